Context: an optimization exercise on an open-source flow, tuned for small area and a short achievable clock period. The choices shown serve that exercise and are no tape-out recipe.
In this exercise RTL edits were held to simulation tests only and were not proved equivalent to the original.
Runs are listed by start time; runs that overlapped did not see each other's results, and the first one shown may already differ from the original design.
Some runs may be left out. An edit can pass the tests and still lose a function that they never use.

$ cat flow/run.sh
#!/bin/bash
# synth_recipe.tcl (not shown) runs the flow's synth.tcl, then flattens the netlist and writes it again
# the make line also repeats each setting of config.mk as NAME=value (left out here)
make -C /OpenROAD-flow-scripts/flow DESIGN_CONFIG=/design/flow/config.mk WORK_HOME=/design/flow/orfs CLKGATE_MAP_FILE= SYNTH_SCRIPT=/design/flow/synth_recipe.tcl finish
$ cat flow/config.mk
export PLATFORM = sky130hd
export DESIGN_NAME = data_memory_ctrl
export DESIGN_NICKNAME = data_memory_ctrl
export VERILOG_FILES = /design/flow/design.v
export SDC_FILE = /design/flow/constraint.sdc
export NUM_CORES = 4
export LEC_CHECK = 0
export CAP_MARGIN = 20
export CORE_MARGIN = 2
export CORE_UTILIZATION = 40
export SLEW_MARGIN = 20
$ cat flow/constraint.sdc
create_clock -name core_clock -period 5.0 [get_ports {clk}]
set_input_delay 1.0000 -clock core_clock [delete_from_list [all_inputs] [get_ports {clk}]]
set_output_delay 1.0000 -clock core_clock [all_outputs]
set_load 0.01 [all_outputs]
$ cat flow/design.v
package mem_pkg;
  typedef enum logic {
    CLEAR,
    IDLE
  } mem_state_t;
  localparam int unsigned DATA_W_DEF = 8;
  localparam int unsigned ADDR_W_DEF = 8;
endpackage
module mem_array #(
  parameter int unsigned DATA_W = 8,
  parameter int unsigned ADDR_W = 8
) (
  input  logic              clk,
  input  logic              rst,
  input  logic              we,
  input  logic              re,
  input  logic [ADDR_W-1:0] addr,
  input  logic [DATA_W-1:0] wdata,
  output logic [DATA_W-1:0] rdata
);
  localparam int unsigned DEPTH = 2 ** ADDR_W;
  logic [DATA_W-1:0] mem [DEPTH];
  always_ff @(posedge clk) begin
    if (we) begin
      mem[addr] <= wdata;
    end
  end
  always_ff @(posedge clk) begin
    if (rst) begin
      rdata <= '0;
    end else if (re) begin
      rdata <= mem[addr];
    end
  end
endmodule
module data_memory_ctrl #(
  parameter int unsigned DATA_W         = mem_pkg::DATA_W_DEF,
  parameter int unsigned ADDR_W         = mem_pkg::ADDR_W_DEF,
  parameter bit          CLEAR_ON_RESET = 1'b1
) (
  input  logic              clk,
  input  logic              reset,
  input  logic              req_valid,
  output logic              req_ready,
  input  logic              req_write,
  input  logic [ADDR_W-1:0] req_addr,
  input  logic [DATA_W-1:0] req_wdata,
  output logic              rsp_valid,
  input  logic              rsp_ready,
  output logic [DATA_W-1:0] rsp_rdata,
  output logic              busy
);
  localparam logic [ADDR_W-1:0] LastAddr = '1;
  mem_pkg::mem_state_t state;
  logic [ADDR_W-1:0] clear_cnt;
  logic              req_fire;
  logic              rd_fire;
  logic              mem_we;
  logic [ADDR_W-1:0] mem_addr;
  logic [DATA_W-1:0] mem_wdata;
  assign busy      = (state == mem_pkg::CLEAR);
  assign req_ready = (state == mem_pkg::IDLE) && (!rsp_valid || rsp_ready);
  assign req_fire  = req_valid && req_ready;
  assign rd_fire   = req_fire && !req_write;
  always_comb begin
    mem_we    = req_fire && req_write;
    mem_addr  = req_addr;
    mem_wdata = req_wdata;
    if (state == mem_pkg::CLEAR) begin
      mem_we    = 1'b1;
      mem_addr  = clear_cnt;
      mem_wdata = '0;
    end
  end
  always_ff @(posedge clk) begin
    if (reset) begin
      state     <= CLEAR_ON_RESET ? mem_pkg::CLEAR : mem_pkg::IDLE;
      clear_cnt <= '0;
      rsp_valid <= 1'b0;
    end else begin
      unique case (state)
        mem_pkg::CLEAR: begin
          clear_cnt <= clear_cnt + 1'b1;
          if (clear_cnt == LastAddr) begin
            state <= mem_pkg::IDLE;
          end
        end
        mem_pkg::IDLE: begin
          if (rd_fire) begin
            rsp_valid <= 1'b1;
          end else if (rsp_ready) begin
            rsp_valid <= 1'b0;
          end
        end
        default: state <= mem_pkg::IDLE;
      endcase
    end
  end
  mem_array #(
    .DATA_W(DATA_W),
    .ADDR_W(ADDR_W)
  ) u_mem (
    .clk  (clk),
    .rst  (reset),
    .we   (mem_we),
    .re   (rd_fire),
    .addr (mem_addr),
    .wdata(mem_wdata),
    .rdata(rsp_rdata)
  );
endmodule
==> metrics.csv, run 1 <==
stage,metric,value,unit
synth,synth_cell_types,66,
global_routing,use_met1,0.312,
timing,max-slew-margin-rel,0.202,
floorplanning,pin_count,32,
timing,period_needed,4.59,ns
clocking,ctsHoldBuffers,0,
setup_path,setup.worst_path.start_class,flop,
timing,ratio_of_final_minimum_period_to_clock_period,0.918,
routing,drt-wirelength-per-cell,28.7,microns
setup_path,timing.setup.critical_path_class,reg2reg,
clocking,tritoncts,done,
placement,gp_routability_congestion,0.861,
global_routing,grt_start_max_net_pins,177,
layout,antenna_cells_inserted,0,
floorplanning,fp.dieH,448,microns
synth,ys.warnings.count,2,
setup_path,crit_chain,and3b_4 -> o21a_1 -> a2111o_1 -> a2111oi_0 -> buf_4 -> o22a_1 -> a31oi_1 -> buf_4 -> or4b_1 -> o41a_1,
timing,actual_slew_at_the_worst_max_slew_pin,1.20,ns
timing,finalMaxSlewViolations,0,
clocking,ctsResizeCount,0,
setup_path,cp_slowest_stage_delay,0.77,ns
job,max_cap_violations,0,
clocking,cts-buffers-inserted,204,
timing,fmax,0.218,GHz
timing,fin_skew,0.0652,ns
placement,post-dp-hpwl,141000,microns
timing,setup-tns-final,0,ns
routing,ant_nets,0,
synth,postSynth.asyncResetShare,0,
floorplanning,core.rowCount,163,
timing,setup_viol,0,
clocking,postCtsSetupBuffers,0,
layout,most_frequent_standard_cell_in_the_layout_excluding_fill_and_tap_cells,sky130_fd_sc_hd__edfxtp_1,
clocking,clk-insertion-delay-late,0.85,ns
routing,vias_per_cell,6.03,
synth,avgSynthCellArea,16.4,sq um
timing,final-hold-violation-count,0,
placement,buffers_on_ports,31,
hold_path,min_path_type,reg2reg,
routing,initialDrtViolationCount,6057,
synth,netlist_area,79000,sq um
layout,layout-drive-gt1-share,0.157,
floorplanning,initial_core_util,0.401,
synth,yosys_register_bits,2066,
global_routing,grt_pass1_vias,46900,
routing,firstDrtPassIters,6,
outcome,outcome,"complete, no violations",
clocking,cts-root-buf,sky130_fd_sc_hd__clkbuf_16,
layout,net_total_in_the_final_layout,5219,
global_routing,gr_usage_total,0.225,
setup_path,path_max_fanout,31,
setup_path,worst_setup_path_end_kind,flop,
global_routing,grt_antenna_before_repair,4,
routing,routed_wirelength,230000,microns
setup_path,worstPathArrival,5.31,ns
layout,top_library_cells_by_usage_in_the_layout_fill_and_taps_aside,"sky130_fd_sc_hd__edfxtp_1, sky130_fd_sc_hd__a22oi_1, sky130_fd_sc_hd__buf_4",
clocking,cts_num_sinks,2066,
routing,route.detailed.drc,0,
setup_path,cp.required,5.72,ns
synth,seq_area_frac_synth,0.783,
global_routing,top_usage_layer,met2,
clocking,clkTransAtPathRegs,0.06,ns
global_routing,groute.layer.met2.usage,0.362,
floorplanning,die-width,448,microns
setup_path,timing.critical_path.mode_cell,sky130_fd_sc_hd__buf_4,
setup_path,cp_slowest_cell,sky130_fd_sc_hd__dfxtp_2,
global_routing,fraction_of_met3_tracks_used_by_global_routing,0.0372,
synth,synth_ff_type,sky130_fd_sc_hd__edfxtp_1,
floorplanning,design.die.area,201000,sq um
global_routing,global_route_wire_length_before_repair,333000,microns
layout,filler_cell_count,16600,
clocking,cts_max_level,4,
global_routing,grt_overflow,0,
synth,count_of_flip_flops_with_a_built_in_enable_after_synthesis,2048,
routing,vias,48300,
synth,synth_cells,4819,
floorplanning,fp.coreArea,197000,sq um
timing,grt_setup_unrepaired,no,
clocking,clock_path_buffers,3,
layout,layout-area-overhead-vs-synth,16.9,%
-- area by class of cell --
type,instances,area (sq um),area share
well taps,2640,3300,0.0358
clock inverters,118,1060,0.0115
repair buffers,565,5090,0.0552
inverters,7,26.3,0.000285
clock buffers,258,5370,0.0582
flip-flops and latches,2066,61900,0.670
multi-input cells,2353,15600,0.169
-- per-stage QoR --
| stage | area (sq um) | utilization | hold slack, ns | std cells | setup WS [ns] |
|---|---|---|---|---|---|
| after floorplan | 79000 | - | 0.481 | 4819 | 1.12 |
| after global placement | 85900 | 0.436 | 0.489 | 7630 | -0.455 |
| after detailed placement | 85900 | 0.436 | 0.504 | 7631 | -0.410 |
| after CTS | 92300 | 0.469 | 0.516 | 8007 | 0.368 |
| after global routing | 92300 | 0.469 | 0.560 | 8007 | 0.284 |
| final | 92300 | 0.469 | 0.518 | 8007 | 0.411 |
-- kinds of logic after synthesis --
family | count (synthesis) | synth area share
xor gates and xnor gates | 7 | 0.000776
DFF | 2066 | 0.783
AOI/OAI and AO/OA | 1854 | 0.164
and+or+nand+nor | 478 | 0.0285
buffers and inverters | 400 | 0.0213
adders and majority gates | 1 | 0.000158
muxes | 13 | 0.00168
-- routing by layer --
layer	routed length, microns	vias to the layer above	share of wire
met5	13	-	0.000057
met4	7980	2	0.035
met3	19000	382	0.083
met2	110000	2482	0.48
met1	93400	24800	0.41
li1	-	20600	-
-- synthesized netlist by cell type, types with 14 or more instances --
master	number	area, sq um
sky130_fd_sc_hd__edfxtp_1	2048	61500
sky130_fd_sc_hd__a22oi_1	641	4810
sky130_fd_sc_hd__a21oi_1	324	1620
sky130_fd_sc_hd__o21a_1	285	2140
sky130_fd_sc_hd__nor2_1	248	931
sky130_fd_sc_hd__clkbuf_1	237	890
sky130_fd_sc_hd__o21ai_0	186	931
sky130_fd_sc_hd__buf_2	100	500
sky130_fd_sc_hd__a22o_1	98	858
sky130_fd_sc_hd__o22ai_1	65	407
sky130_fd_sc_hd__a2111oi_0	62	543
sky130_fd_sc_hd__nor4_1	61	382
sky130_fd_sc_hd__nor3_1	51	255
sky130_fd_sc_hd__a221oi_1	50	438
sky130_fd_sc_hd__buf_1	47	176
sky130_fd_sc_hd__a41oi_1	30	263
sky130_fd_sc_hd__nand2_1	30	113
sky130_fd_sc_hd__o41ai_1	30	263
sky130_fd_sc_hd__nand3_1	26	130
sky130_fd_sc_hd__dfxtp_1	18	360
sky130_fd_sc_hd__or4_1	15	113
sky130_fd_sc_hd__a31oi_1	14	87.6
sky130_fd_sc_hd__nand4_1	14	87.6
-- worst max-delay path, delay by kind of cell (launching register included) --
family,cells,cell delay (ns)
compound gates,6,2.14
simple gates,2,1.09
flops,1,0.77
buf+inv,2,0.43
-- worst paths after layout --
path                            cells after the start              startpoint                          end  slack (ns)
worst max-delay path                               10        state$_SDFF_PP0_  u_mem.rdata[0]$_SDFFE_PP0P_        0.41
worst min-delay path                                2  rsp_valid$_SDFFE_PP0P_       rsp_valid$_SDFFE_PP0P_        0.52
worst max register to register                     10        state$_SDFF_PP0_  u_mem.rdata[0]$_SDFFE_PP0P_        0.41
worst min register to register                      2  rsp_valid$_SDFFE_PP0P_       rsp_valid$_SDFFE_PP0P_        0.52
-- flip-flops by register name, indices dropped and copies added (netlist names) --
| signal | cells |
|---|---|
| clear_cnt | 8 |
| state | 1 |
| u_mem.rdata | 8 |
| u_mem.mem | 2048 |
| rsp_valid | 1 |
Power of run 1 is not shown: the default activity estimate is doubtful for this run.
==> inputs of run 2 (changes only) <==
==> flow/design.v (replaced) <==
package mem_pkg;
  localparam int unsigned DATA_W_DEF = 8;
  localparam int unsigned ADDR_W_DEF = 8;
endpackage
module mem_aoi222 (
  input  logic a0, b0, a1, b1, a2, b2,
  output logic y
);
  assign y = ~((a0 & b0) | (a1 & b1) | (a2 & b2));
endmodule
module mem_nand4 (
  input  logic a, b, c, d,
  output logic y
);
  assign y = ~(a & b & c & d);
endmodule
module mem_nor2 (
  input  logic a, b,
  output logic y
);
  assign y = ~(a | b);
endmodule
module mem_nor3 (
  input  logic a, b, c,
  output logic y
);
  assign y = ~(a | b | c);
endmodule
module mem_array #(
  parameter int unsigned DATA_W = 8,
  parameter int unsigned ADDR_W = 8
) (
  input  logic                             clk,
  input  logic [2**(ADDR_W/2)-1:0]         wen_lo_n,  
  input  logic [2**(ADDR_W-ADDR_W/2)-1:0]  wen_hi_n,  
  input  logic [DATA_W-1:0]                wdata,
  input  logic [2**(ADDR_W/2)-1:0]         sel_lo_n,  
  input  logic [2**(ADDR_W-ADDR_W/2)-1:0]  sel_hi_n,  
  output logic [DATA_W-1:0]                rdata
);
  localparam int unsigned NLO   = 2 ** (ADDR_W / 2);
  localparam int unsigned NHI   = 2 ** (ADDR_W - ADDR_W / 2);
  localparam int unsigned DEPTH = NLO * NHI;
  logic [DEPTH-1:0]  we;
  logic [DEPTH-1:0]  sel;
  logic [DATA_W-1:0] mem [DEPTH];
  for (genvar h = 0; h < NHI; h++) begin : g_hi
    for (genvar l = 0; l < NLO; l++) begin : g_lo
      mem_nor2 u_we  (.a(wen_hi_n[h]), .b(wen_lo_n[l]), .y(we[h*NLO+l]));
      mem_nor2 u_sel (.a(sel_hi_n[h]), .b(sel_lo_n[l]), .y(sel[h*NLO+l]));
    end
  end
  for (genvar i = 0; i < DEPTH; i++) begin : g_word
    always_ff @(posedge clk) begin
      if (we[i]) mem[i] <= wdata;
    end
  end
  for (genvar b = 0; b < DATA_W; b++) begin : g_bit
    logic [85:0] r1;
    mem_aoi222 u_l1_0 (.a0(sel[0]), .b0(mem[0][b]), .a1(sel[1]), .b1(mem[1][b]), .a2(sel[2]), .b2(mem[2][b]), .y(r1[0]));
    mem_aoi222 u_l1_1 (.a0(sel[3]), .b0(mem[3][b]), .a1(sel[4]), .b1(mem[4][b]), .a2(sel[5]), .b2(mem[5][b]), .y(r1[1]));
    mem_aoi222 u_l1_2 (.a0(sel[6]), .b0(mem[6][b]), .a1(sel[7]), .b1(mem[7][b]), .a2(sel[8]), .b2(mem[8][b]), .y(r1[2]));
    mem_aoi222 u_l1_3 (.a0(sel[9]), .b0(mem[9][b]), .a1(sel[10]), .b1(mem[10][b]), .a2(sel[11]), .b2(mem[11][b]), .y(r1[3]));
    mem_aoi222 u_l1_4 (.a0(sel[12]), .b0(mem[12][b]), .a1(sel[13]), .b1(mem[13][b]), .a2(sel[14]), .b2(mem[14][b]), .y(r1[4]));
    mem_aoi222 u_l1_5 (.a0(sel[15]), .b0(mem[15][b]), .a1(sel[16]), .b1(mem[16][b]), .a2(sel[17]), .b2(mem[17][b]), .y(r1[5]));
    mem_aoi222 u_l1_6 (.a0(sel[18]), .b0(mem[18][b]), .a1(sel[19]), .b1(mem[19][b]), .a2(sel[20]), .b2(mem[20][b]), .y(r1[6]));
    mem_aoi222 u_l1_7 (.a0(sel[21]), .b0(mem[21][b]), .a1(sel[22]), .b1(mem[22][b]), .a2(sel[23]), .b2(mem[23][b]), .y(r1[7]));
    mem_aoi222 u_l1_8 (.a0(sel[24]), .b0(mem[24][b]), .a1(sel[25]), .b1(mem[25][b]), .a2(sel[26]), .b2(mem[26][b]), .y(r1[8]));
    mem_aoi222 u_l1_9 (.a0(sel[27]), .b0(mem[27][b]), .a1(sel[28]), .b1(mem[28][b]), .a2(sel[29]), .b2(mem[29][b]), .y(r1[9]));
    mem_aoi222 u_l1_10 (.a0(sel[30]), .b0(mem[30][b]), .a1(sel[31]), .b1(mem[31][b]), .a2(sel[32]), .b2(mem[32][b]), .y(r1[10]));
    mem_aoi222 u_l1_11 (.a0(sel[33]), .b0(mem[33][b]), .a1(sel[34]), .b1(mem[34][b]), .a2(sel[35]), .b2(mem[35][b]), .y(r1[11]));
    mem_aoi222 u_l1_12 (.a0(sel[36]), .b0(mem[36][b]), .a1(sel[37]), .b1(mem[37][b]), .a2(sel[38]), .b2(mem[38][b]), .y(r1[12]));
    mem_aoi222 u_l1_13 (.a0(sel[39]), .b0(mem[39][b]), .a1(sel[40]), .b1(mem[40][b]), .a2(sel[41]), .b2(mem[41][b]), .y(r1[13]));
    mem_aoi222 u_l1_14 (.a0(sel[42]), .b0(mem[42][b]), .a1(sel[43]), .b1(mem[43][b]), .a2(sel[44]), .b2(mem[44][b]), .y(r1[14]));
    mem_aoi222 u_l1_15 (.a0(sel[45]), .b0(mem[45][b]), .a1(sel[46]), .b1(mem[46][b]), .a2(sel[47]), .b2(mem[47][b]), .y(r1[15]));
    mem_aoi222 u_l1_16 (.a0(sel[48]), .b0(mem[48][b]), .a1(sel[49]), .b1(mem[49][b]), .a2(sel[50]), .b2(mem[50][b]), .y(r1[16]));
    mem_aoi222 u_l1_17 (.a0(sel[51]), .b0(mem[51][b]), .a1(sel[52]), .b1(mem[52][b]), .a2(sel[53]), .b2(mem[53][b]), .y(r1[17]));
    mem_aoi222 u_l1_18 (.a0(sel[54]), .b0(mem[54][b]), .a1(sel[55]), .b1(mem[55][b]), .a2(sel[56]), .b2(mem[56][b]), .y(r1[18]));
    mem_aoi222 u_l1_19 (.a0(sel[57]), .b0(mem[57][b]), .a1(sel[58]), .b1(mem[58][b]), .a2(sel[59]), .b2(mem[59][b]), .y(r1[19]));
    mem_aoi222 u_l1_20 (.a0(sel[60]), .b0(mem[60][b]), .a1(sel[61]), .b1(mem[61][b]), .a2(sel[62]), .b2(mem[62][b]), .y(r1[20]));
    mem_aoi222 u_l1_21 (.a0(sel[63]), .b0(mem[63][b]), .a1(sel[64]), .b1(mem[64][b]), .a2(sel[65]), .b2(mem[65][b]), .y(r1[21]));
    mem_aoi222 u_l1_22 (.a0(sel[66]), .b0(mem[66][b]), .a1(sel[67]), .b1(mem[67][b]), .a2(sel[68]), .b2(mem[68][b]), .y(r1[22]));
    mem_aoi222 u_l1_23 (.a0(sel[69]), .b0(mem[69][b]), .a1(sel[70]), .b1(mem[70][b]), .a2(sel[71]), .b2(mem[71][b]), .y(r1[23]));
    mem_aoi222 u_l1_24 (.a0(sel[72]), .b0(mem[72][b]), .a1(sel[73]), .b1(mem[73][b]), .a2(sel[74]), .b2(mem[74][b]), .y(r1[24]));
    mem_aoi222 u_l1_25 (.a0(sel[75]), .b0(mem[75][b]), .a1(sel[76]), .b1(mem[76][b]), .a2(sel[77]), .b2(mem[77][b]), .y(r1[25]));
    mem_aoi222 u_l1_26 (.a0(sel[78]), .b0(mem[78][b]), .a1(sel[79]), .b1(mem[79][b]), .a2(sel[80]), .b2(mem[80][b]), .y(r1[26]));
    mem_aoi222 u_l1_27 (.a0(sel[81]), .b0(mem[81][b]), .a1(sel[82]), .b1(mem[82][b]), .a2(sel[83]), .b2(mem[83][b]), .y(r1[27]));
    mem_aoi222 u_l1_28 (.a0(sel[84]), .b0(mem[84][b]), .a1(sel[85]), .b1(mem[85][b]), .a2(sel[86]), .b2(mem[86][b]), .y(r1[28]));
    mem_aoi222 u_l1_29 (.a0(sel[87]), .b0(mem[87][b]), .a1(sel[88]), .b1(mem[88][b]), .a2(sel[89]), .b2(mem[89][b]), .y(r1[29]));
    mem_aoi222 u_l1_30 (.a0(sel[90]), .b0(mem[90][b]), .a1(sel[91]), .b1(mem[91][b]), .a2(sel[92]), .b2(mem[92][b]), .y(r1[30]));
    mem_aoi222 u_l1_31 (.a0(sel[93]), .b0(mem[93][b]), .a1(sel[94]), .b1(mem[94][b]), .a2(sel[95]), .b2(mem[95][b]), .y(r1[31]));
    mem_aoi222 u_l1_32 (.a0(sel[96]), .b0(mem[96][b]), .a1(sel[97]), .b1(mem[97][b]), .a2(sel[98]), .b2(mem[98][b]), .y(r1[32]));
    mem_aoi222 u_l1_33 (.a0(sel[99]), .b0(mem[99][b]), .a1(sel[100]), .b1(mem[100][b]), .a2(sel[101]), .b2(mem[101][b]), .y(r1[33]));
    mem_aoi222 u_l1_34 (.a0(sel[102]), .b0(mem[102][b]), .a1(sel[103]), .b1(mem[103][b]), .a2(sel[104]), .b2(mem[104][b]), .y(r1[34]));
    mem_aoi222 u_l1_35 (.a0(sel[105]), .b0(mem[105][b]), .a1(sel[106]), .b1(mem[106][b]), .a2(sel[107]), .b2(mem[107][b]), .y(r1[35]));
    mem_aoi222 u_l1_36 (.a0(sel[108]), .b0(mem[108][b]), .a1(sel[109]), .b1(mem[109][b]), .a2(sel[110]), .b2(mem[110][b]), .y(r1[36]));
    mem_aoi222 u_l1_37 (.a0(sel[111]), .b0(mem[111][b]), .a1(sel[112]), .b1(mem[112][b]), .a2(sel[113]), .b2(mem[113][b]), .y(r1[37]));
    mem_aoi222 u_l1_38 (.a0(sel[114]), .b0(mem[114][b]), .a1(sel[115]), .b1(mem[115][b]), .a2(sel[116]), .b2(mem[116][b]), .y(r1[38]));
    mem_aoi222 u_l1_39 (.a0(sel[117]), .b0(mem[117][b]), .a1(sel[118]), .b1(mem[118][b]), .a2(sel[119]), .b2(mem[119][b]), .y(r1[39]));
    mem_aoi222 u_l1_40 (.a0(sel[120]), .b0(mem[120][b]), .a1(sel[121]), .b1(mem[121][b]), .a2(sel[122]), .b2(mem[122][b]), .y(r1[40]));
    mem_aoi222 u_l1_41 (.a0(sel[123]), .b0(mem[123][b]), .a1(sel[124]), .b1(mem[124][b]), .a2(sel[125]), .b2(mem[125][b]), .y(r1[41]));
    mem_aoi222 u_l1_42 (.a0(sel[126]), .b0(mem[126][b]), .a1(sel[127]), .b1(mem[127][b]), .a2(sel[128]), .b2(mem[128][b]), .y(r1[42]));
    mem_aoi222 u_l1_43 (.a0(sel[129]), .b0(mem[129][b]), .a1(sel[130]), .b1(mem[130][b]), .a2(sel[131]), .b2(mem[131][b]), .y(r1[43]));
    mem_aoi222 u_l1_44 (.a0(sel[132]), .b0(mem[132][b]), .a1(sel[133]), .b1(mem[133][b]), .a2(sel[134]), .b2(mem[134][b]), .y(r1[44]));
    mem_aoi222 u_l1_45 (.a0(sel[135]), .b0(mem[135][b]), .a1(sel[136]), .b1(mem[136][b]), .a2(sel[137]), .b2(mem[137][b]), .y(r1[45]));
    mem_aoi222 u_l1_46 (.a0(sel[138]), .b0(mem[138][b]), .a1(sel[139]), .b1(mem[139][b]), .a2(sel[140]), .b2(mem[140][b]), .y(r1[46]));
    mem_aoi222 u_l1_47 (.a0(sel[141]), .b0(mem[141][b]), .a1(sel[142]), .b1(mem[142][b]), .a2(sel[143]), .b2(mem[143][b]), .y(r1[47]));
    mem_aoi222 u_l1_48 (.a0(sel[144]), .b0(mem[144][b]), .a1(sel[145]), .b1(mem[145][b]), .a2(sel[146]), .b2(mem[146][b]), .y(r1[48]));
    mem_aoi222 u_l1_49 (.a0(sel[147]), .b0(mem[147][b]), .a1(sel[148]), .b1(mem[148][b]), .a2(sel[149]), .b2(mem[149][b]), .y(r1[49]));
    mem_aoi222 u_l1_50 (.a0(sel[150]), .b0(mem[150][b]), .a1(sel[151]), .b1(mem[151][b]), .a2(sel[152]), .b2(mem[152][b]), .y(r1[50]));
    mem_aoi222 u_l1_51 (.a0(sel[153]), .b0(mem[153][b]), .a1(sel[154]), .b1(mem[154][b]), .a2(sel[155]), .b2(mem[155][b]), .y(r1[51]));
    mem_aoi222 u_l1_52 (.a0(sel[156]), .b0(mem[156][b]), .a1(sel[157]), .b1(mem[157][b]), .a2(sel[158]), .b2(mem[158][b]), .y(r1[52]));
    mem_aoi222 u_l1_53 (.a0(sel[159]), .b0(mem[159][b]), .a1(sel[160]), .b1(mem[160][b]), .a2(sel[161]), .b2(mem[161][b]), .y(r1[53]));
    mem_aoi222 u_l1_54 (.a0(sel[162]), .b0(mem[162][b]), .a1(sel[163]), .b1(mem[163][b]), .a2(sel[164]), .b2(mem[164][b]), .y(r1[54]));
    mem_aoi222 u_l1_55 (.a0(sel[165]), .b0(mem[165][b]), .a1(sel[166]), .b1(mem[166][b]), .a2(sel[167]), .b2(mem[167][b]), .y(r1[55]));
    mem_aoi222 u_l1_56 (.a0(sel[168]), .b0(mem[168][b]), .a1(sel[169]), .b1(mem[169][b]), .a2(sel[170]), .b2(mem[170][b]), .y(r1[56]));
    mem_aoi222 u_l1_57 (.a0(sel[171]), .b0(mem[171][b]), .a1(sel[172]), .b1(mem[172][b]), .a2(sel[173]), .b2(mem[173][b]), .y(r1[57]));
    mem_aoi222 u_l1_58 (.a0(sel[174]), .b0(mem[174][b]), .a1(sel[175]), .b1(mem[175][b]), .a2(sel[176]), .b2(mem[176][b]), .y(r1[58]));
    mem_aoi222 u_l1_59 (.a0(sel[177]), .b0(mem[177][b]), .a1(sel[178]), .b1(mem[178][b]), .a2(sel[179]), .b2(mem[179][b]), .y(r1[59]));
    mem_aoi222 u_l1_60 (.a0(sel[180]), .b0(mem[180][b]), .a1(sel[181]), .b1(mem[181][b]), .a2(sel[182]), .b2(mem[182][b]), .y(r1[60]));
    mem_aoi222 u_l1_61 (.a0(sel[183]), .b0(mem[183][b]), .a1(sel[184]), .b1(mem[184][b]), .a2(sel[185]), .b2(mem[185][b]), .y(r1[61]));
    mem_aoi222 u_l1_62 (.a0(sel[186]), .b0(mem[186][b]), .a1(sel[187]), .b1(mem[187][b]), .a2(sel[188]), .b2(mem[188][b]), .y(r1[62]));
    mem_aoi222 u_l1_63 (.a0(sel[189]), .b0(mem[189][b]), .a1(sel[190]), .b1(mem[190][b]), .a2(sel[191]), .b2(mem[191][b]), .y(r1[63]));
    mem_aoi222 u_l1_64 (.a0(sel[192]), .b0(mem[192][b]), .a1(sel[193]), .b1(mem[193][b]), .a2(sel[194]), .b2(mem[194][b]), .y(r1[64]));
    mem_aoi222 u_l1_65 (.a0(sel[195]), .b0(mem[195][b]), .a1(sel[196]), .b1(mem[196][b]), .a2(sel[197]), .b2(mem[197][b]), .y(r1[65]));
    mem_aoi222 u_l1_66 (.a0(sel[198]), .b0(mem[198][b]), .a1(sel[199]), .b1(mem[199][b]), .a2(sel[200]), .b2(mem[200][b]), .y(r1[66]));
    mem_aoi222 u_l1_67 (.a0(sel[201]), .b0(mem[201][b]), .a1(sel[202]), .b1(mem[202][b]), .a2(sel[203]), .b2(mem[203][b]), .y(r1[67]));
    mem_aoi222 u_l1_68 (.a0(sel[204]), .b0(mem[204][b]), .a1(sel[205]), .b1(mem[205][b]), .a2(sel[206]), .b2(mem[206][b]), .y(r1[68]));
    mem_aoi222 u_l1_69 (.a0(sel[207]), .b0(mem[207][b]), .a1(sel[208]), .b1(mem[208][b]), .a2(sel[209]), .b2(mem[209][b]), .y(r1[69]));
    mem_aoi222 u_l1_70 (.a0(sel[210]), .b0(mem[210][b]), .a1(sel[211]), .b1(mem[211][b]), .a2(sel[212]), .b2(mem[212][b]), .y(r1[70]));
    mem_aoi222 u_l1_71 (.a0(sel[213]), .b0(mem[213][b]), .a1(sel[214]), .b1(mem[214][b]), .a2(sel[215]), .b2(mem[215][b]), .y(r1[71]));
    mem_aoi222 u_l1_72 (.a0(sel[216]), .b0(mem[216][b]), .a1(sel[217]), .b1(mem[217][b]), .a2(sel[218]), .b2(mem[218][b]), .y(r1[72]));
    mem_aoi222 u_l1_73 (.a0(sel[219]), .b0(mem[219][b]), .a1(sel[220]), .b1(mem[220][b]), .a2(sel[221]), .b2(mem[221][b]), .y(r1[73]));
    mem_aoi222 u_l1_74 (.a0(sel[222]), .b0(mem[222][b]), .a1(sel[223]), .b1(mem[223][b]), .a2(sel[224]), .b2(mem[224][b]), .y(r1[74]));
    mem_aoi222 u_l1_75 (.a0(sel[225]), .b0(mem[225][b]), .a1(sel[226]), .b1(mem[226][b]), .a2(sel[227]), .b2(mem[227][b]), .y(r1[75]));
    mem_aoi222 u_l1_76 (.a0(sel[228]), .b0(mem[228][b]), .a1(sel[229]), .b1(mem[229][b]), .a2(sel[230]), .b2(mem[230][b]), .y(r1[76]));
    mem_aoi222 u_l1_77 (.a0(sel[231]), .b0(mem[231][b]), .a1(sel[232]), .b1(mem[232][b]), .a2(sel[233]), .b2(mem[233][b]), .y(r1[77]));
    mem_aoi222 u_l1_78 (.a0(sel[234]), .b0(mem[234][b]), .a1(sel[235]), .b1(mem[235][b]), .a2(sel[236]), .b2(mem[236][b]), .y(r1[78]));
    mem_aoi222 u_l1_79 (.a0(sel[237]), .b0(mem[237][b]), .a1(sel[238]), .b1(mem[238][b]), .a2(sel[239]), .b2(mem[239][b]), .y(r1[79]));
    mem_aoi222 u_l1_80 (.a0(sel[240]), .b0(mem[240][b]), .a1(sel[241]), .b1(mem[241][b]), .a2(sel[242]), .b2(mem[242][b]), .y(r1[80]));
    mem_aoi222 u_l1_81 (.a0(sel[243]), .b0(mem[243][b]), .a1(sel[244]), .b1(mem[244][b]), .a2(sel[245]), .b2(mem[245][b]), .y(r1[81]));
    mem_aoi222 u_l1_82 (.a0(sel[246]), .b0(mem[246][b]), .a1(sel[247]), .b1(mem[247][b]), .a2(sel[248]), .b2(mem[248][b]), .y(r1[82]));
    mem_aoi222 u_l1_83 (.a0(sel[249]), .b0(mem[249][b]), .a1(sel[250]), .b1(mem[250][b]), .a2(sel[251]), .b2(mem[251][b]), .y(r1[83]));
    mem_aoi222 u_l1_84 (.a0(sel[252]), .b0(mem[252][b]), .a1(sel[253]), .b1(mem[253][b]), .a2(sel[254]), .b2(mem[254][b]), .y(r1[84]));
    mem_aoi222 u_l1_85 (.a0(sel[255]), .b0(mem[255][b]), .a1(1'b0), .b1(1'b0), .a2(1'b0), .b2(1'b0), .y(r1[85]));
    logic [21:0] r2;
    mem_nand4 u_l2_0 (.a(r1[0]), .b(r1[1]), .c(r1[2]), .d(r1[3]), .y(r2[0]));
    mem_nand4 u_l2_1 (.a(r1[4]), .b(r1[5]), .c(r1[6]), .d(r1[7]), .y(r2[1]));
    mem_nand4 u_l2_2 (.a(r1[8]), .b(r1[9]), .c(r1[10]), .d(r1[11]), .y(r2[2]));
    mem_nand4 u_l2_3 (.a(r1[12]), .b(r1[13]), .c(r1[14]), .d(r1[15]), .y(r2[3]));
    mem_nand4 u_l2_4 (.a(r1[16]), .b(r1[17]), .c(r1[18]), .d(r1[19]), .y(r2[4]));
    mem_nand4 u_l2_5 (.a(r1[20]), .b(r1[21]), .c(r1[22]), .d(r1[23]), .y(r2[5]));
    mem_nand4 u_l2_6 (.a(r1[24]), .b(r1[25]), .c(r1[26]), .d(r1[27]), .y(r2[6]));
    mem_nand4 u_l2_7 (.a(r1[28]), .b(r1[29]), .c(r1[30]), .d(r1[31]), .y(r2[7]));
    mem_nand4 u_l2_8 (.a(r1[32]), .b(r1[33]), .c(r1[34]), .d(r1[35]), .y(r2[8]));
    mem_nand4 u_l2_9 (.a(r1[36]), .b(r1[37]), .c(r1[38]), .d(r1[39]), .y(r2[9]));
    mem_nand4 u_l2_10 (.a(r1[40]), .b(r1[41]), .c(r1[42]), .d(r1[43]), .y(r2[10]));
    mem_nand4 u_l2_11 (.a(r1[44]), .b(r1[45]), .c(r1[46]), .d(r1[47]), .y(r2[11]));
    mem_nand4 u_l2_12 (.a(r1[48]), .b(r1[49]), .c(r1[50]), .d(r1[51]), .y(r2[12]));
    mem_nand4 u_l2_13 (.a(r1[52]), .b(r1[53]), .c(r1[54]), .d(r1[55]), .y(r2[13]));
    mem_nand4 u_l2_14 (.a(r1[56]), .b(r1[57]), .c(r1[58]), .d(r1[59]), .y(r2[14]));
    mem_nand4 u_l2_15 (.a(r1[60]), .b(r1[61]), .c(r1[62]), .d(r1[63]), .y(r2[15]));
    mem_nand4 u_l2_16 (.a(r1[64]), .b(r1[65]), .c(r1[66]), .d(r1[67]), .y(r2[16]));
    mem_nand4 u_l2_17 (.a(r1[68]), .b(r1[69]), .c(r1[70]), .d(r1[71]), .y(r2[17]));
    mem_nand4 u_l2_18 (.a(r1[72]), .b(r1[73]), .c(r1[74]), .d(r1[75]), .y(r2[18]));
    mem_nand4 u_l2_19 (.a(r1[76]), .b(r1[77]), .c(r1[78]), .d(r1[79]), .y(r2[19]));
    mem_nand4 u_l2_20 (.a(r1[80]), .b(r1[81]), .c(r1[82]), .d(r1[83]), .y(r2[20]));
    mem_nand4 u_l2_21 (.a(r1[84]), .b(r1[85]), .c(1'b1), .d(1'b1), .y(r2[21]));
    logic [10:0] r3;
    mem_nor2 u_l3_0 (.a(r2[0]), .b(r2[1]), .y(r3[0]));
    mem_nor2 u_l3_1 (.a(r2[2]), .b(r2[3]), .y(r3[1]));
    mem_nor2 u_l3_2 (.a(r2[4]), .b(r2[5]), .y(r3[2]));
    mem_nor2 u_l3_3 (.a(r2[6]), .b(r2[7]), .y(r3[3]));
    mem_nor2 u_l3_4 (.a(r2[8]), .b(r2[9]), .y(r3[4]));
    mem_nor2 u_l3_5 (.a(r2[10]), .b(r2[11]), .y(r3[5]));
    mem_nor2 u_l3_6 (.a(r2[12]), .b(r2[13]), .y(r3[6]));
    mem_nor2 u_l3_7 (.a(r2[14]), .b(r2[15]), .y(r3[7]));
    mem_nor2 u_l3_8 (.a(r2[16]), .b(r2[17]), .y(r3[8]));
    mem_nor2 u_l3_9 (.a(r2[18]), .b(r2[19]), .y(r3[9]));
    mem_nor2 u_l3_10 (.a(r2[20]), .b(r2[21]), .y(r3[10]));
    logic [2:0] r4;
    mem_nand4 u_l4_0 (.a(r3[0]), .b(r3[1]), .c(r3[2]), .d(r3[3]), .y(r4[0]));
    mem_nand4 u_l4_1 (.a(r3[4]), .b(r3[5]), .c(r3[6]), .d(r3[7]), .y(r4[1]));
    mem_nand4 u_l4_2 (.a(r3[8]), .b(r3[9]), .c(r3[10]), .d(1'b1), .y(r4[2]));
    logic [0:0] r5;
    mem_nor3 u_l5_0 (.a(r4[0]), .b(r4[1]), .c(r4[2]), .y(r5[0]));
    assign rdata[b] = ~r5[0];
  end
endmodule
module data_memory_ctrl #(
  parameter int unsigned DATA_W = mem_pkg::DATA_W_DEF,
  parameter int unsigned ADDR_W = mem_pkg::ADDR_W_DEF
) (
  input  logic              clk,
  input  logic              reset,
  input  logic              req_valid,
  output logic              req_ready,
  input  logic              req_write,
  input  logic [ADDR_W-1:0] req_addr,
  input  logic [DATA_W-1:0] req_wdata,
  output logic              rsp_valid,
  input  logic              rsp_ready,
  output logic [DATA_W-1:0] rsp_rdata,
  output logic              busy
);
  localparam int unsigned LO_W = ADDR_W / 2;
  localparam int unsigned HI_W = ADDR_W - LO_W;
  localparam int unsigned NLO  = 2 ** LO_W;
  localparam int unsigned NHI  = 2 ** HI_W;
  logic [ADDR_W-1:0] clear_cnt;
  logic              clear_done;
  logic              busy_q;
  logic              ready_idle;
  logic              clearing;
  logic              ready_int;
  logic              rd_fire;
  logic              wr_fire;
  logic              clear_done_nxt;
  logic              rsp_valid_nxt;
  assign clearing  = !clear_done;
  assign ready_int = clear_done && (!rsp_valid || rsp_ready);
  assign rd_fire   = req_valid && ready_int && !req_write;
  assign wr_fire   = req_valid && ready_int && req_write;
  assign busy      = busy_q;
  assign req_ready = !busy_q && (ready_idle || rsp_ready);
  assign clear_done_nxt = !reset && (clear_done || (&clear_cnt));
  assign rsp_valid_nxt  = !reset && (rd_fire || (rsp_valid && !rsp_ready));
  always_ff @(posedge clk) begin
    if (reset) clear_cnt <= '0;
    else       clear_cnt <= clear_cnt + 1'b1;
  end
  always_ff @(posedge clk) begin
    clear_done <= clear_done_nxt;
    busy_q     <= !clear_done_nxt;
    rsp_valid  <= rsp_valid_nxt;
    ready_idle <= clear_done_nxt && !rsp_valid_nxt;
  end
  logic [NLO-1:0]    sel_lo_n;
  logic [NHI-1:0]    sel_hi_n;
  logic [NLO-1:0]    wen_lo_n;
  logic [NHI-1:0]    wen_hi_n;
  logic [DATA_W-1:0] mem_wdata;
  logic [DATA_W-1:0] mem_rdata;
  always_comb begin
    for (int l = 0; l < NLO; l++) begin
      sel_lo_n[l] = (req_addr[LO_W-1:0] != LO_W'(l));
      wen_lo_n[l] = !clearing && sel_lo_n[l];
    end
    for (int h = 0; h < NHI; h++) begin
      sel_hi_n[h] = (req_addr[ADDR_W-1:LO_W] != HI_W'(h));
      wen_hi_n[h] = !clearing && !(wr_fire && !sel_hi_n[h]);
    end
  end
  assign mem_wdata = clearing ? '0 : req_wdata;
  mem_array #(
    .DATA_W(DATA_W),
    .ADDR_W(ADDR_W)
  ) u_mem (
    .clk     (clk),
    .wen_lo_n(wen_lo_n),
    .wen_hi_n(wen_hi_n),
    .wdata   (mem_wdata),
    .sel_lo_n(sel_lo_n),
    .sel_hi_n(sel_hi_n),
    .rdata   (mem_rdata)
  );
  always_ff @(posedge clk) begin
    if (reset) begin
      rsp_rdata <= '0;
    end else if (rd_fire) begin
      rsp_rdata <= mem_rdata;
    end
  end
endmodule
==> flow/flow/run.sh (new file) <==
#!/bin/bash
# Own layout flow: the standard synthesis and layout, with these layout changes:
#  - sizing may swap a cell for any cell of the same function (not only the same
#    footprint), so port buffers and gates can be resized freely;
#  - clock tree synthesis inserts no dummy loads and clusters up to 30 sinks per
#    leaf buffer.
# Each step's full output goes to a log file in this folder (ORFS's own per-step
# logs are under orfs/logs/).
set -uo pipefail
bash standard.sh synth > synth.log 2>&1 || exit 1
bash standard.sh finish \
  MATCH_CELL_FOOTPRINT=0 \
  "CTS_ARGS=-sink_clustering_enable -repair_clock_nets -dont_use_dummy_load -sink_clustering_size 30 -sink_clustering_max_diameter 80" \
  > layout.log 2>&1 || exit 1
==> flow/standard.sh (new file) <==
#!/bin/bash
# synth_recipe.tcl (not shown) runs the flow's synth.tcl, then flattens the netlist and writes it again
# the make line also repeats each setting of config.mk as NAME=value (left out here)
make -C /OpenROAD-flow-scripts/flow DESIGN_CONFIG=/design/flow/config.mk WORK_HOME=/design/flow/orfs CLKGATE_MAP_FILE= SYNTH_SCRIPT=/design/flow/synth_recipe.tcl "${@:-finish}"
--- a/flow/config.mk
+++ b/flow/config.mk
@@ -8,4 +8,6 @@
 export CAP_MARGIN = 20
 export CORE_MARGIN = 2
 export CORE_UTILIZATION = 40
+export SETUP_SLACK_MARGIN = 2.3
 export SLEW_MARGIN = 20
+export SYNTH_HIERARCHICAL = 1
removed: flow/run.sh
==> run 2 against run 1 <==
Against the previous run: register-to-register slack improved by 2.0 ns; highest routed layer unchanged; via count decreased by 10%; sequential share of layout area increased by 5.0 points; count of clock-buffer cells in the layout decreased by 160.
==> metrics.csv, run 2 <==
stage,metric,value,unit
outcome,outcome,"complete, no violations",
global_routing,grt_overflow,0,
global_routing,grt_start_max_net_pins,118,
setup_path,timing.critical_path.to,rsp_rdata[4]$_SDFFE_PP0P_,
layout,layout-area-overhead-vs-synth,17.2,%
layout,final_core_utilization,0.471,
timing,actual_slew_at_the_worst_max_slew_pin,1.03,ns
synth,synth_cell_types,34,
layout,net_total_in_the_final_layout,4320,
placement,gp_routability_congestion,0.865,
hold_path,min_path_type,reg2reg,
synth,synth.top_cell.area_share,0.838,
clocking,tritoncts,done,
synth,ys_top_cells_by_area,"sky130_fd_sc_hd__edfxtp_1, sky130_fd_sc_hd__a222oi_1, sky130_fd_sc_hd__nor2_1",
timing,max-slew-margin-rel,0.316,
timing,ratio_of_final_minimum_period_to_clock_period,0.643,
setup_path,critical-path-top-delay-family,simple AND/OR/NAND/NOR gates,
floorplanning,fp.coreArea,183000,sq um
synth,synth_ff_type,sky130_fd_sc_hd__edfxtp_1,
routing,vias,43300,
layout,layout.area.seq,61900,sq um
synth,yosys_register_bits,2068,
job,max_cap_violations,0,
synth,synth_top_cell_by_area,sky130_fd_sc_hd__edfxtp_1,
synth,synth.most_common_cell,sky130_fd_sc_hd__edfxtp_1,
synth,ys.warnings.count,10,
setup_path,critical_path_buf_inv_count,5,
setup_path,crit-reg2reg-launch,clear_done$_DFF_P_,
clocking,cts_num_sinks,2068,
timing,final-hold-violation-count,0,
layout,most_frequent_standard_cell_in_the_layout_excluding_fill_and_tap_cells,sky130_fd_sc_hd__edfxtp_1,
setup_path,path_max_fanout,8,
floorplanning,pin_count,32,
synth,count_of_flip_flops_with_a_built_in_enable_after_synthesis,2048,
synth,seq_area_frac_synth,0.844,
synth,postSynth.asyncResetShare,0,
setup_path,worstPathArrival,3.86,ns
layout,final_cell_area,86000,sq um
setup_path,crit_chain,buf_8 -> nor2b_4 -> buf_12 -> nand3_4 -> buf_12 -> buf_12 -> nor2_4 -> a222oi_1 -> nand4_1 -> nor2_2 -> nand4_1 -> nor3_2 -> inv_1 -> nand2b_1 -> mux2i_1,
floorplanning,die-width,432,microns
timing,grt_setup_unrepaired,yes,
setup_path,depth_of_the_most_critical_reg_to_reg_path,5,
setup_path,timing.setup.critical_path_class,in2reg,
floorplanning,fp.dieH,432,microns
floorplanning,initial_core_util,0.402,
global_routing,global_route_wire_length_before_repair,307000,microns
clocking,clk-insertion-delay-late,0.79,ns
setup_path,reg2reg_setup_slack,2.40,ns
floorplanning,core.rowCount,157,
setup_path,cp.required,5.65,ns
timing,fin_skew,0.0965,ns
global_routing,grt_antenna_before_repair,3,
setup_path,critPathLaunch,req_addr[0],
routing,initialDrtViolationCount,9330,
timing,setup_viol,0,
clocking,clock_path_buffers,3,
routing,drt-wirelength-per-cell,32.7,microns
setup_path,cp_slowest_stage_delay,0.60,ns
clocking,clkTransAtPathRegs,0.11,ns
layout,layout_top_registers,"u_mem.mem x2048, clear_cnt x8, rsp_rdata x8",
layout,top_library_cells_by_usage_in_the_layout_fill_and_taps_aside,"sky130_fd_sc_hd__edfxtp_1, sky130_fd_sc_hd__a222oi_1, sky130_fd_sc_hd__buf_4",
floorplanning,design.die.area,187000,sq um
routing,routed_wirelength,219000,microns
global_routing,grt_pass1_vias,41300,
timing,period_needed,3.21,ns
global_routing,gr_usage_total,0.229,
synth,netlist_area,73400,sq um
layout,filler_cell_count,15100,
layout,register_bank_with_the_most_flops,u_mem.mem,
clocking,cts-buffers-inserted,98,
placement,area_after_dpl,79300,sq um
clocking,cts-root-buf,sky130_fd_sc_hd__clkbuf_16,
routing,vias_per_cell,6.48,
synth,synth_cells,3744,
routing,route.detailed.drc,0,
setup_path,cp_slowest_cell,sky130_fd_sc_hd__a222oi_1,
routing,ant_nets,0,
layout,multiInputGateArea,13900,sq um
routing,firstDrtPassIters,12,
setup_path,r2r-end,u_mem.mem[28][4]$_DFFE_PP_,
placement,buffers_on_ports,31,
synth,avgSynthCellArea,19.6,sq um
setup_path,timing.critical_path.mode_cell,sky130_fd_sc_hd__buf_12,
setup_path,timing.critical_path.depth,15,
clocking,cts_max_level,3,
timing,fmax,0.311,GHz
placement,post-dp-hpwl,134000,microns
setup_path,worst_setup_path_end_kind,flop,
layout,max_ffs_per_register,2048,
timing,finalMaxSlewViolations,0,
setup_path,setup.worst_path.start_class,primary input,
layout,layout-drive-gt1-share,0.226,
synth,synth_top_cells_by_count,"sky130_fd_sc_hd__edfxtp_1, sky130_fd_sc_hd__a222oi_1, sky130_fd_sc_hd__nor2_1, sky130_fd_sc_hd__nand4_1, sky130_fd_sc_hd__a21oi_1",
## run 2: cell types whose count changed in the layout (fill, tap and decap cells not counted), moves of 183 or more
cell / change
sky130_fd_sc_hd__nand4_1: +188
sky130_fd_sc_hd__a222oi_1: +688
sky130_fd_sc_hd__o21ai_0: -183
sky130_fd_sc_hd__a21oi_1: -313
sky130_fd_sc_hd__a22oi_1: -640
sky130_fd_sc_hd__buf_4: -214
sky130_fd_sc_hd__nor2_2: +252
sky130_fd_sc_hd__o21a_1: -284
## run 2: modules after synthesis, one instance, submodules excluded, excerpt
module / area (sq um) / copies in the design / flip-flops and latches / cells inside
mem_aoi222: 10.0 / 688 / 0 / 1
mem_nand4: 6.26 / 200 / 0 / 1
mem_nor3: 10.0 / 8 / 0 / 1
mem_nor2: 3.75 / 600 / 0 / 1
data_memory_ctrl: 1360 / 1 / 20 / 190
## run 2: cell type report
| type | count | share of cell area |
|---|---|---|
| diodes | 1 | 0.0000291 |
| inverters | 10 | 0.000466 |
| repair buffers | 418 | 0.0546 |
| flip-flops and latches | 2068 | 0.720 |
| well taps | 2385 | 0.0347 |
| multi-input cells | 1702 | 0.162 |
| clock buffers | 98 | 0.0285 |
## run 2: worst min-delay path by stage
| stage | endpoint | depth (start not counted) | slack, ns | from |
|---|---|---|---|---|
| 2_1_floorplan | clear_cnt[0]$_SDFF_PP0_ | 1 | 0.43 | clear_cnt[0]$_SDFF_PP0_ |
| 3_3_place_gp | clear_cnt[0]$_SDFF_PP0_ | 1 | 0.45 | clear_cnt[0]$_SDFF_PP0_ |
| 3_5_place_dp | clear_cnt[0]$_SDFF_PP0_ | 1 | 0.46 | clear_cnt[0]$_SDFF_PP0_ |
| 4_1_cts | clear_cnt[0]$_SDFF_PP0_ | 1 | 0.47 | clear_cnt[0]$_SDFF_PP0_ |
| 5_1_grt | clear_cnt[7]$_SDFF_PP0_ | 2 | 0.51 | clear_cnt[7]$_SDFF_PP0_ |
| 6_report | clear_cnt[0]$_SDFF_PP0_ | 1 | 0.47 | clear_cnt[0]$_SDFF_PP0_ |
## run 2: cells by family after synthesis
logic type	Yosys count	synth area share
XOR/XNOR	3	0.000358
other	2	0.000102
multiplexers	8	0.00109
adder cells (fa/ha/maj)	1	0.000171
AND/OR/NAND/NOR	907	0.0563
AO/OA/AOI/OAI	727	0.0969
buffers and inverters	28	0.00150
flip-flops	2068	0.844
## run 2: through the flow
| step | setup slack [ns] | hold slack (ns) | std cells | TNS [ns] |
|---|---|---|---|---|
| final | 1.79 | 0.468 | 6682 | 0 |
| after global routing | 1.77 | 0.508 | 6682 | 0 |
| after CTS | 1.97 | 0.472 | 6659 | 0 |
| after detailed placement | -0.114 | 0.458 | 6418 | -0.270 |
| after global placement | -0.0374 | 0.448 | 6417 | -0.111 |
| after floorplan | 1.91 | 0.430 | 3798 | 0 |
## run 2: worst register-to-register path, stage by stage (launching register included)
cell and delay, ns:
sky130_fd_sc_hd__dfxtp_1 0.29, sky130_fd_sc_hd__buf_4 0.20, sky130_fd_sc_hd__inv_4 0.53, sky130_fd_sc_hd__a31oi_4 0.19
sky130_fd_sc_hd__buf_4 0.32, sky130_fd_sc_hd__nor2_1 0.67
## run 2: repair_timing
action / in CTS / in global routing
pin swaps: 176 / 95
setup buffers: 132 / 20
gates cloned: 11 / 2
resized for setup: 677 / 81
endpoints found under the setup margin: 2036 / 1381
hold buffers: 0 / 0
## run 2: layer usage
layer | share of wire | routed length, microns | track usage
met2 | 0.48 | 104000 | 0.367
met3 | 0.097 | 21200 | 0.0328
met5 | 0.000096 | 21 | 0
met4 | 0.046 | 9970 | 0.0939
met1 | 0.38 | 83300 | 0.314
Power of run 2 is not shown: the default activity estimate is doubtful for this run.
==> inputs of run 3 (changes only) <==
==> flow/flow/run.sh (replaced) <==
#!/bin/bash
# Own layout flow: the standard synthesis and layout, with these layout changes:
#  - sizing may swap a cell for any cell of the same function (not only the same
#    footprint), and the port buffers are buf_4 cells;
#  - before global placement, presize.tcl sizes up the memory's word-line gates
#    and the upper levels of its read tree, which drive long wires;
#  - clock tree synthesis inserts no dummy loads and clusters up to 30 sinks per
#    leaf buffer.
# Each step's full output goes to a log file in this folder (ORFS's own per-step
# logs are under orfs/logs/).
set -uo pipefail
W=$(pwd)
bash standard.sh synth > synth.log 2>&1 || exit 1
bash standard.sh finish \
  MATCH_CELL_FOOTPRINT=0 \
  "BUFFER_PORTS_ARGS=-buffer_cell sky130_fd_sc_hd__buf_4" \
  "PRE_GLOBAL_PLACE_TCL=$W/flow/presize.tcl" \
  WORDLINE_CELL=sky130_fd_sc_hd__nor2_2 \
  "CTS_ARGS=-sink_clustering_enable -repair_clock_nets -dont_use_dummy_load -sink_clustering_size 30 -sink_clustering_max_diameter 80" \
  > layout.log 2>&1 || exit 1
==> flow/flow/presize.tcl (new file) <==
# Before global placement, size the memory's word-line gates and the upper levels of
# its read tree, which drive long wires: the 2-input NORs that drive the write
# enables and read selects (8 loads each), and the tree gates above the first two
# levels.
proc drivers_of {inst} {
  set res {}
  foreach it [$inst getITerms] {
    if {![$it isInputSignal]} continue
    set net [$it getNet]
    if {$net == "NULL"} continue
    foreach d [$net getITerms] { if {[$d isOutputSignal]} { lappend res [[[$d getInst] getMaster] getName] } }
  }
  return $res
}
proc loads_of {inst} {
  set res {}
  foreach it [$inst getITerms] {
    if {![$it isOutputSignal]} continue
    set net [$it getNet]
    if {$net == "NULL"} continue
    foreach d [$net getITerms] { if {[$d isInputSignal]} { lappend res [[[$d getInst] getMaster] getName] } }
  }
  return $res
}
set changes {}
foreach inst [[ord::get_db_block] getInsts] {
  set mn [[$inst getMaster] getName]
  switch $mn {
    sky130_fd_sc_hd__nor2_1 {
      set l [loads_of $inst]
      if {[lsearch $l sky130_fd_sc_hd__edfxtp_1] >= 0 || [lsearch $l sky130_fd_sc_hd__a222oi_1] >= 0} {
        lappend changes [list [$inst getName] $::env(WORDLINE_CELL)]
      } elseif {[lsearch -not [drivers_of $inst] sky130_fd_sc_hd__nand4_1] < 0} {
        lappend changes [list [$inst getName] sky130_fd_sc_hd__nor2_4]
      }
    }
    sky130_fd_sc_hd__nand4_1 {
      set d [drivers_of $inst]
      if {[lsearch $d sky130_fd_sc_hd__nor2_1] >= 0 && [lsearch $d sky130_fd_sc_hd__a222oi_1] < 0} {
        lappend changes [list [$inst getName] sky130_fd_sc_hd__nand4_4]
      }
    }
    sky130_fd_sc_hd__nor3_1 {
      set d [drivers_of $inst]
      if {[lsearch $d sky130_fd_sc_hd__nand4_1] >= 0} {
        lappend changes [list [$inst getName] sky130_fd_sc_hd__nor3_4]
      }
    }
  }
}
array set cnt {}
foreach c $changes {
  replace_cell [lindex $c 0] [lindex $c 1]
  set k [lindex $c 1]; if {![info exists cnt($k)]} {set cnt($k) 0}; incr cnt($k)
}
foreach k [array names cnt] { puts "presize: $cnt($k) cells to $k" }
==> run 3 against run 2 <==
Against the previous run: worst hold slack worse by 0.0051 ns; routed wire length down 0.16%; die area unchanged; sequential share of layout area about the same; setup slack gained 0.10 ns; utilization is essentially flat; final cell count decreased by 1.0%; area after synthesis did not move; first-iteration DRC count down 4.2%.
==> metrics.csv, run 3 <==
stage,metric,value,unit
outcome,outcome,"complete, no violations",
synth,yosys_register_bits,2068,
layout,layout_top_registers,"u_mem.mem x2048, clear_cnt x8, rsp_rdata x8",
layout,max_ffs_per_register,2048,
global_routing,grt_start_max_net_pins,112,
layout,layout-area-overhead-vs-synth,17.2,%
floorplanning,pin_count,32,
layout,filler_cell_count,15000,
synth,postSynth.asyncResetShare,0,
synth,synth.most_common_cell,sky130_fd_sc_hd__edfxtp_1,
timing,actual_slew_at_the_worst_max_slew_pin,1.09,ns
global_routing,grt_overflow,0,
timing,fmax,0.322,GHz
clocking,clock_path_buffers,3,
floorplanning,die-width,432,microns
setup_path,path_max_fanout,8,
timing,worst_slack,1.89,ns
routing,route.detailed.drc,0,
synth,synth_cell_types,34,
routing,vias,42800,
timing,max-slew-margin-rel,0.269,
synth,avgSynthCellArea,19.6,sq um
synth,ys_top_cells_by_area,"sky130_fd_sc_hd__edfxtp_1, sky130_fd_sc_hd__a222oi_1, sky130_fd_sc_hd__nor2_1",
synth,synth.top_cell.area_share,0.838,
layout,register_bank_with_the_most_flops,u_mem.mem,
placement,buffers_on_ports,31,
synth,synth_cells,3744,
timing,setup-tns-final,0,ns
global_routing,gr_usage_total,0.226,
timing,fin_skew,0.0514,ns
clocking,tritoncts,done,
synth,synth_ff_type,sky130_fd_sc_hd__edfxtp_1,
timing,setup_viol,0,
routing,ant_nets,0,
synth,count_of_flip_flops_with_a_built_in_enable_after_synthesis,2048,
synth,synth_top_cells_by_count,"sky130_fd_sc_hd__edfxtp_1, sky130_fd_sc_hd__a222oi_1, sky130_fd_sc_hd__nor2_1, sky130_fd_sc_hd__nand4_1, sky130_fd_sc_hd__a21oi_1",
hold_path,min_path_type,reg2reg,
clocking,clk-insertion-delay-late,0.77,ns
timing,ratio_of_final_minimum_period_to_clock_period,0.622,
layout,top_library_cells_by_usage_in_the_layout_fill_and_taps_aside,"sky130_fd_sc_hd__edfxtp_1, sky130_fd_sc_hd__a222oi_1, sky130_fd_sc_hd__nor2_2",
clocking,cts-buffers-inserted,90,
timing,grt_setup_unrepaired,yes,
global_routing,grt_antenna_before_repair,0,
placement,dpl_worst_slack,0.340,ns
layout,antenna_cells_inserted,0,
setup_path,timing.setup.critical_path_class,in2reg,
global_routing,global_route_wire_length_before_repair,304000,microns
synth,ys.warnings.count,10,
routing,firstDrtPassIters,12,
routing,initialDrtViolationCount,8936,
timing,finalMaxSlewViolations,0,
clocking,ctsHoldBuffers,0,
placement,gp_routability_congestion,0.896,
setup_path,worstPathArrival,3.70,ns
floorplanning,fp.coreArea,183000,sq um
setup_path,setup.worst_path.start_class,primary input,
floorplanning,initial_core_util,0.402,
placement,post-dp-hpwl,132000,microns
layout,most_frequent_standard_cell_in_the_layout_excluding_fill_and_tap_cells,sky130_fd_sc_hd__edfxtp_1,
timing,final-hold-violation-count,0,
clocking,cts_num_sinks,2068,
global_routing,grt_pass1_vias,40500,
routing,routed_wirelength,218000,microns
routing,drt-wirelength-per-cell,33.0,microns
floorplanning,core.rowCount,157,
setup_path,worst_setup_path_end_kind,flop,
hold_path,worst_hold_start,clear_cnt[0]$_SDFF_PP0_,
floorplanning,fp.dieH,432,microns
clocking,cts-root-buf,sky130_fd_sc_hd__clkbuf_16,
clocking,cts_max_level,3,
synth,seq_area_frac_synth,0.844,
setup_path,cp.required,5.59,ns
job,max_cap_violations,0,
timing,period_needed,3.11,ns
setup_path,critPathLaunch,req_addr[3],
routing,vias_per_cell,6.47,
synth,netlist_area,73400,sq um
setup_path,crit-reg2reg-launch,clear_done$_DFF_P_,
synth,synth_top_cell_by_area,sky130_fd_sc_hd__edfxtp_1,
layout,layout-drive-gt1-share,0.276,
layout,net_total_in_the_final_layout,4253,
floorplanning,design.die.area,187000,sq um
clocking,clkTransAtPathRegs,0.08,ns
run 3: cell counts after synthesis:
Identical to the previous run, type by type.
run 3: critical path: stages:
cell                        delay [ns]
sky130_fd_sc_hd__buf_12           0.11
sky130_fd_sc_hd__nor2b_4          0.12
sky130_fd_sc_hd__buf_8            0.14
sky130_fd_sc_hd__buf_4            0.15
sky130_fd_sc_hd__nand3_4          0.14
sky130_fd_sc_hd__buf_12           0.14
sky130_fd_sc_hd__clkbuf_16        0.18
sky130_fd_sc_hd__nor2_2           0.10
sky130_fd_sc_hd__a222oi_1         0.55
sky130_fd_sc_hd__nand4_1          0.32
sky130_fd_sc_hd__nor2_4           0.18
sky130_fd_sc_hd__nand4_4          0.17
sky130_fd_sc_hd__nor3_2           0.21
sky130_fd_sc_hd__inv_1            0.06
sky130_fd_sc_hd__nand2b_1         0.06
sky130_fd_sc_hd__mux2i_1          0.06
run 3: kinds of logic (layout without fill, tap and decap cells):
family,count (synthesis),count (layout),synth area share
DFF,2068,2068,0.844
and+or+nand+nor,907,908,0.0563
AOI/OAI and AO/OA,727,727,0.0969
buffers and inverters,28,458,0.00150
muxes,8,8,0.00109
xor gates and xnor gates,3,3,0.000358
other,2,56,0.000102
adders and majority gates,1,1,0.000171
run 3: Yosys stat by module, one instance, submodules excluded, excerpt:
| module | flops+latches | copies in the design | cell area, sq um |
|---|---|---|---|
| data_memory_ctrl | 20 | 1 | 1360 |
| mem_nor3 | 0 | 8 | 10.0 |
| mem_aoi222 | 0 | 688 | 10.0 |
| mem_nor2 | 0 | 600 | 3.75 |
| mem_nand4 | 0 | 200 | 6.26 |
run 3: worst paths after layout:
path / endpoint / slack (ns) / cells past startpoint
setup / recovery: rsp_rdata[5]$_SDFFE_PP0P_ / 1.89 / 16
hold reg to reg: clear_cnt[0]$_SDFF_PP0_ / 0.46 / 1
setup reg to reg: u_mem.mem[212][7]$_DFFE_PP_ / 2.17 / 5
hold / removal: clear_cnt[0]$_SDFF_PP0_ / 0.46 / 1
run 3: final cells by class:
cell class | instances | area (sq um) | share of cell area
multi-input combinational | 1703 | 14700 | 0.171
sequential | 2068 | 61900 | 0.720
tap | 2385 | 2980 | 0.0347
clock buffer | 90 | 2250 | 0.0262
inverter | 10 | 42.5 | 0.000495
timing repair buffer | 358 | 4120 | 0.0479
run 3: stage by stage:
step | util | instances | area, sq um | hold slack (ns)
2_1_floorplan | - | 3798 | 73600 | 0.430
4_1_cts | 0.464 | 6516 | 84800 | 0.473
3_3_place_gp | 0.441 | 6316 | 80600 | 0.448
3_5_place_dp | 0.441 | 6316 | 80600 | 0.459
5_1_grt | 0.471 | 6614 | 86000 | 0.503
6_report | 0.471 | 6614 | 86000 | 0.463
run 3: what timing repair did:
| item | CTS | global route |
|---|---|---|
| gates cloned | 8 | 5 |
| gates resized for setup | 178 | 56 |
| setup buffers | 102 | 93 |
| endpoints found under the setup margin | 1013 | 1211 |
| pin swaps | 130 | 109 |
run 3: metal layers:
layer | wire length (microns) | share of wire | vias up | track usage
met1 | 83600 | 0.38 | 22500 | 0.309
met5 | 0 | 0 | - | 0
met4 | 8240 | 0.038 | 0 | 0.0857
met2 | 106000 | 0.48 | 2454 | 0.367
li1 | - | - | 17600 | -
met3 | 20600 | 0.094 | 302 | 0.0360
Power of run 3 is not shown: the default activity estimate is doubtful for this run.
==> inputs of run 4 (changes only) <==
--- a/flow/design.v
+++ b/flow/design.v
@@ -20,15 +20,10 @@
 );
   assign y = ~(a | b);
 endmodule
-module mem_nor3 (
-  input  logic a, b, c,
-  output logic y
-);
-  assign y = ~(a | b | c);
-endmodule
 module mem_array #(
   parameter int unsigned DATA_W = 8,
-  parameter int unsigned ADDR_W = 8
+  parameter int unsigned ADDR_W = 8,
+  parameter int unsigned NPART  = 3   
 ) (
   input  logic                             clk,
   input  logic [2**(ADDR_W/2)-1:0]         wen_lo_n,  
@@ -36,7 +31,7 @@
   input  logic [DATA_W-1:0]                wdata,
   input  logic [2**(ADDR_W/2)-1:0]         sel_lo_n,  
   input  logic [2**(ADDR_W-ADDR_W/2)-1:0]  sel_hi_n,  
-  output logic [DATA_W-1:0]                rdata
+  output logic [DATA_W*NPART-1:0]          rdata_part  
 );
   localparam int unsigned NLO   = 2 ** (ADDR_W / 2);
   localparam int unsigned NHI   = 2 ** (ADDR_W - ADDR_W / 2);
@@ -182,9 +177,7 @@
     mem_nand4 u_l4_0 (.a(r3[0]), .b(r3[1]), .c(r3[2]), .d(r3[3]), .y(r4[0]));
     mem_nand4 u_l4_1 (.a(r3[4]), .b(r3[5]), .c(r3[6]), .d(r3[7]), .y(r4[1]));
     mem_nand4 u_l4_2 (.a(r3[8]), .b(r3[9]), .c(r3[10]), .d(1'b1), .y(r4[2]));
-    logic [0:0] r5;
-    mem_nor3 u_l5_0 (.a(r4[0]), .b(r4[1]), .c(r4[2]), .y(r5[0]));
-    assign rdata[b] = ~r5[0];
+    assign rdata_part[b*NPART +: NPART] = r4;
   end
 endmodule
 module data_memory_ctrl #(
@@ -207,6 +200,7 @@
   localparam int unsigned HI_W = ADDR_W - LO_W;
   localparam int unsigned NLO  = 2 ** LO_W;
   localparam int unsigned NHI  = 2 ** HI_W;
+  localparam int unsigned NPART = 3;
   logic [ADDR_W-1:0] clear_cnt;
   logic              clear_done;
   logic              busy_q;
@@ -240,7 +234,8 @@
   logic [NLO-1:0]    wen_lo_n;
   logic [NHI-1:0]    wen_hi_n;
   logic [DATA_W-1:0] mem_wdata;
-  logic [DATA_W-1:0] mem_rdata;
+  logic [DATA_W*NPART-1:0] mem_rdata_part;
+  logic [DATA_W*NPART-1:0] rsp_part;
   always_comb begin
     for (int l = 0; l < NLO; l++) begin
       sel_lo_n[l] = (req_addr[LO_W-1:0] != LO_W'(l));
@@ -254,7 +249,8 @@
   assign mem_wdata = clearing ? '0 : req_wdata;
   mem_array #(
     .DATA_W(DATA_W),
-    .ADDR_W(ADDR_W)
+    .ADDR_W(ADDR_W),
+    .NPART (NPART)
   ) u_mem (
     .clk     (clk),
     .wen_lo_n(wen_lo_n),
@@ -262,13 +258,16 @@
     .wdata   (mem_wdata),
     .sel_lo_n(sel_lo_n),
     .sel_hi_n(sel_hi_n),
-    .rdata   (mem_rdata)
+    .rdata_part(mem_rdata_part)
   );
   always_ff @(posedge clk) begin
     if (reset) begin
-      rsp_rdata <= '0;
+      rsp_part <= '0;
     end else if (rd_fire) begin
-      rsp_rdata <= mem_rdata;
-    end
-  end
-endmodule
+      rsp_part <= mem_rdata_part;
+    end
+  end
+  for (genvar b = 0; b < DATA_W; b++) begin : g_rd
+    assign rsp_rdata[b] = |rsp_part[b*NPART +: NPART];
+  end
+endmodule
==> run 4 against run 3 <==
Against the previous run: via count is essentially flat; design area is essentially flat; non-clock buffer count shrank 62; final cell count grew 1.1%; area after synthesis grew 0.89%; count of clock-buffer cells in the layout is the same; register-to-register slack gained 0.15 ns; clock skew grew 0.016 ns; worst hold slack gained 0.023 ns; first-iteration DRC count shrank 4.0%; utilization shrank 0.22 points; critical path type unchanged.
==> metrics.csv, run 4 <==
stage,metric,value,unit
setup_path,worstPathArrival,3.43,ns
clocking,cts-root-buf,sky130_fd_sc_hd__clkbuf_16,
global_routing,grt_antenna_before_repair,0,
timing,actual_slew_at_the_worst_max_slew_pin,1.08,ns
synth,synth.most_common_cell,sky130_fd_sc_hd__edfxtp_1,
synth,seq_area_frac_synth,0.841,
outcome,outcome,"complete, no violations",
routing,drt-wirelength-per-cell,32.5,microns
synth,synth_cells,3806,
setup_path,depth_of_the_most_critical_reg_to_reg_path,5,
timing,setup-tns-final,0,ns
placement,area_after_dpl,81300,sq um
clocking,cts-buffers-inserted,90,
layout,max_ffs_per_register,2048,
synth,synth_top_cells_by_count,"sky130_fd_sc_hd__edfxtp_1, sky130_fd_sc_hd__a222oi_1, sky130_fd_sc_hd__nor2_1, sky130_fd_sc_hd__nand4_1, sky130_fd_sc_hd__nand2b_1",
floorplanning,pin_count,32,
layout,top_library_cells_by_usage_in_the_layout_fill_and_taps_aside,"sky130_fd_sc_hd__edfxtp_1, sky130_fd_sc_hd__a222oi_1, sky130_fd_sc_hd__nor2_2",
timing,max-slew-margin-rel,0.278,
hold_path,worst_hold_start,rsp_part[1]$_SDFFE_PP0P_,
routing,initialDrtViolationCount,8576,
clocking,cts_max_level,3,
setup_path,path_max_fanout,8,
synth,count_of_flip_flops_with_a_built_in_enable_after_synthesis,2048,
setup_path,crit-reg2reg-launch,clear_done$_DFF_P_,
setup_path,cp_slowest_cell,sky130_fd_sc_hd__a222oi_1,
floorplanning,core.rowCount,157,
synth,ys_top_cells_by_area,"sky130_fd_sc_hd__edfxtp_1, sky130_fd_sc_hd__a222oi_1, sky130_fd_sc_hd__nor2_1",
setup_path,critical_path_buf_inv_count,3,
timing,ratio_of_final_minimum_period_to_clock_period,0.558,
floorplanning,fp.dieH,434,microns
synth,postSynth.asyncResetShare,0,
placement,post-dp-hpwl,133000,microns
clocking,tritoncts,done,
floorplanning,initial_core_util,0.403,
job,max_cap_violations,0,
layout,final_cell_area,86000,sq um
clocking,clk-insertion-delay-late,0.76,ns
routing,route.detailed.drc,0,
synth,avgSynthCellArea,19.4,sq um
layout,final_core_utilization,0.469,
placement,buffers_on_ports,31,
setup_path,cp_slowest_stage_delay,0.77,ns
floorplanning,fp.coreArea,183000,sq um
global_routing,gr_usage_total,0.225,
synth,netlist_area,74000,sq um
global_routing,global_route_wire_length_before_repair,304000,microns
layout,layout_top_registers,"u_mem.mem x2048, rsp_part x24, clear_cnt x8",
floorplanning,die-width,434,microns
global_routing,grt_overflow,0,
routing,routed_wirelength,217000,microns
layout,layout-area-overhead-vs-synth,16.2,%
synth,synth.top_cell.area_share,0.831,
layout,antenna_cells_inserted,0,
layout,register_bank_with_the_most_flops,u_mem.mem,
synth,ys.warnings.count,10,
setup_path,reg2reg_setup_slack,2.32,ns
hold_path,worstHoldPathCells,2,
timing,grt_setup_unrepaired,yes,
global_routing,grt_start_max_net_pins,157,
synth,yosys_register_bits,2084,
setup_path,crit_chain,buf_12 -> nor2b_4 -> buf_8 -> nand3_4 -> buf_12 -> nor2_4 -> a222oi_1 -> nand4_1 -> nor2_4 -> nand4_4 -> nand2b_1 -> mux2i_1,
timing,hold-worst-slack,0.486,ns
floorplanning,design.die.area,189000,sq um
clocking,ctsHoldBuffers,0,
routing,ant_nets,0,
layout,layout-drive-gt1-share,0.266,
clocking,cts_num_sinks,2084,
routing,firstDrtPassIters,8,
global_routing,grt_pass1_vias,40700,
hold_path,min_path_type,reg2reg,
setup_path,r2r-end,u_mem.mem[222][3]$_DFFE_PP_,
timing,setup_viol,0,
layout,net_total_in_the_final_layout,4246,
routing,vias,42800,
layout,most_frequent_standard_cell_in_the_layout_excluding_fill_and_tap_cells,sky130_fd_sc_hd__edfxtp_1,
setup_path,timing.setup.critical_path_class,in2reg,
timing,period_needed,2.79,ns
setup_path,critical-path-top-delay-family,simple AND/OR/NAND/NOR gates,
synth,synth_cell_types,34,
clocking,clkTransAtPathRegs,0.11,ns
synth,synth_top_cell_by_area,sky130_fd_sc_hd__edfxtp_1,
clocking,clock_path_buffers,3,
timing,fmax,0.358,GHz
timing,fin_skew,0.0673,ns
routing,vias_per_cell,6.40,
synth,synth_ff_type,sky130_fd_sc_hd__edfxtp_1,
setup_path,cp.required,5.64,ns
setup_path,setup.worst_path.start_class,primary input,
setup_path,worst_setup_path_end_kind,flop,
hold_path,worst_hold_path.endpoint,rsp_part[1]$_SDFFE_PP0P_,
timing,finalMaxSlewViolations,0,
placement,gp_routability_congestion,0.901,
timing,final-hold-violation-count,0,
run 4: changes by cell type in the layout (fill, tap and decap cells not counted), sizes merged, moves of 7 or more:
cell | before | now
buf | 345 | 294
clkbuf | 103 | 92
dfxtp | 20 | 36
inv | 10 | 1
mux2i | 8 | 24
nand2b | 17 | 49
nor3 | 10 | 2
or3 | 2 | 9
run 4: per-layer routing:
metal | share of wire | global-route usage | wire (microns)
met5 | 0 | 0 | 0
met4 | 0.039 | 0.0845 | 8440
met3 | 0.090 | 0.0333 | 19500
met2 | 0.48 | 0.359 | 103000
met1 | 0.39 | 0.314 | 85700
run 4: worst register-to-register path, delay by kind of cell (launching register included):
kind            cells  cell delay (ns)
compound gates      1             0.17
buf+inv             3             1.10
flops               1             0.43
simple gates        1             0.61
run 4: cells by family (layout without fill, tap and decap cells):
kind of cell | count (synthesis) | after routing | share of synthesized area
other | 2 | 56 | 0.000101
AO/OA/AOI/OAI | 725 | 725 | 0.0959
multiplexers | 25 | 25 | 0.00340
flip-flops | 2084 | 2084 | 0.841
XOR/XNOR | 3 | 3 | 0.000355
AND/OR/NAND/NOR | 941 | 941 | 0.0580
buffers and inverters | 25 | 387 | 0.00154
adder cells (fa/ha/maj) | 1 | 1 | 0.000169
run 4: Yosys stat by module (local to each module, per instance), excerpt:
module            cell area, sq um  flip-flops and latches  cells
mem_nand4                     6.26                       0      1
data_memory_ctrl              2130                      36    268
mem_nor2                      3.75                       0      1
mem_aoi222                    10.0                       0      1
run 4: repair_timing:
action	CTS	global route
pin swaps	71	117
resized for setup	167	80
setup buffers	80	65
setup endpoints to repair	1769	45
gates cloned	2	0
run 4: final cells by class:
class / instances / area (sq um)
fill: 15300 / 97500
sequential: 2084 / 62300
multi-input combinational: 1751 / 15100
timing repair buffer: 296 / 3300
tap: 2464 / 3080
clock buffer: 90 / 2250
inverter: 1 / 3.75
run 4: worst max-delay path by stage:
stage / startpoint / endpoint / slack (ns) / depth (start not counted)
finish: req_addr[2] / rsp_part[9]$_SDFFE_PP0P_ / 2.21 / 12
detailed placement: req_addr[3] / rsp_part[21]$_SDFFE_PP0P_ / 0.09 / 11
floorplan: req_addr[1] / u_mem.mem[15][0]$_DFFE_PP_ / 2.04 / 4
CTS: rsp_part[7]$_SDFFE_PP0P_ / rsp_rdata[2] / 2.22 / 2
global route: req_addr[2] / rsp_part[20]$_SDFFE_PP0P_ / 2.23 / 12
global placement: req_addr[3] / rsp_part[11]$_SDFFE_PP0P_ / 0.24 / 11
run 4: per-stage QoR:
stage / setup WS [ns] / instances
after detailed placement: 0.0865 / 6449
final: 2.21 / 6686
after floorplan: 2.04 / 3860
after global routing: 2.23 / 6686
after CTS: 2.22 / 6621
after global placement: 0.235 / 6448
Power of run 4 is not shown: the default activity estimate is doubtful for this run.
==> inputs of run 5 (changes only) <==
--- a/flow/design.v
+++ b/flow/design.v
@@ -204,6 +204,9 @@
   logic [ADDR_W-1:0] clear_cnt;
   logic              clear_done;
   logic              busy_q;
+  logic              clr_we;
+  logic              clr_wd;
+  logic              wr_ok;
   logic              ready_idle;
   logic              clearing;
   logic              ready_int;
@@ -215,6 +218,7 @@
   assign ready_int = clear_done && (!rsp_valid || rsp_ready);
   assign rd_fire   = req_valid && ready_int && !req_write;
   assign wr_fire   = req_valid && ready_int && req_write;
+  assign wr_ok     = req_valid && req_write && (!rsp_valid || rsp_ready);
   assign busy      = busy_q;
   assign req_ready = !busy_q && (ready_idle || rsp_ready);
   assign clear_done_nxt = !reset && (clear_done || (&clear_cnt));
@@ -222,6 +226,10 @@
   always_ff @(posedge clk) begin
     if (reset) clear_cnt <= '0;
     else       clear_cnt <= clear_cnt + 1'b1;
+  end
+  always_ff @(posedge clk) begin
+    clr_we <= reset || (clr_we && !(&clear_cnt));
+    clr_wd <= reset || (clr_wd && !(&clear_cnt));
   end
   always_ff @(posedge clk) begin
     clear_done <= clear_done_nxt;
@@ -235,18 +243,18 @@
   logic [NHI-1:0]    wen_hi_n;
   logic [DATA_W-1:0] mem_wdata;
   logic [DATA_W*NPART-1:0] mem_rdata_part;
-  logic [DATA_W*NPART-1:0] rsp_part;
+  logic [DATA_W*NPART-1:0] rsp_part_n;
   always_comb begin
     for (int l = 0; l < NLO; l++) begin
       sel_lo_n[l] = (req_addr[LO_W-1:0] != LO_W'(l));
-      wen_lo_n[l] = !clearing && sel_lo_n[l];
+      wen_lo_n[l] = !clr_we && sel_lo_n[l];
     end
     for (int h = 0; h < NHI; h++) begin
       sel_hi_n[h] = (req_addr[ADDR_W-1:LO_W] != HI_W'(h));
-      wen_hi_n[h] = !clearing && !(wr_fire && !sel_hi_n[h]);
-    end
-  end
-  assign mem_wdata = clearing ? '0 : req_wdata;
+      wen_hi_n[h] = !clr_we && !(wr_ok && !sel_hi_n[h]);
+    end
+  end
+  assign mem_wdata = clr_wd ? '0 : req_wdata;
   mem_array #(
     .DATA_W(DATA_W),
     .ADDR_W(ADDR_W),
@@ -262,12 +270,12 @@
   );
   always_ff @(posedge clk) begin
     if (reset) begin
-      rsp_part <= '0;
+      rsp_part_n <= '1;
     end else if (rd_fire) begin
-      rsp_part <= mem_rdata_part;
+      rsp_part_n <= ~mem_rdata_part;
     end
   end
   for (genvar b = 0; b < DATA_W; b++) begin : g_rd
-    assign rsp_rdata[b] = |rsp_part[b*NPART +: NPART];
-  end
-endmodule
+    assign rsp_rdata[b] = ~&rsp_part_n[b*NPART +: NPART];
+  end
+endmodule
==> run 5 against run 4 <==
Against the previous run: still clean; final cell count up 0.93%; global-route usage hardly changed; flip-flop and latch count up 2; largest cell class unchanged; highest routed layer unchanged.
==> metrics.csv, run 5 <==
stage,metric,value,unit
layout,filler_cell_count,15200,
global_routing,global_route_wire_length_before_repair,304000,microns
placement,dpl_worst_slack,0.733,ns
floorplanning,core.rowCount,157,
setup_path,worst_setup_path_end_kind,flop,
clocking,cts-root-buf,sky130_fd_sc_hd__clkbuf_16,
timing,hold-worst-slack,0.488,ns
setup_path,cp_slowest_stage_delay,0.44,ns
outcome,outcome,"complete, no violations",
global_routing,gr_usage_total,0.225,
timing,final-hold-violation-count,0,
clocking,cts_num_sinks,2086,
global_routing,grt_start_max_net_pins,191,
floorplanning,initial_core_util,0.404,
layout,register_bank_with_the_most_flops,u_mem.mem,
synth,ys_top_cells_by_area,"sky130_fd_sc_hd__edfxtp_1, sky130_fd_sc_hd__a222oi_1, sky130_fd_sc_hd__nor2_1",
synth,yosys_register_bits,2086,
synth,synth_cell_types,34,
routing,vias,43100,
global_routing,grt_antenna_before_repair,1,
synth,synth_top_cell_by_area,sky130_fd_sc_hd__edfxtp_1,
synth,count_of_flip_flops_with_a_built_in_enable_after_synthesis,2048,
floorplanning,die-width,434,microns
layout,top_library_cells_by_usage_in_the_layout_fill_and_taps_aside,"sky130_fd_sc_hd__edfxtp_1, sky130_fd_sc_hd__a222oi_1, sky130_fd_sc_hd__nor2_2",
setup_path,timing.setup.critical_path_class,in2reg,
timing,grt_setup_unrepaired,yes,
setup_path,worstPathArrival,3.56,ns
layout,antenna_cells_inserted,0,
clocking,clk-insertion-delay-late,0.78,ns
synth,synth.top_cell.area_share,0.831,
synth,synth_ff_type,sky130_fd_sc_hd__edfxtp_1,
routing,route.detailed.drc,0,
setup_path,critical_path_buf_inv_count,2,
setup_path,setup.worst_path.start_class,primary input,
layout,layout_top_registers,"u_mem.mem x2048, rsp_part_n x24, clear_cnt x8",
timing,actual_slew_at_the_worst_max_slew_pin,1.11,ns
routing,routed_wirelength,219000,microns
floorplanning,fp.dieH,434,microns
floorplanning,pin_count,32,
setup_path,cp_slowest_cell,sky130_fd_sc_hd__buf_4,
timing,worst_slack,2.13,ns
timing,finalMaxSlewViolations,0,
timing,fin_skew,0.0942,ns
synth,postSynth.asyncResetShare,0,
layout,most_frequent_standard_cell_in_the_layout_excluding_fill_and_tap_cells,sky130_fd_sc_hd__edfxtp_1,
hold_path,min_path_type,reg2reg,
setup_path,critical-path-top-delay-family,simple AND/OR/NAND/NOR gates,
synth,synth_top_cells_by_count,"sky130_fd_sc_hd__edfxtp_1, sky130_fd_sc_hd__a222oi_1, sky130_fd_sc_hd__nor2_1, sky130_fd_sc_hd__nand4_1, sky130_fd_sc_hd__nor2b_1",
clocking,clkTransAtPathRegs,0.11,ns
clocking,cts_max_level,3,
clocking,cts-buffers-inserted,92,
floorplanning,fp.coreArea,183000,sq um
layout,layout-area-overhead-vs-synth,17.2,%
routing,ant_nets,0,
placement,post-dp-hpwl,134000,microns
timing,setup-tns-final,0,ns
job,max_cap_violations,0,
timing,ratio_of_final_minimum_period_to_clock_period,0.575,
routing,initialDrtViolationCount,8305,
global_routing,grt_overflow,0,
floorplanning,design.die.area,189000,sq um
routing,drt-wirelength-per-cell,32.5,microns
layout,net_total_in_the_final_layout,4308,
timing,setup_viol,0,
routing,vias_per_cell,6.39,
layout,layout-drive-gt1-share,0.275,
setup_path,timing.critical_path.mode_cell,sky130_fd_sc_hd__nand4_1,
timing,max-slew-margin-rel,0.258,
setup_path,cp.required,5.69,ns
synth,seq_area_frac_synth,0.841,
synth,ys.warnings.count,10,
clocking,tritoncts,done,
synth,synth.most_common_cell,sky130_fd_sc_hd__edfxtp_1,
synth,avgSynthCellArea,19.4,sq um
routing,firstDrtPassIters,9,
global_routing,grt_pass1_vias,40600,
setup_path,crit_chain,buf_16 -> nand4_1 -> buf_4 -> nor2_2 -> a222oi_1 -> nand4_1 -> nor2_4 -> nand4_4 -> nor2b_1 -> mux2i_1,
clocking,clock_path_buffers,3,
setup_path,path_max_fanout,11,
placement,buffers_on_ports,31,
timing,period_needed,2.87,ns
clocking,ctsHoldBuffers,0,
synth,synth_cells,3812,
timing,fmax,0.348,GHz
layout,max_ffs_per_register,2048,
synth,netlist_area,74000,sq um
placement,gp_routability_congestion,0.896,
run 5: modules after synthesis (local to each module, per instance), excerpt:
module / area, sq um / cells
mem_nand4: 6.26 / 1
data_memory_ctrl: 2150 / 274
mem_nor2: 3.75 / 1
mem_aoi222: 10.0 / 1
run 5: per-stage QoR:
stage / instances / instance area, sq um / util
2_1_floorplan: 3866 / 74300 / -
3_3_place_gp: 6460 / 81300 / 0.443
3_5_place_dp: 6462 / 81300 / 0.443
4_1_cts: 6625 / 85200 / 0.464
5_1_grt: 6748 / 86800 / 0.473
6_report: 6748 / 86800 / 0.473
run 5: area by class of cell:
class                      count  area, sq um  area share
tap                         2464         3080      0.0355
inverter                       1         3.75   0.0000432
multi-input combinational   1754        15300       0.176
clock buffer                  92         2300      0.0265
timing repair buffer         351         3850      0.0443
sequential                  2086        62300       0.718
run 5: metal layers:
layer	routed length, microns	track usage	vias up
li1	-	-	17800
met2	105000	0.360	2374
met5	0	0	-
met3	19700	0.0359	299
met4	8260	0.0830	0
met1	86500	0.313	22700
run 5: worst paths after layout:
check / start / to / slack (ns) / cells after the start
max reg2reg: clr_we$_DFF_P_ / u_mem.mem[187][1]$_DFFE_PP_ / 2.49 / 3
max: req_addr[2] / rsp_part_n[16]$_SDFFE_PP1P_ / 2.13 / 10
min: clear_cnt[0]$_SDFF_PP0_ / clear_cnt[0]$_SDFF_PP0_ / 0.49 / 1
min reg2reg: clear_cnt[0]$_SDFF_PP0_ / clear_cnt[0]$_SDFF_PP0_ / 0.49 / 1
run 5: timing repair:
item,in CTS,in global routing
resized for setup,177,130
gates cloned,3,4
pin swaps,133,152
setup buffers,68,119
endpoints found under the setup margin,1158,478
run 5: kinds of logic after synthesis:
family          share of synthesized area
xor+xnor                         0.000355
flops                               0.841
other cells                      0.000101
mux                               0.00340
fa+ha+maj                        0.000169
simple gates                       0.0574
compound gates                     0.0959
buf+inv                           0.00186
Power of run 5 is not shown: the default activity estimate is doubtful for this run.
==> inputs of run 6 (changes only) <==
==> flow/flow/run.sh (replaced) <==
#!/bin/bash
# Own layout flow: the standard synthesis and layout, with these layout changes:
#  - sizing may swap a cell for any cell of the same function (not only the same
#    footprint), and the port buffers are buf_4 cells;
#  - before global placement, presize.tcl sizes up the memory's word-line gates
#    and the upper levels of its read tree, which drive long wires;
#  - clock tree synthesis inserts no dummy loads and clusters up to 25 sinks per
#    leaf buffer.
# Each step's full output goes to a log file in this folder (ORFS's own per-step
# logs are under orfs/logs/).
set -uo pipefail
W=$(pwd)
bash standard.sh synth > synth.log 2>&1 || exit 1
bash standard.sh finish \
  MATCH_CELL_FOOTPRINT=0 \
  "BUFFER_PORTS_ARGS=-buffer_cell sky130_fd_sc_hd__buf_4" \
  "PRE_GLOBAL_PLACE_TCL=$W/flow/presize.tcl" \
  WORDLINE_CELL=sky130_fd_sc_hd__nor2_2 \
  "CTS_ARGS=-sink_clustering_enable -repair_clock_nets -dont_use_dummy_load -sink_clustering_size 25 -sink_clustering_max_diameter 60" \
  > layout.log 2>&1 || exit 1
==> run 6 against run 5 <==
Against the previous run: still clean; routed wire length rose by 0.29%; design area is 0.81% higher; non-clock buffer count down 2; final cell count is 0.41% higher; count of clock-buffer cells in the layout rose by 27; setup slack improved by 0.0086 ns; via count grew 0.58%; clock skew is 0.033 ns lower; register-to-register slack lost 0.18 ns; critical path type unchanged; critical endpoint unchanged; highest routed layer unchanged.
==> metrics.csv, run 6 <==
stage,metric,value,unit
outcome,outcome,"complete, no violations",
clocking,clk-insertion-delay-late,0.78,ns
global_routing,gr_usage_total,0.225,
setup_path,timing.setup.critical_path_class,in2reg,
timing,actual_slew_at_the_worst_max_slew_pin,1.16,ns
layout,most_frequent_standard_cell_in_the_layout_excluding_fill_and_tap_cells,sky130_fd_sc_hd__edfxtp_1,
synth,synth_top_cells_by_count,"sky130_fd_sc_hd__edfxtp_1, sky130_fd_sc_hd__a222oi_1, sky130_fd_sc_hd__nor2_1, sky130_fd_sc_hd__nand4_1, sky130_fd_sc_hd__nor2b_1",
placement,gp_routability_congestion,0.896,
layout,register_bank_with_the_most_flops,u_mem.mem,
synth,synth.top_cell.area_share,0.831,
setup_path,setup.worst_path.start_class,primary input,
timing,period_needed,2.86,ns
synth,ys_top_cells_by_area,"sky130_fd_sc_hd__edfxtp_1, sky130_fd_sc_hd__a222oi_1, sky130_fd_sc_hd__nor2_1",
synth,synth_cells,3812,
clocking,cts_max_level,3,
timing,final-hold-violation-count,0,
placement,buffers_on_ports,31,
synth,synth.most_common_cell,sky130_fd_sc_hd__edfxtp_1,
setup_path,depth_of_the_most_critical_reg_to_reg_path,4,
floorplanning,fp.coreArea,183000,sq um
floorplanning,core.rowCount,157,
synth,seq_area_frac_synth,0.841,
floorplanning,initial_core_util,0.404,
layout,layout-area-overhead-vs-synth,18.2,%
floorplanning,fp.dieH,434,microns
layout,net_total_in_the_final_layout,4334,
setup_path,cp.required,5.71,ns
synth,count_of_flip_flops_with_a_built_in_enable_after_synthesis,2048,
clocking,cts-buffers-inserted,119,
global_routing,grt_pass1_vias,40600,
layout,filler_cell_count,15100,
timing,max-slew-margin-rel,0.223,
clocking,clkTransAtPathRegs,0.07,ns
job,max_cap_violations,0,
layout,layout_top_registers,"u_mem.mem x2048, rsp_part_n x24, clear_cnt x8",
placement,post-dp-hpwl,134000,microns
synth,synth_cell_types,34,
global_routing,grt_overflow,0,
synth,ys.warnings.count,10,
routing,ant_nets,0,
routing,route.detailed.drc,0,
timing,setup-tns-final,0,ns
global_routing,grt_start_max_net_pins,191,
synth,synth_ff_type,sky130_fd_sc_hd__edfxtp_1,
synth,netlist_area,74000,sq um
layout,layout-drive-gt1-share,0.279,
routing,vias,43400,
timing,fmax,0.349,GHz
floorplanning,die-width,434,microns
setup_path,worstPathArrival,3.57,ns
hold_path,min_path_type,reg2reg,
clocking,cts-root-buf,sky130_fd_sc_hd__clkbuf_16,
floorplanning,design.die.area,189000,sq um
clocking,cts_num_sinks,2086,
routing,firstDrtPassIters,9,
routing,drt-wirelength-per-cell,32.4,microns
synth,synth_top_cell_by_area,sky130_fd_sc_hd__edfxtp_1,
timing,ratio_of_final_minimum_period_to_clock_period,0.573,
synth,avgSynthCellArea,19.4,sq um
clocking,tritoncts,done,
layout,max_ffs_per_register,2048,
layout,top_library_cells_by_usage_in_the_layout_fill_and_taps_aside,"sky130_fd_sc_hd__edfxtp_1, sky130_fd_sc_hd__a222oi_1, sky130_fd_sc_hd__nor2_2",
setup_path,path_max_fanout,11,
global_routing,grt_antenna_before_repair,1,
routing,initialDrtViolationCount,8822,
hold_path,worstHoldPathCells,1,
timing,setup_viol,0,
timing,grt_setup_unrepaired,yes,
routing,routed_wirelength,220000,microns
setup_path,worst_setup_path_end_kind,flop,
routing,vias_per_cell,6.40,
global_routing,global_route_wire_length_before_repair,303000,microns
synth,postSynth.asyncResetShare,0,
synth,yosys_register_bits,2086,
timing,fin_skew,0.0611,ns
timing,finalMaxSlewViolations,0,
clocking,clock_path_buffers,3,
floorplanning,pin_count,32,
==> run 6: cell types whose count changed in the layout (fill, tap and decap cells not counted), moves of 2 or more <==
cell                        previous run  this run
sky130_fd_sc_hd__buf_12               66        74
sky130_fd_sc_hd__buf_16                8         6
sky130_fd_sc_hd__buf_6                22        11
sky130_fd_sc_hd__clkbuf_16            97       125
sky130_fd_sc_hd__dfxtp_2               2         4
sky130_fd_sc_hd__dfxtp_4               9         7
sky130_fd_sc_hd__diode_2               0         2
sky130_fd_sc_hd__nand2_8              15        17
sky130_fd_sc_hd__nor2_2              459       466
sky130_fd_sc_hd__nor2_4              144       137
==> run 6: repair_timing <==
item | in CTS | in global routing
gates resized for setup | 148 | 140
gates cloned | 0 | 8
setup buffers | 45 | 140
hold buffers | 0 | 0
pin swaps | 108 | 155
setup endpoints to repair | 1117 | 64
==> run 6: worst paths after layout <==
kind	startpoint	slack (ns)	endpoint
setup / recovery	req_addr[2]	2.14	rsp_part_n[16]$_SDFFE_PP1P_
hold / removal	clear_cnt[0]$_SDFF_PP0_	0.48	clear_cnt[0]$_SDFF_PP0_
setup reg to reg	clr_we$_DFF_P_	2.31	u_mem.mem[61][2]$_DFFE_PP_
hold reg to reg	clear_cnt[0]$_SDFF_PP0_	0.48	clear_cnt[0]$_SDFF_PP0_
==> run 6: kinds of logic after synthesis <==
| group | synth area share |
|---|---|
| other cells | 0.000101 |
| fa+ha+maj | 0.000169 |
| compound gates | 0.0959 |
| buf+inv | 0.00186 |
| flops | 0.841 |
| simple gates | 0.0574 |
| xor+xnor | 0.000355 |
| mux | 0.00340 |
==> run 6: stage by stage <==
stage,util,instance area (sq um),setup slack (ns),instances,hold WS (ns)
final,0.477,87500,2.14,6776,0.485
after global routing,0.477,87500,2.20,6775,0.504
after CTS,0.466,85500,2.24,6626,0.475
after detailed placement,0.443,81300,0.733,6462,0.458
after global placement,0.443,81300,0.726,6460,0.446
after floorplan,-,74300,1.28,3866,0.430
==> run 6: layout make-up <==
type	instances	area [sq um]	share of cell area
Sequential cell	2086	62300	0.712
Multi-Input combinational cell	1755	15300	0.175
Timing Repair Buffer	349	3880	0.0443
Tap cell	2464	3080	0.0352
Clock buffer	119	2980	0.0340
Antenna cell	2	5.00	0.0000572
Inverter	1	3.75	0.0000429
==> run 6: worst max-delay path, cell delays in order <==
cell and delay (ns):
sky130_fd_sc_hd__buf_16 0.13, sky130_fd_sc_hd__nand4_1 0.17, sky130_fd_sc_hd__buf_4 0.45, sky130_fd_sc_hd__nor2_2 0.19, sky130_fd_sc_hd__a222oi_1 0.42, sky130_fd_sc_hd__nand4_1 0.40, sky130_fd_sc_hd__nor2_4 0.36, sky130_fd_sc_hd__nand4_4 0.10
sky130_fd_sc_hd__nor2b_1 0.15, sky130_fd_sc_hd__mux2i_1 0.17
==> run 6: per-module statistics from Yosys (local to each module, per instance), excerpt <==
module / flops+latches / cells
data_memory_ctrl: 38 / 274
mem_aoi222: 0 / 1
mem_nand4: 0 / 1
mem_nor2: 0 / 1
==> run 6: layer usage <==
metal / part of all wire / GRT usage
met5: 0 / 0
met4: 0.038 / 0.0832
met3: 0.094 / 0.0337
met2: 0.48 / 0.359
met1: 0.39 / 0.313
Power of run 6 is not shown: the default activity estimate is doubtful for this run.
==> inputs of run 7 (changes only) <==
--- a/flow/design.v
+++ b/flow/design.v
@@ -7,6 +7,18 @@
   output logic y
 );
   assign y = ~((a0 & b0) | (a1 & b1) | (a2 & b2));
+endmodule
+module mem_nand2 (
+  input  logic a, b,
+  output logic y
+);
+  assign y = ~(a & b);
+endmodule
+module mem_nand3 (
+  input  logic a, b, c,
+  output logic y
+);
+  assign y = ~(a & b & c);
 endmodule
 module mem_nand4 (
   input  logic a, b, c, d,
@@ -137,7 +149,7 @@
     mem_aoi222 u_l1_82 (.a0(sel[246]), .b0(mem[246][b]), .a1(sel[247]), .b1(mem[247][b]), .a2(sel[248]), .b2(mem[248][b]), .y(r1[82]));
     mem_aoi222 u_l1_83 (.a0(sel[249]), .b0(mem[249][b]), .a1(sel[250]), .b1(mem[250][b]), .a2(sel[251]), .b2(mem[251][b]), .y(r1[83]));
     mem_aoi222 u_l1_84 (.a0(sel[252]), .b0(mem[252][b]), .a1(sel[253]), .b1(mem[253][b]), .a2(sel[254]), .b2(mem[254][b]), .y(r1[84]));
-    mem_aoi222 u_l1_85 (.a0(sel[255]), .b0(mem[255][b]), .a1(1'b0), .b1(1'b0), .a2(1'b0), .b2(1'b0), .y(r1[85]));
+    mem_nand2 u_l1_85 (.a(sel[255]), .b(mem[255][b]), .y(r1[85]));
     logic [21:0] r2;
     mem_nand4 u_l2_0 (.a(r1[0]), .b(r1[1]), .c(r1[2]), .d(r1[3]), .y(r2[0]));
     mem_nand4 u_l2_1 (.a(r1[4]), .b(r1[5]), .c(r1[6]), .d(r1[7]), .y(r2[1]));
@@ -160,7 +172,7 @@
     mem_nand4 u_l2_18 (.a(r1[72]), .b(r1[73]), .c(r1[74]), .d(r1[75]), .y(r2[18]));
     mem_nand4 u_l2_19 (.a(r1[76]), .b(r1[77]), .c(r1[78]), .d(r1[79]), .y(r2[19]));
     mem_nand4 u_l2_20 (.a(r1[80]), .b(r1[81]), .c(r1[82]), .d(r1[83]), .y(r2[20]));
-    mem_nand4 u_l2_21 (.a(r1[84]), .b(r1[85]), .c(1'b1), .d(1'b1), .y(r2[21]));
+    mem_nand2 u_l2_21 (.a(r1[84]), .b(r1[85]), .y(r2[21]));
     logic [10:0] r3;
     mem_nor2 u_l3_0 (.a(r2[0]), .b(r2[1]), .y(r3[0]));
     mem_nor2 u_l3_1 (.a(r2[2]), .b(r2[3]), .y(r3[1]));
@@ -176,7 +188,7 @@
     logic [2:0] r4;
     mem_nand4 u_l4_0 (.a(r3[0]), .b(r3[1]), .c(r3[2]), .d(r3[3]), .y(r4[0]));
     mem_nand4 u_l4_1 (.a(r3[4]), .b(r3[5]), .c(r3[6]), .d(r3[7]), .y(r4[1]));
-    mem_nand4 u_l4_2 (.a(r3[8]), .b(r3[9]), .c(r3[10]), .d(1'b1), .y(r4[2]));
+    mem_nand3 u_l4_2 (.a(r3[8]), .b(r3[9]), .c(r3[10]), .y(r4[2]));
     assign rdata_part[b*NPART +: NPART] = r4;
   end
 endmodule
--- a/flow/flow/run.sh
+++ b/flow/flow/run.sh
@@ -15,6 +15,6 @@
   MATCH_CELL_FOOTPRINT=0 \
   "BUFFER_PORTS_ARGS=-buffer_cell sky130_fd_sc_hd__buf_4" \
   "PRE_GLOBAL_PLACE_TCL=$W/flow/presize.tcl" \
-  WORDLINE_CELL=sky130_fd_sc_hd__nor2_2 \
+  WORDLINE_CELL=sky130_fd_sc_hd__nor2_2 TREE_L2=1 \
   "CTS_ARGS=-sink_clustering_enable -repair_clock_nets -dont_use_dummy_load -sink_clustering_size 25 -sink_clustering_max_diameter 60" \
   > layout.log 2>&1 || exit 1
==> flow/flow/presize.tcl (replaced) <==
# Before global placement, size the memory's word-line gates and its read tree,
# whose upper levels drive long wires. Word lines: the 2-input NORs that drive the
# write enables and the read selects (8 loads each) get WORDLINE_CELL. Read tree:
# level 1 is the gate fed by the memory flip-flops; level 2 gets size TREE_L2 of
# its function (1 keeps it) and the levels above it the _4 size.
set blk [ord::get_db_block]
proc out_loads {inst} {
  set res {}
  foreach it [$inst getITerms] {
    if {![$it isOutputSignal]} continue
    set net [$it getNet]
    if {$net == "NULL"} continue
    foreach d [$net getITerms] { if {[$d isInputSignal]} { lappend res [$d getInst] } }
  }
  return $res
}
set changes {}
# read tree levels, from the memory flip-flops
set level1 {}
foreach inst [$blk getInsts] {
  if {[[$inst getMaster] getName] != "sky130_fd_sc_hd__edfxtp_1"} continue
  if {![string match "u_mem.*" [$inst getName]]} continue
  foreach l [out_loads $inst] { if {[[$l getMaster] getName] != "sky130_fd_sc_hd__edfxtp_1"} { set lv([$l getName]) 1 } }
}
set frontier [array names lv]
set level 1
while {[llength $frontier] > 0 && $level < 12} {
  incr level
  set next {}
  foreach n $frontier {
    set inst [$blk findInst $n]
    foreach l [out_loads $inst] {
      set ln [$l getName]
      set mn [[$l getMaster] getName]
      if {[string match "*dfxtp*" $mn] || [string match "*edfxtp*" $mn]} continue
      if {![regexp {^sky130_fd_sc_hd__(nand[234]|nor[234])_1$} $mn]} continue
      if {![info exists lv($ln)]} { set lv($ln) $level; lappend next $ln }
    }
  }
  set frontier $next
}
# word lines: write enables (drive memory flip-flops) and read selects (drive level 1)
foreach inst [$blk getInsts] {
  if {[[$inst getMaster] getName] != "sky130_fd_sc_hd__nor2_1"} continue
  if {[info exists lv([$inst getName])]} continue
  foreach l [out_loads $inst] {
    set ln [$l getName]
    if {([[$l getMaster] getName] == "sky130_fd_sc_hd__edfxtp_1" && [string match "u_mem.*" $ln]) || ([info exists lv($ln)] && $lv($ln) == 1)} {
      lappend changes [list [$inst getName] $::env(WORDLINE_CELL)]; break
    }
  }
}
foreach n [array names lv] {
  set inst [$blk findInst $n]
  set mn [[$inst getMaster] getName]
  if {![regexp {^sky130_fd_sc_hd__((nand|nor)[234])_1$} $mn -> fn]} continue
  if {$lv($n) == 2} { lappend changes [list $n sky130_fd_sc_hd__${fn}_$::env(TREE_L2)] }
  if {$lv($n) >= 3} { lappend changes [list $n sky130_fd_sc_hd__${fn}_4] }
}
array set cnt {}
foreach c $changes {
  set k [lindex $c 1]
  if {[string match "*_1" $k]} continue
  replace_cell [lindex $c 0] $k
  if {![info exists cnt($k)]} {set cnt($k) 0}; incr cnt($k)
}
foreach k [lsort [array names cnt]] { puts "presize: $cnt($k) cells to $k" }
==> run 7 against run 6 <==
Against the previous run: final cell count fell by 1.5%; clock skew increased by 0.030 ns; global-route usage shrank 0.13 points; largest cell class unchanged; synthesized cell count hardly changed; sequential share of layout area grew 0.64 points; count of clock-buffer cells in the layout grew 11; critical endpoint is now rsp_part_n[8]$_SDFFE_PP1P_; area after synthesis down 0.12%; flip-flop and latch count unchanged; worst hold slack got worse by 0.0063 ns; still clean on timing, DRC and antenna; utilization down 0.44 points; first-iteration DRC count decreased by 7.3%; design area is 0.91% lower.
==> metrics.csv, run 7 <==
stage,metric,value,unit
timing,final-hold-violation-count,0,
placement,area_after_dpl,81100,sq um
layout,antenna_cells_inserted,0,
setup_path,path_max_fanout,8,
layout,layout-area-overhead-vs-synth,17.3,%
floorplanning,fp.coreArea,183000,sq um
layout,filler_cell_count,15200,
floorplanning,pin_count,32,
synth,count_of_flip_flops_with_a_built_in_enable_after_synthesis,2048,
global_routing,grt_pass1_vias,40700,
synth,yosys_register_bits,2086,
setup_path,depth_of_the_most_critical_reg_to_reg_path,4,
timing,finalMaxSlewViolations,0,
layout,final_cell_area,86700,sq um
synth,avgSynthCellArea,19.4,sq um
synth,synth.most_common_cell,sky130_fd_sc_hd__edfxtp_1,
layout,layoutNonFillerInstCount,6671,
layout,most_frequent_standard_cell_in_the_layout_excluding_fill_and_tap_cells,sky130_fd_sc_hd__edfxtp_1,
layout,net_total_in_the_final_layout,4231,
setup_path,crit-reg2reg-launch,clr_we$_DFF_P_,
synth,ys_top_cells_by_area,"sky130_fd_sc_hd__edfxtp_1, sky130_fd_sc_hd__a222oi_1, sky130_fd_sc_hd__nor2_1",
global_routing,grt_start_max_net_pins,200,
setup_path,critPathLaunch,req_addr[3],
setup_path,r2r-end,u_mem.mem[49][1]$_DFFE_PP_,
layout,layout_top_registers,"u_mem.mem x2048, rsp_part_n x24, clear_cnt x8",
layout,multiInputGateArea,14800,sq um
global_routing,grt_antenna_before_repair,1,
synth,ys.warnings.count,10,
layout,layout-drive-gt1-share,0.275,
floorplanning,design.die.area,188000,sq um
clocking,tritoncts,done,
placement,post-dp-hpwl,133000,microns
synth,netlist_area,74000,sq um
timing,period_needed,2.87,ns
synth,postSynth.asyncResetShare,0,
routing,drt-wirelength-per-cell,32.3,microns
routing,vias,42700,
layout,register_bank_with_the_most_flops,u_mem.mem,
routing,ant_nets,0,
timing,grt_setup_unrepaired,yes,
timing,max-slew-margin-rel,0.186,
setup_path,setup.worst_path.start_class,primary input,
clocking,cts-root-buf,sky130_fd_sc_hd__clkbuf_16,
clocking,cts-buffers-inserted,130,
layout,max_ffs_per_register,2048,
placement,numPlacedInstances,6401,
setup_path,worst_setup_path_end_kind,flop,
clocking,clock_path_buffers,3,
synth,synth_ff_type,sky130_fd_sc_hd__edfxtp_1,
setup_path,reg2reg_setup_slack,2.47,ns
floorplanning,die-width,434,microns
global_routing,global_route_wire_length_before_repair,301000,microns
layout,top_library_cells_by_usage_in_the_layout_fill_and_taps_aside,"sky130_fd_sc_hd__edfxtp_1, sky130_fd_sc_hd__a222oi_1, sky130_fd_sc_hd__nor2_2",
timing,fmax,0.349,GHz
routing,initialDrtViolationCount,8179,
synth,synth_top_cell_by_area,sky130_fd_sc_hd__edfxtp_1,
hold_path,worst_hold_start,clear_cnt[0]$_SDFF_PP0_,
timing,setup_viol,0,
layout,layout.area.seq,62300,sq um
floorplanning,initial_core_util,0.403,
routing,routed_wirelength,216000,microns
setup_path,timing.critical_path.to,rsp_part_n[8]$_SDFFE_PP1P_,
outcome,outcome,"complete, no violations",
setup_path,cp.required,5.69,ns
timing,fin_skew,0.0913,ns
routing,vias_per_cell,6.40,
clocking,clkTransAtPathRegs,0.07,ns
placement,buffers_on_ports,31,
routing,route.detailed.drc,0,
setup_path,timing.setup.critical_path_class,in2reg,
clocking,cts_max_level,4,
global_routing,grt_overflow,0,
routing,firstDrtPassIters,10,
hold_path,min_path_type,reg2reg,
clocking,clk-insertion-delay-late,0.80,ns
synth,synth_cells,3810,
timing,actual_slew_at_the_worst_max_slew_pin,1.22,ns
job,max_cap_violations,0,
timing,ratio_of_final_minimum_period_to_clock_period,0.573,
synth,synth.top_cell.area_share,0.832,
global_routing,gr_usage_total,0.223,
synth,synth_cell_types,33,
setup_path,worstPathArrival,3.55,ns
synth,seq_area_frac_synth,0.842,
floorplanning,core.rowCount,157,
timing,setup-tns-final,0,ns
synth,synth_top_cells_by_count,"sky130_fd_sc_hd__edfxtp_1, sky130_fd_sc_hd__a222oi_1, sky130_fd_sc_hd__nor2_1, sky130_fd_sc_hd__nand4_1, sky130_fd_sc_hd__nor2b_1",
placement,gp_routability_congestion,0.879,
clocking,cts_num_sinks,2086,
floorplanning,fp.dieH,434,microns
==> run 7: changes by cell type after synthesis <==
cell	before	now
sky130_fd_sc_hd__nand2_1	25	41
sky130_fd_sc_hd__a222oi_1	688	680
sky130_fd_sc_hd__nand3_1	21	29
sky130_fd_sc_hd__conb_1	2	0
sky130_fd_sc_hd__nand4_1	203	187
==> run 7: layout make-up <==
cell class                      instances  area share
Inverter                                1   0.0000433
Multi-Input combinational cell       1697       0.170
Timing Repair Buffer                  293      0.0382
Clock buffer                          130      0.0375
Tap cell                             2464      0.0356
Sequential cell                      2086       0.718
==> run 7: worst min-delay path by stage <==
stage,cells after the start,slack (ns),to
6_report,1,0.48,clear_cnt[0]$_SDFF_PP0_
5_1_grt,3,0.51,rsp_valid$_DFF_P_
4_1_cts,1,0.48,clear_cnt[0]$_SDFF_PP0_
3_5_place_dp,1,0.46,clear_cnt[0]$_SDFF_PP0_
3_3_place_gp,1,0.45,clear_cnt[0]$_SDFF_PP0_
2_1_floorplan,1,0.43,clear_cnt[0]$_SDFF_PP0_
==> run 7: per-layer routing <==
layer	vias up	routed length (microns)	GRT usage	share of wire
met3	360	19600	0.0351	0.091
li1	17600	-	-	-
met2	2413	102000	0.354	0.47
met4	0	8920	0.0858	0.041
met5	-	0	0	0
met1	22300	84900	0.311	0.39
==> run 7: kinds of logic after synthesis <==
group / count (synthesis) / synth area share
flip-flops: 2086 / 0.842
buffers and inverters: 27 / 0.00186
adder cells (fa/ha/maj): 1 / 0.000169
multiplexers: 25 / 0.00340
AND/OR/NAND/NOR: 949 / 0.0574
XOR/XNOR: 3 / 0.000355
AO/OA/AOI/OAI: 719 / 0.0950
==> run 7: per-stage QoR <==
| stage | setup slack [ns] | utilization | hold WS [ns] |
|---|---|---|---|
| 2_1_floorplan | 1.28 | - | 0.430 |
| 3_3_place_gp | 0.192 | 0.442 | 0.447 |
| 3_5_place_dp | 0.138 | 0.442 | 0.463 |
| 4_1_cts | 2.23 | 0.469 | 0.479 |
| 5_1_grt | 2.15 | 0.473 | 0.513 |
| 6_report | 2.13 | 0.473 | 0.478 |
==> run 7: modules after synthesis (local to each module, per instance), a selection <==
| module | cell area, sq um | cells | times used |
|---|---|---|---|
| mem_nand2 | 3.75 | 1 | 16 |
| mem_nor2 | 3.75 | 1 | 600 |
| mem_nand3 | 5.00 | 1 | 8 |
| mem_nand4 | 6.26 | 1 | 184 |
| mem_aoi222 | 10.0 | 1 | 680 |
| data_memory_ctrl | 2150 | 274 | 1 |
==> run 7: repair_timing <==
action                                  4_1_cts  5_1_grt
pin swaps                                    79       94
gates resized for setup                     163       50
hold buffers                                  0        0
setup buffers                                86       49
endpoints found under the setup margin     1301       31
cloned                                        3        2
==> run 7: critical path, stage by stage <==
cell and delay, ns:
sky130_fd_sc_hd__buf_16 0.13, sky130_fd_sc_hd__nor2b_4 0.16, sky130_fd_sc_hd__buf_6 0.15, sky130_fd_sc_hd__nand2_8 0.09, sky130_fd_sc_hd__buf_12 0.12, sky130_fd_sc_hd__buf_16 0.13, sky130_fd_sc_hd__buf_12 0.15, sky130_fd_sc_hd__nor2_2 0.09
sky130_fd_sc_hd__a222oi_1 0.67, sky130_fd_sc_hd__nand4_1 0.30, sky130_fd_sc_hd__nor2_4 0.18, sky130_fd_sc_hd__nand3_4 0.06, sky130_fd_sc_hd__nor2b_1 0.13, sky130_fd_sc_hd__mux2i_1 0.16
Power of run 7 is not shown: the default activity estimate is doubtful for this run.
==> inputs of run 8 (changes only) <==
==> flow/flow/run.sh (replaced) <==
#!/bin/bash
# Own layout flow: the standard synthesis and layout, with these layout changes:
#  - sizing may swap a cell for any cell of the same function (not only the same
#    footprint), and the port buffers are buf_4 cells;
#  - before global placement, presize.tcl sizes up the memory read-select gates
#    and the upper levels of its read tree, which drive long wires;
#  - clock tree synthesis inserts no dummy loads and clusters up to 25 sinks per
#    leaf buffer.
# Each step's full output goes to a log file in this folder (ORFS's own per-step
# logs are under orfs/logs/).
set -uo pipefail
W=$(pwd)
bash standard.sh synth > synth.log 2>&1 || exit 1
bash standard.sh finish \
  MATCH_CELL_FOOTPRINT=0 \
  "BUFFER_PORTS_ARGS=-buffer_cell sky130_fd_sc_hd__buf_4" \
  "PRE_GLOBAL_PLACE_TCL=$W/flow/presize.tcl" \
  WORDLINE_CELL=sky130_fd_sc_hd__nor2_2 WRITE_WORDLINE_CELL= TREE_L2=1 \
  "CTS_ARGS=-sink_clustering_enable -repair_clock_nets -dont_use_dummy_load -sink_clustering_size 25 -sink_clustering_max_diameter 60" \
  > layout.log 2>&1 || exit 1
--- a/flow/flow/presize.tcl
+++ b/flow/flow/presize.tcl
@@ -1,6 +1,7 @@
 # Before global placement, size the memory's word-line gates and its read tree,
 # whose upper levels drive long wires. Word lines: the 2-input NORs that drive the
-# write enables and the read selects (8 loads each) get WORDLINE_CELL. Read tree:
+# read selects (8 loads each) get WORDLINE_CELL, and so do the write enables
+# unless WRITE_WORDLINE_CELL is empty. Read tree:
 # level 1 is the gate fed by the memory flip-flops; level 2 gets size TREE_L2 of
 # its function (1 keeps it) and the levels above it the _4 size.
 set blk [ord::get_db_block]
@@ -39,13 +40,14 @@
   }
   set frontier $next
 }
-# word lines: write enables (drive memory flip-flops) and read selects (drive level 1)
+# word lines: read selects (drive level 1), and write enables (drive memory
+# flip-flops) unless WRITE_WORDLINE_CELL is empty
 foreach inst [$blk getInsts] {
   if {[[$inst getMaster] getName] != "sky130_fd_sc_hd__nor2_1"} continue
   if {[info exists lv([$inst getName])]} continue
   foreach l [out_loads $inst] {
     set ln [$l getName]
-    if {([[$l getMaster] getName] == "sky130_fd_sc_hd__edfxtp_1" && [string match "u_mem.*" $ln]) || ([info exists lv($ln)] && $lv($ln) == 1)} {
+    if {([[$l getMaster] getName] == "sky130_fd_sc_hd__edfxtp_1" && [string match "u_mem.*" $ln] && [info exists ::env(WRITE_WORDLINE_CELL)] && $::env(WRITE_WORDLINE_CELL) != "") || ([info exists lv($ln)] && $lv($ln) == 1)} {
       lappend changes [list [$inst getName] $::env(WORDLINE_CELL)]; break
     }
   }
==> run 8 against run 7 <==
Against the previous run: still clean on timing, DRC and antenna; sequential share of layout area rose by 0.54 points; register-to-register slack got worse by 0.19 ns; routed wire length fell by 0.89%; final cell count fell by 0.12%; design area fell by 0.75%; setup slack improved by 0.067 ns; worst hold slack got worse by 0.00068 ns; count of clock-buffer cells in the layout rose by 2; clock skew fell by 0.0015 ns.
==> metrics.csv, run 8 <==
stage,metric,value,unit
timing,final-hold-violation-count,0,
timing,hold-worst-slack,0.478,ns
setup_path,r2r-end,u_mem.mem[216][1]$_DFFE_PP_,
floorplanning,core.rowCount,157,
synth,synth_top_cells_by_count,"sky130_fd_sc_hd__edfxtp_1, sky130_fd_sc_hd__a222oi_1, sky130_fd_sc_hd__nor2_1, sky130_fd_sc_hd__nand4_1, sky130_fd_sc_hd__nor2b_1",
layout,max_ffs_per_register,2048,
clocking,tritoncts,done,
timing,fin_skew,0.0897,ns
floorplanning,fp.coreArea,183000,sq um
clocking,clkTransAtPathRegs,0.07,ns
synth,seq_area_frac_synth,0.842,
timing,period_needed,2.80,ns
global_routing,gr_usage_total,0.221,
hold_path,worst_hold_start,clear_cnt[0]$_SDFF_PP0_,
setup_path,setup.worst_path.start_class,primary input,
timing,fmax,0.357,GHz
placement,gp_routability_congestion,0.841,
layout,register_bank_with_the_most_flops,u_mem.mem,
clocking,cts_num_sinks,2086,
floorplanning,pin_count,32,
synth,avgSynthCellArea,19.4,sq um
synth,synth_cells,3810,
timing,grt_setup_unrepaired,yes,
global_routing,grt_antenna_before_repair,3,
setup_path,reg2reg_setup_slack,2.28,ns
timing,setup_viol,0,
synth,synth_ff_type,sky130_fd_sc_hd__edfxtp_1,
global_routing,grt_overflow,0,
floorplanning,design.die.area,188000,sq um
synth,synth.most_common_cell,sky130_fd_sc_hd__edfxtp_1,
setup_path,worstPathArrival,3.51,ns
layout,final_core_utilization,0.469,
synth,ys_top_cells_by_area,"sky130_fd_sc_hd__edfxtp_1, sky130_fd_sc_hd__a222oi_1, sky130_fd_sc_hd__nor2_1",
placement,post-dp-hpwl,131000,microns
synth,postSynth.asyncResetShare,0,
floorplanning,die-width,434,microns
clocking,ctsHoldBuffers,0,
routing,initialDrtViolationCount,8452,
synth,netlist_area,74000,sq um
layout,top_library_cells_by_usage_in_the_layout_fill_and_taps_aside,"sky130_fd_sc_hd__edfxtp_1, sky130_fd_sc_hd__a222oi_1, sky130_fd_sc_hd__nor2_2",
routing,drt-wirelength-per-cell,32.1,microns
placement,buffers_on_ports,31,
outcome,outcome,"complete, no violations",
hold_path,min_path_type,reg2reg,
timing,ratio_of_final_minimum_period_to_clock_period,0.560,
timing,max-slew-margin-rel,0.223,
timing,actual_slew_at_the_worst_max_slew_pin,1.17,ns
synth,synth.top_cell.area_share,0.832,
setup_path,path_max_fanout,8,
routing,route.detailed.drc,0,
routing,vias,42800,
routing,routed_wirelength,214000,microns
setup_path,worst_setup_path_end_kind,flop,
routing,ant_nets,0,
setup_path,timing.setup.critical_path_class,in2reg,
layout,net_total_in_the_final_layout,4222,
synth,ys.warnings.count,10,
floorplanning,initial_core_util,0.403,
clocking,cts-root-buf,sky130_fd_sc_hd__clkbuf_16,
synth,synth_cell_types,33,
clocking,clock_path_buffers,3,
layout,layout-area-overhead-vs-synth,16.4,%
hold_path,worstHoldPathCells,1,
global_routing,grt_start_max_net_pins,220,
setup_path,cp.required,5.71,ns
layout,layout-drive-gt1-share,0.219,
global_routing,global_route_wire_length_before_repair,299000,microns
setup_path,depth_of_the_most_critical_reg_to_reg_path,4,
job,max_cap_violations,0,
routing,firstDrtPassIters,10,
timing,setup-tns-final,0,ns
synth,synth_top_cell_by_area,sky130_fd_sc_hd__edfxtp_1,
layout,most_frequent_standard_cell_in_the_layout_excluding_fill_and_tap_cells,sky130_fd_sc_hd__edfxtp_1,
synth,count_of_flip_flops_with_a_built_in_enable_after_synthesis,2048,
floorplanning,fp.dieH,434,microns
hold_path,worst_hold_path.endpoint,clear_cnt[0]$_SDFF_PP0_,
timing,finalMaxSlewViolations,0,
clocking,clk-insertion-delay-late,0.80,ns
clocking,cts-buffers-inserted,132,
routing,vias_per_cell,6.43,
layout,layout_top_registers,"u_mem.mem x2048, rsp_part_n x24, clear_cnt x8",
synth,yosys_register_bits,2086,
global_routing,grt_pass1_vias,40500,
clocking,cts_max_level,4,
setup_path,crit-reg2reg-launch,clr_we$_DFF_P_,
-- run 8: cell counts after synthesis --
No cell type changed its count.
-- run 8: logic make-up (layout without fill, tap and decap cells) --
logic type      count (synthesis)  after routing  synth area share
compound gates                719            719            0.0950
xor+xnor                        3              3          0.000355
fa+ha+maj                       1              1          0.000169
buf+inv                        27            415           0.00186
flops                        2086           2086             0.842
mux                            25             25           0.00340
other cells                     0              1                 0
simple gates                  949            949            0.0574
-- run 8: worst max-delay path, cell delays in order --
cell and delay [ns]:
sky130_fd_sc_hd__buf_16 0.12, sky130_fd_sc_hd__nor2b_4 0.13, sky130_fd_sc_hd__buf_12 0.15, sky130_fd_sc_hd__nand3_4 0.20, sky130_fd_sc_hd__buf_12 0.22, sky130_fd_sc_hd__buf_4 0.13, sky130_fd_sc_hd__nor2_2 0.08, sky130_fd_sc_hd__a222oi_1 0.51
sky130_fd_sc_hd__nand4_1 0.35, sky130_fd_sc_hd__nor2_4 0.23, sky130_fd_sc_hd__nand3_4 0.07, sky130_fd_sc_hd__nor2b_1 0.13, sky130_fd_sc_hd__mux2i_1 0.15
-- run 8: final cells by class --
| cell class | count | area, sq um |
|---|---|---|
| well taps | 2464 | 3080 |
| diodes | 1 | 2.50 |
| multi-input cells | 1697 | 14200 |
| fillers | 15300 | 97400 |
| repair buffers | 282 | 3240 |
| flip-flops and latches | 2086 | 62300 |
| clock buffers | 132 | 3300 |
| inverters | 1 | 3.75 |
-- run 8: per-stage QoR --
step                cells  worst slack [ns]  area (sq um)
global placement     6396             0.817         80300
detailed placement   6400             0.827         80400
global route         6663              2.21         86100
floorplan            3810              1.28         74000
CTS                  6588              2.27         85000
finish               6663              2.20         86100
-- run 8: what timing repair did --
action	in CTS	in global routing
setup buffers	55	73
setup endpoints to repair	182	293
pin swaps	94	93
cloned	1	1
resized for setup	155	112
-- run 8: how the worst max path moves through the flow --
stage	from	slack (ns)	endpoint
3_3_place_gp	req_addr[6]	0.82	rsp_part_n[5]$_SDFFE_PP1P_
5_1_grt	clr_we$_DFF_P_	2.21	u_mem.mem[232][7]$_DFFE_PP_
3_5_place_dp	req_addr[6]	0.83	rsp_part_n[5]$_SDFFE_PP1P_
4_1_cts	rsp_part_n[16]$_SDFFE_PP1P_	2.27	rsp_rdata[5]
2_1_floorplan	req_wdata[0]	1.28	u_mem.mem[0][0]$_DFFE_PP_
6_report	req_addr[3]	2.20	rsp_part_n[8]$_SDFFE_PP1P_
-- run 8: layer usage --
metal | routed length (microns) | GRT usage | vias up
li1 | - | - | 17600
met1 | 84000 | 0.308 | 22400
met2 | 102000 | 0.354 | 2441
met3 | 19800 | 0.0360 | 328
met4 | 7290 | 0.0754 | 0
met5 | 0 | 0 | -
-- run 8: per-module statistics from Yosys, one instance, submodules excluded, a selection --
module	times used	cells	flip-flops and latches	cell area (sq um)
data_memory_ctrl	1	274	38	2150
mem_aoi222	680	1	0	10.0
mem_nand4	184	1	0	6.26
mem_nand3	8	1	0	5.00
mem_nand2	16	1	0	3.75
mem_nor2	600	1	0	3.75
Power of run 8 is not shown: the default activity estimate is doubtful for this run.

==> static timing again, ports no longer ideal <==
The results above use ideal ports. As a check the final layouts listed here were re-extracted and re-timed, cells and wires unchanged. Step 1 (the two cells are an assumption about what drives the block):
set clk [get_ports {clk}]
set_driving_cell -lib_cell sky130_fd_sc_hd__clkbuf_16 $clk
set_driving_cell -lib_cell sky130_fd_sc_hd__buf_2 [delete_from_list [all_inputs] $clk]
Step 2 adds t to the input delays and takes it off the output delays; t is the mean of the earliest and latest rising clock arrival at the registers after step 1. Input paths then give back, and output paths get back, about the clock's delay inside the block. a / b / c = no drivers / after step 1 / after step 2; a / b = the first two.
run | shift t [ns] | slack for setup (ns) | worst slew at a driven data input, ns
run 1 | 0.902 | 0.411 / 0.411 / -0.407 | 0.04
run 2 | 0.844 | 1.787 / 1.753 / 0.909 | 0.17
run 3 | 0.801 | 1.892 / 1.901 / 1.099 | 0.15
run 4 | 0.799 | 2.208 / 2.190 / 1.408 | 0.11
run 5 | 0.813 | 2.127 / 2.106 / 1.293 | 0.21
run 6 | 0.842 | 2.135 / 2.027 / 1.185 | 0.28
run 7 | 0.845 | 2.134 / 2.140 / 1.296 | 0.14
run 8 | 0.833 | 2.201 / 2.194 / 1.361 | 0.12
Met with ideal ports but missed after step 2: setup timing in run 1. The setup slack of run 6, which loses most, moves by -0.108 ns with the drivers and by -0.950 ns with both steps.
